What follows belongs to an exercise in optimizing a design on an open flow for small area and a short achievable clock period; a production flow would make more cautious choices.
RTL that was checked went through simulation tests only; none was proved equivalent to the original.
The runs stand in the order in which they began. Some may have run side by side, so a run need not build on the results above it, and the first need not be the original design.
Some runs may be left out. An edit can pass the tests and still lose a function that they never use.
Only the layout flow was run in run 5; the RTL was not checked for function there.
Power figures rest on the tool's default switching activity, not on a simulated workload.

$ cat flow/config.mk
export PLATFORM = sky130hd
export DESIGN_NAME = alu_decode_stage
export DESIGN_NICKNAME = alu_decode_stage
export VERILOG_FILES = /design/flow/design.v
export SDC_FILE = /design/flow/constraint.sdc
export NUM_CORES = 4
export LEC_CHECK = 0
export CAP_MARGIN = 20
export CORE_MARGIN = 2
export CORE_UTILIZATION = 40
export SLEW_MARGIN = 20
$ cat flow/constraint.sdc
create_clock -name core_clock -period 5.5 [get_ports {clk}]
set_input_delay 1.1000 -clock core_clock [delete_from_list [all_inputs] [get_ports {clk}]]
set_output_delay 1.1000 -clock core_clock [all_outputs]
set_load 0.01 [all_outputs]
$ cat flow/design.v
package alu_pkg;
  localparam logic [3:0] OP_ADD  = 4'h0;
  localparam logic [3:0] OP_SUB  = 4'h1;
  localparam logic [3:0] OP_MULH = 4'h2;
  localparam logic [3:0] OP_MUL  = 4'h3;
  localparam logic [3:0] OP_DIV  = 4'h4;
  localparam logic [3:0] OP_REM  = 4'h5;
  localparam logic [3:0] OP_AND  = 4'h6;
  localparam logic [3:0] OP_OR   = 4'h7;
  localparam logic [3:0] OP_XOR  = 4'h8;
  localparam logic [3:0] OP_SLL  = 4'h9;
  localparam logic [3:0] OP_SRL  = 4'hA;
  localparam logic [3:0] OP_SRA  = 4'hB;
  localparam logic [3:0] OP_SLT  = 4'hC;
  localparam logic [3:0] OP_SLTU = 4'hD;
  localparam logic [3:0] OP_BEQ  = 4'hE;
  localparam logic [3:0] OP_ILL  = 4'hF;
  localparam logic [1:0] MX_IMMS = 2'b00;
  localparam logic [1:0] MX_IMMI = 2'b01;
  localparam logic [1:0] MX_RS2  = 2'b10;
  localparam logic [6:0] OPC_OP     = 7'b0110011;
  localparam logic [6:0] OPC_OPIMM  = 7'b0010011;
  localparam logic [6:0] OPC_LOAD   = 7'b0000011;
  localparam logic [6:0] OPC_STORE  = 7'b0100011;
  localparam logic [6:0] OPC_BRANCH = 7'b1100011;
  localparam logic [6:0] F7_BASE = 7'b0000000;
  localparam logic [6:0] F7_ALT  = 7'b0100000;
  localparam logic [6:0] F7_MUL  = 7'b0000001;
endpackage
module reg_file #(
  parameter int XLEN = 32
) (
  input  logic            clk,
  input  logic            rst,
  input  logic [4:0]      ra1,
  input  logic [4:0]      ra2,
  output logic [XLEN-1:0] rd1,
  output logic [XLEN-1:0] rd2,
  input  logic            we,
  input  logic [4:0]      wa,
  input  logic [XLEN-1:0] wd
);
  logic [XLEN-1:0] mem [32];
  always_ff @(posedge clk or posedge rst) begin
    if (rst) begin
      for (int i = 0; i < 32; i++) mem[i] <= '0;
    end else if (we && wa != 5'd0) begin
      mem[wa] <= wd;
    end
  end
  always_comb begin
    rd1 = ra1 == 5'd0 ? '0 : (we && wa == ra1) ? wd : mem[ra1];
    rd2 = ra2 == 5'd0 ? '0 : (we && wa == ra2) ? wd : mem[ra2];
  end
endmodule
import alu_pkg::*;
module alu_decode_stage
#(
  parameter int XLEN = 32
) (
  input  logic            clk,
  input  logic            rst,
  input  logic            in_valid,
  output logic            in_ready,
  input  logic [31:0]     instr,
  input  logic            wb_en,
  input  logic [4:0]      wb_addr,
  input  logic [XLEN-1:0] wb_data,
  output logic            out_valid,
  input  logic            out_ready,
  output logic [XLEN-1:0] A,
  output logic [XLEN-1:0] rs2,
  output logic [XLEN-1:0] immS,
  output logic [XLEN-1:0] immI,
  output logic [1:0]      IRMUX,
  output logic [3:0]      op_code,
  output logic [4:0]      rd_addr,
  output logic            rd_we,
  output logic            illegal
);
  function automatic [3:0] alu_op(input logic [2:0] f3, input logic alt);
    case (f3)
      3'b000:  alu_op = alt ? OP_SUB : OP_ADD;
      3'b001:  alu_op = OP_SLL;
      3'b010:  alu_op = OP_SLT;
      3'b011:  alu_op = OP_SLTU;
      3'b100:  alu_op = OP_XOR;
      3'b101:  alu_op = alt ? OP_SRA : OP_SRL;
      3'b110:  alu_op = OP_OR;
      default: alu_op = OP_AND;
    endcase
  endfunction
  function automatic [3:0] mul_op(input logic [2:0] f3);
    mul_op = f3 == 3'b000 ? OP_MUL : f3 == 3'b001 ? OP_MULH : f3 == 3'b100 ? OP_DIV : OP_REM;
  endfunction
  function automatic [3:0] br_op(input logic [2:0] f3);
    br_op = f3 == 3'b000 ? OP_BEQ : f3 == 3'b100 ? OP_SLT : OP_SLTU;
  endfunction
  logic [6:0] opc, f7;
  logic [2:0] f3;
  logic [4:0] rs1_a, rs2_a, d_rd;
  logic [3:0] op, d_op;
  logic [1:0] mx, d_mx;
  logic ok, wr, u1, u2, d_wr, d_u1, d_u2, d_we, shamt, hazard, accept;
  logic [XLEN-1:0] rd1, rd2, d_immi, d_imms;
  logic [31:0] busy, clr, set, live;
  assign opc   = instr[6:0];
  assign f3    = instr[14:12];
  assign f7    = instr[31:25];
  assign rs1_a = instr[19:15];
  assign rs2_a = instr[24:20];
  reg_file #(.XLEN(XLEN)) u_rf (
    .clk(clk), .rst(rst), .ra1(rs1_a), .ra2(rs2_a), .rd1(rd1), .rd2(rd2),
    .we(wb_en), .wa(wb_addr), .wd(wb_data)
  );
  always_comb begin
    op = OP_ILL;
    mx = MX_IMMS;
    ok = 1'b0;
    wr = 1'b0;
    u1 = 1'b0;
    u2 = 1'b0;
    case (opc)
      OPC_OP: begin
        ok = f7 == F7_BASE || (f7 == F7_ALT && (f3 == 3'b000 || f3 == 3'b101)) ||
             (f7 == F7_MUL && (f3 == 3'b000 || f3 == 3'b001 || f3 == 3'b100 || f3 == 3'b110));
        op = f7 == F7_MUL ? mul_op(f3) : alu_op(f3, f7 == F7_ALT);
        mx = MX_RS2;
        wr = 1'b1;
        u1 = 1'b1;
        u2 = 1'b1;
      end
      OPC_OPIMM: begin
        ok = f3 == 3'b001 ? f7 == F7_BASE : f3 == 3'b101 ? (f7 == F7_BASE || f7 == F7_ALT) : 1'b1;
        op = alu_op(f3, f3 == 3'b101 && f7 == F7_ALT);
        mx = MX_IMMI;
        wr = 1'b1;
        u1 = 1'b1;
      end
      OPC_LOAD: begin
        ok = 1'b1;
        op = OP_ADD;
        mx = MX_IMMI;
        wr = 1'b1;
        u1 = 1'b1;
      end
      OPC_STORE: begin
        ok = 1'b1;
        op = OP_ADD;
        u1 = 1'b1;
        u2 = 1'b1;
      end
      OPC_BRANCH: begin
        ok = f3 == 3'b000 || f3 == 3'b100 || f3 == 3'b110;
        op = br_op(f3);
        mx = MX_RS2;
        u1 = 1'b1;
        u2 = 1'b1;
      end
      default: ;
    endcase
  end
  assign d_op   = ok ? op : OP_ILL;
  assign d_mx   = ok ? mx : MX_IMMS;
  assign d_wr   = ok & wr;
  assign d_u1   = ok & u1;
  assign d_u2   = ok & u2;
  assign d_rd   = d_wr ? instr[11:7] : 5'd0;
  assign d_we   = d_wr && d_rd != 5'd0;
  assign shamt  = opc == OPC_OPIMM && (f3 == 3'b001 || f3 == 3'b101);
  assign d_immi = shamt ? {27'd0, instr[24:20]} : {{20{instr[31]}}, instr[31:20]};
  assign d_imms = {{20{instr[31]}}, instr[31:25], instr[11:7]};
  assign clr    = wb_en ? 32'd1 << wb_addr : 32'd0;
  assign live   = busy & ~clr;
  assign hazard = (d_u1 & live[rs1_a]) | (d_u2 & live[rs2_a]) | (d_we & live[d_rd]);
  assign in_ready = !hazard && !(out_valid && !out_ready);
  assign accept = in_valid && in_ready;
  assign set    = (accept && d_we) ? 32'd1 << d_rd : 32'd0;
  always_ff @(posedge clk or posedge rst) begin
    if (rst) begin
      busy      <= '0;
      out_valid <= 1'b0;
      A         <= '0;
      rs2       <= '0;
      immS      <= '0;
      immI      <= '0;
      IRMUX     <= '0;
      op_code   <= '0;
      rd_addr   <= '0;
      rd_we     <= 1'b0;
      illegal   <= 1'b0;
    end else begin
      busy <= live | set;
      if (accept) begin
        out_valid <= 1'b1;
        A         <= rd1;
        rs2       <= rd2;
        immS      <= d_imms;
        immI      <= d_immi;
        IRMUX     <= d_mx;
        op_code   <= d_op;
        rd_addr   <= d_rd;
        rd_we     <= d_we;
        illegal   <= !ok;
      end else if (out_ready) begin
        out_valid <= 1'b0;
      end
    end
  end
endmodule
$ cat flow/run.sh
#!/bin/bash
# synth_recipe.tcl (not shown) runs the flow's synth.tcl, then flattens the netlist and writes it again
# the make line also repeats each setting of config.mk as NAME=value (left out here)
make -C /OpenROAD-flow-scripts/flow DESIGN_CONFIG=/design/flow/config.mk WORK_HOME=/design/flow/orfs CLKGATE_MAP_FILE= SYNTH_SCRIPT=/design/flow/synth_recipe.tcl finish
==> results of run 1 <==
==> final cells by class <==
class                   count  area [um^2]
repair buffers            630         6080
clock inverters            65          848
well taps                1876         2350
fillers                 12500        72100
clock buffers             155         3320
diodes                     12         30.0
flip-flops and latches   1126        28200
multi-input cells        3155        26300
inverters                  18         71.3
==> cell families after synthesis <==
kind of cell / after synthesis
flip-flops: 1126
AND/OR/NAND/NOR: 790
multiplexers: 1107
buffers and inverters: 526
AO/OA/AOI/OAI: 1247
XOR/XNOR: 11
==> worst reg2reg max path: stages, from the launching register on <==
cell and delay [ns]:
dfrtp_1 0.46, a21boi_0 0.18, a32o_1 0.23, a2111oi_1 0.38, buf_4 0.18, nor4_2 0.04
a311oi_1 0.29, a32o_2 0.25, buf_4 0.16, and2_4 0.32, buf_12 0.25, mux2_1 0.45
==> registers in the layout, indices dropped and copies added, names as in the netlist <==
name / flops
u_rf.mem: 992
A: 32
busy: 32
rs2: 32
immI: 12
immS: 12
rd_addr: 5
op_code: 4
IRMUX: 2
illegal: 1
out_valid: 1
rd_we: 1
==> cell usage after synthesis (20+ instances only) <==
master / number
dfrtp_1: 1126
mux2_2: 1067
a22oi_1: 830
clkbuf_1: 369
nand2_1: 231
nor2_1: 160
nand4_1: 145
a21oi_1: 117
o21ai_0: 77
buf_1: 74
nor3_1: 56
a222oi_1: 55
nand3_1: 54
buf_4: 48
a221oi_1: 40
nor4_1: 36
o211ai_1: 32
mux2_1: 20
==> where the power goes <==
group	switching (uW)	total (uW)	internal, uW
Sequential	1470	11400	9890
Combinational	1770	3800	2030
Clock	3710	8730	5020
Total	6950	23900	16900
==> per-layer routing <==
metal / wire (um) / global-route usage (%)
met2: 110000 / 51.7
met4: 21100 / 22.9
met5: 120 / 0.686
met1: 102000 / 49.1
met3: 41700 / 14.7
==> stage by stage <==
stage	setup slack, ns	cell area, um^2
2_1_floorplan	-11.14	56100
3_3_place_gp	-0.223	63000
3_5_place_dp	-0.188	63000
4_1_cts	0.191	67200
5_1_grt	0.0198	67200
6_report	0.202	67200
==> how the worst min path moves through the flow <==
stage,startpoint,end,slack (ns),depth (start not counted)
6_report,immI[9],immI[9],0.48,1
5_1_grt,immI[9],immI[9],0.51,1
4_1_cts,immI[9],immI[9],0.49,1
3_5_place_dp,immI[9],immI[9],0.47,1
3_3_place_gp,immI[9],immI[9],0.47,1
2_1_floorplan,busy[16],busy[16],0.44,2
==> what timing repair did <==
| item | in CTS | in global routing |
|---|---|---|
| resized for setup | 11 | 1 |
| setup endpoints to repair | 1 | 1 |
| pin swaps | 1 | 0 |
| gates cloned | 0 | 0 |
==> run summary, run 1 <==
critical path launch point type - input pin
synthesized flop and latch total - 1126
max-slew violations - 0
Final ANT Viol Nets - 0
reg2reg end - rs2[4]
Routed Wire Length - 275 mm
register area share after synthesis - 50.2%
P&R area growth vs syn - 19.8%
H-tree depth - 3
crit path capture - in_ready
Yosys warnings - 3
worst reg2reg startpoint - busy[7]
Setup Buffers After CTS - 0
commonest cells after routing, fill and taps aside - 1126 x dfrtp_1, 1067 x mux2_2, 830 x a22oi_1
Post-CTS Hold Buffers - 0
dpl hpwl - 161 mm
Post-synth top flop - dfrtp_1
Cell Pwr Density - 355 nW/um^2
GR Util All Layers - 37.5%
Die Ht - 378 um
Sink Count - 1126
antenna violations before repair - 10
Placer Congestion - 0.982
die area - 143000 um^2
Unique masters post-synth - 76
post-synthesis simple-gate area fraction - 7.04%
clock latency (worst-skew pair) - 0.80 ns
Hold Path Class - flip-flop to flip-flop
LEAKAGE - 0.0289 uW
Starting Density - 40.3%
first-pass GRT wire length - 379 mm
crit path cell chain - clkdlybuf4s50_1 > buf_4 > buf_4 > nand4b_1 > o21ai_0 > mux4_2 > nor2b_1 > nor4_2 > a311oi_1 > a32o_2 > nand2_1 > nor2_2 > dlygate4sd2_1
Clock Path Buffers - 3
Die W - 378 um
CP Launch Point - wb_addr[3]
vias in the first global route - 47800
clk root buf - clkbuf_16
WP data required - 4.40 ns
CTS Buf Count - 119
Setup TNS Final - 0 ns
router iterations before antenna repair - 11
CP max FO - 7
Vias/cell - 7.15
PortBufs - 216
Synth top area share - 50.2%
TritonCTS clock tree - built
cell area after synthesis - 56100 um^2
Max stage delay on crit path - 0.60 ns
cell taking the most area after synthesis - dfrtp_1
mux cell area share after synthesis - 22.3%
main area contributors after synthesis - dfrtp_1 50%, mux2_2 21%, a22oi_1 11%
DR vias - 50300
post-synthesis xor/xnor area fraction - 0.172%
Period Utilization, post-route - 96.3%
Slew headroom - 10.6%
CP endpoint kind - output pin
CP bufs+invs - 4
Post-Layout Cell Count - 7037
most common cell after layout, fill and taps aside - dfrtp_1
compound-gate portion of the synthesized area - 16.2%
critical path's slowest cell - clkdlybuf4s50_1
WL per Instance - 39.0 um
placed insts - 6802
core area - 139000 um^2
number of DRC markers in iteration 0 - 10000
Post-synth EDFFs - 0
Crit. path cell count - 13
syn nets - 4881
run status - timing/DRC/antenna clean
Ports - 217
reg2reg setup slack - 2.17 ns
slew at the pin with the worst max-slew slack - 1.34 ns
proportion of layout cells with a drive suffix above 1 - 35.5%
Crit path top cell by count - buf_4
Power Total - 23900 uW
FP Rows - 137
RSZ-0062 raised after global routing - false
Hold Slack - 0.481 ns
Worst-path clk slew - 0.06 ns
Clock Skew - 0.0472 ns
Max-Cap Viols - 0
# DRC - 0
Util after Layout - 48.2%
VDD IR max - 0.277 mV
asr flop ratio synth - 100%
Synth Instances - 4807
largest family of logic cells by synthesized area - multiplexers
Critical Path AT - 4.20 ns
Final Setup Violations - 0
Worst Reg-to-Reg Cells - 11
Worst Path Class, Setup - input pin to output pin
fmax - 0.189 GHz
Adder-Cell Fraction of Synth Area - 0%
total gr overflow - 0
Syn Area/Cell - 11.7 um^2
Crit path max-delay family - buffers and inverters
Hold Fails Final Rpt - 0
largest net degree at the start of global routing - 158
NumNets Final - 5124
minimum clock period - 5.30 ns
==> run 2: changes to the inputs <==
--- a/flow/design.v
+++ b/flow/design.v
@@ -41,15 +41,31 @@
   input  logic [XLEN-1:0] wd
 );
-  logic [XLEN-1:0] mem [32];
+  logic [XLEN-1:0] mem [1:31];
+  logic [31:1] vld;
+  logic [31:1] wsel;
+  always_comb
+    for (int i = 1; i < 32; i++) wsel[i] = we && wa == 5'(i);
+  always_ff @(posedge clk)
+    for (int i = 1; i < 32; i++)
+      if (wsel[i]) mem[i] <= wd;
   always_ff @(posedge clk or posedge rst) begin
-    if (rst) begin
-      for (int i = 0; i < 32; i++) mem[i] <= '0;
-    end else if (we && wa != 5'd0) begin
-      mem[wa] <= wd;
-    end
-  end
+    if (rst) vld <= '0;
+    else     vld <= vld | wsel;
+  end
+  logic byp1, byp2;
+  logic [31:1] s1, s2;
+  assign byp1 = we && wa == ra1 && ra1 != 5'd0;
+  assign byp2 = we && wa == ra2 && ra2 != 5'd0;
   always_comb begin
-    rd1 = ra1 == 5'd0 ? '0 : (we && wa == ra1) ? wd : mem[ra1];
-    rd2 = ra2 == 5'd0 ? '0 : (we && wa == ra2) ? wd : mem[ra2];
+    for (int i = 1; i < 32; i++) begin
+      s1[i] = ra1 == 5'(i) && vld[i] && !byp1;
+      s2[i] = ra2 == 5'(i) && vld[i] && !byp2;
+    end
+    rd1 = {XLEN{byp1}} & wd;
+    rd2 = {XLEN{byp2}} & wd;
+    for (int i = 1; i < 32; i++) begin
+      rd1 = rd1 | ({XLEN{s1[i]}} & mem[i]);
+      rd2 = rd2 | ({XLEN{s2[i]}} & mem[i]);
+    end
   end
 endmodule
@@ -99,10 +115,11 @@
   logic [6:0] opc, f7;
   logic [2:0] f3;
-  logic [4:0] rs1_a, rs2_a, d_rd;
+  logic [4:0] rs1_a, rs2_a, rd_f;
   logic [3:0] op, d_op;
   logic [1:0] mx, d_mx;
-  logic ok, wr, u1, u2, d_wr, d_u1, d_u2, d_we, shamt, hazard, accept;
-  logic [XLEN-1:0] rd1, rd2, d_immi, d_imms;
-  logic [31:0] busy, clr, set, live;
+  logic ok, wr, u1, u2, d_wr, d_u1, d_u2, shamt, hazard, accept, load;
+  logic [XLEN-1:0] rd1, rd2;
+  logic [31:1] busy, clr, set, live;
+  logic [31:0] lz;
   assign opc   = instr[6:0];
   assign f3    = instr[14:12];
@@ -110,4 +127,5 @@
   assign rs1_a = instr[19:15];
   assign rs2_a = instr[24:20];
+  assign rd_f  = instr[11:7];
   reg_file #(.XLEN(XLEN)) u_rf (
     .clk(clk), .rst(rst), .ra1(rs1_a), .ra2(rs2_a), .rd1(rd1), .rd2(rd2),
@@ -166,45 +184,45 @@
   assign d_u1   = ok & u1;
   assign d_u2   = ok & u2;
-  assign d_rd   = d_wr ? instr[11:7] : 5'd0;
-  assign d_we   = d_wr && d_rd != 5'd0;
   assign shamt  = opc == OPC_OPIMM && (f3 == 3'b001 || f3 == 3'b101);
-  assign d_immi = shamt ? {27'd0, instr[24:20]} : {{20{instr[31]}}, instr[31:20]};
-  assign d_imms = {{20{instr[31]}}, instr[31:25], instr[11:7]};
-  assign clr    = wb_en ? 32'd1 << wb_addr : 32'd0;
+  always_comb
+    for (int i = 1; i < 32; i++) clr[i] = wb_en && wb_addr == 5'(i);
   assign live   = busy & ~clr;
-  assign hazard = (d_u1 & live[rs1_a]) | (d_u2 & live[rs2_a]) | (d_we & live[d_rd]);
+  assign lz     = {live, 1'b0};
+  assign hazard = (d_u1 & lz[rs1_a]) | (d_u2 & lz[rs2_a]) | (d_wr & lz[rd_f]);
   assign in_ready = !hazard && !(out_valid && !out_ready);
   assign accept = in_valid && in_ready;
-  assign set    = (accept && d_we) ? 32'd1 << d_rd : 32'd0;
+  always_comb
+    for (int i = 1; i < 32; i++) set[i] = accept && d_wr && rd_f == 5'(i);
+  assign load = !out_valid || out_ready;
   always_ff @(posedge clk or posedge rst) begin
     if (rst) begin
       busy      <= '0;
       out_valid <= 1'b0;
-      A         <= '0;
-      rs2       <= '0;
-      immS      <= '0;
-      immI      <= '0;
-      IRMUX     <= '0;
-      op_code   <= '0;
-      rd_addr   <= '0;
-      rd_we     <= 1'b0;
-      illegal   <= 1'b0;
     end else begin
-      busy <= live | set;
-      if (accept) begin
-        out_valid <= 1'b1;
-        A         <= rd1;
-        rs2       <= rd2;
-        immS      <= d_imms;
-        immI      <= d_immi;
-        IRMUX     <= d_mx;
-        op_code   <= d_op;
-        rd_addr   <= d_rd;
-        rd_we     <= d_we;
-        illegal   <= !ok;
-      end else if (out_ready) begin
-        out_valid <= 1'b0;
-      end
-    end
-  end
+      busy      <= live | set;
+      out_valid <= accept || (out_valid && !out_ready);
+    end
+  end
+  logic       q_sign, q_sh, q_wr;
+  logic [5:0] q_hi;
+  logic [4:0] q_r2, q_rd;
+  always_ff @(posedge clk) begin
+    if (load) begin
+      A       <= rd1;
+      rs2     <= rd2;
+      q_sign  <= instr[31];
+      q_hi    <= instr[30:25];
+      q_r2    <= instr[24:20];
+      q_rd    <= rd_f;
+      q_sh    <= shamt;
+      q_wr    <= d_wr;
+      IRMUX   <= d_mx;
+      op_code <= d_op;
+    end
+  end
+  assign immS    = {{20{q_sign}}, q_sign, q_hi, q_rd};
+  assign immI    = {{20{q_sign & !q_sh}}, q_sign & !q_sh, q_hi & {6{!q_sh}}, q_r2};
+  assign rd_addr = q_rd & {5{q_wr}};
+  assign rd_we   = |rd_addr;
+  assign illegal = &op_code;
 endmodule
==> run 2 against run 1 <==
  * Count of clock-buffer cells in the layout is 15 lower
  * Clock skew shrank 0.0058 ns
  * Global-route usage is essentially flat
  * Synthesized cell count decreased by 27%
  * Register-to-register slack improved by 0.33 ns
  * Synthesized area shrank 12%
  * Non-clock buffer count is 79 lower
  * Combinational power down 58%
  * Design area is 11% lower
  * Core utilization increased by 0.74 points
  * Maximum frequency down 0.52%
  * Die area is 12% lower
==> run summary, run 2 <==
Worst-path clk slew - 0.06 ns (about the same)
Die Ht - 355 um (was 378 um)
syn nets - 3586 (was 4881)
NumNets Final - 3937 (was 5124)
Max stage delay on crit path - 0.60 ns (about the same)
register area share after synthesis - 69.0% (was 50.2%)
CP Launch Point - wb_addr[4] (was wb_addr[3])
Period Utilization, post-route - 96.8% (was 96.3%)
H-tree depth - 3 (unchanged)
Final ANT Viol Nets - 0 (unchanged)
die area - 126000 um^2 (was 143000 um^2)
Ports - 217 (unchanged)
Hold Fails Final Rpt - 0 (unchanged)
Setup Buffers After CTS - 0 (unchanged)
proportion of layout cells with a drive suffix above 1 - 16.7% (was 35.5%)
Cell Pwr Density - 330 nW/um^2 (was 355 nW/um^2)
Max-Cap Viols - 0 (unchanged)
PortBufs - 216 (unchanged)
WL per Instance - 43.5 um (was 39.0 um)
synthesized flop and latch total - 1144 (was 1126)
slew at the pin with the worst max-slew slack - 1.33 ns (was 1.34 ns)
worst reg2reg startpoint - u_rf.vld[6] (was busy[7])
VDD IR max - 0.298 mV (was 0.277 mV)
Crit path top cell by count - clkdlybuf4s50_1 (was buf_4)
critical path's slowest cell - clkdlybuf4s50_1 (unchanged)
Clock Skew - 0.0414 ns (was 0.0472 ns)
cell area after synthesis - 49300 um^2 (was 56100 um^2)
asr flop ratio synth - 5.51% (was 100%)
FP Rows - 128 (was 137)
Syn Area/Cell - 14.0 um^2 (was 11.7 um^2)
Power Total - 19700 uW (was 23900 uW)
Seq. cell area - 34000 um^2 (was 28200 um^2)
total gr overflow - 0 (unchanged)
Clock Path Buffers - 3 (unchanged)
CTS Buf Count - 117 (was 119)
worst setup margin - 0.174 ns (was 0.202 ns)
Crit path max-delay family - buffers and inverters (unchanged)
multi-input logic area - 14300 um^2 (was 26300 um^2)
first-pass GRT wire length - 326 mm (was 379 mm)
CP max FO - 9 (was 7)
number of DRC markers in iteration 0 - 9326 (was 10000)
DR vias - 41500 (was 50300)
most frequent cells after synthesis - 1081 x edfxtp_1, 529 x a22oi_1, 224 x nand2_1 (was 1126 x dfrtp_1, 1067 x mux2_2, 830 x a22oi_1)
Yosys warnings - 3 (unchanged)
ANT cells - 0 (was 12)
cell taking the most area after synthesis - edfxtp_1 (was dfrtp_1)
Synth Instances - 3512 (was 4807)
critical path launch point type - input pin (unchanged)
Worst Path Class, Setup - input pin to output pin (unchanged)
dpl ws - 0.123 ns (was -0.188 ns)
crit path cell chain - clkdlybuf4s50_1 > nand4b_1 > o21ai_0 > buf_4 > mux2i_1 > o31ai_1 > nor4_1 > o21a_1 > nor3_1 > clkdlybuf4s50_1 (was clkdlybuf4s50_1 > buf_4 > buf_4 > nand4b_1 > o21ai_0 > mux4_2 > nor2b_1 > nor4_2 > a311oi_1 > a32o_2 > nand2_1 > nor2_2 > dlygate4sd2_1)
minimum clock period - 5.33 ns (was 5.30 ns)
most common cell after layout, fill and taps aside - edfxtp_1 (was dfrtp_1)
largest registers - u_rf.mem: 992 flops, A: 32 flops, rs2: 32 flops
main area contributors after synthesis - edfxtp_1 66%, a22oi_1 8.1%, dfrtp_1 3.2% (was dfrtp_1 50%, mux2_2 21%, a22oi_1 11%)
most flop-heavy register - u_rf.mem (unchanged)
commonest cells after routing, fill and taps aside - 1081 x edfxtp_1, 529 x a22oi_1, 274 x buf_4 (was 1126 x dfrtp_1, 1067 x mux2_2, 830 x a22oi_1)
Post-synth top flop - edfxtp_1 (was dfrtp_1)
Critical Path AT - 4.23 ns (was 4.20 ns)
Post-synth EDFFs - 1081 (was 0)
worst hold start - u_rf.vld[23] (was immI[9])
Synth top area share - 65.8% (was 50.2%)
LEAKAGE - 0.0195 uW (was 0.0289 uW)
CP endpoint kind - output pin (unchanged)
Hold Path Class - flip-flop to flip-flop (unchanged)
largest net degree at the start of global routing - 44 (was 158)
RSZ-0062 raised after global routing - false (unchanged)
Starting Density - 40.4% (was 40.3%)
Util after Layout - 49.0% (was 48.2%)
CP bufs+invs - 3 (was 4)
WP data required - 4.40 ns (about the same)
Sink Count - 1144 (was 1126)
# DRC - 0 (unchanged)
Routed Wire Length - 243 mm (was 275 mm)
count leader, synth - edfxtp_1 (was dfrtp_1)
core area - 122000 um^2 (was 139000 um^2)
Placer Congestion - 0.968 (was 0.982)
Die W - 355 um (was 378 um)
GR Util All Layers - 37.6% (was 37.5%)
clock latency (worst-skew pair) - 0.76 ns (was 0.80 ns)
Filler Cell Count - 10500 (was 12500)
max reg flops - 992 (unchanged)
antenna violations before repair - 5 (was 10)
Slew headroom - 11.1% (was 10.6%)
dpl hpwl - 144 mm (was 161 mm)
Final Setup Violations - 0 (unchanged)
TritonCTS clock tree - built (unchanged)
max-slew violations - 0 (unchanged)
P&R area growth vs syn - 21.1% (was 19.8%)
Unique masters post-synth - 81 (was 76)
fmax - 0.188 GHz (was 0.189 GHz)
run status - timing/DRC/antenna clean (unchanged)
vias in the first global route - 38800 (was 47800)
Setup TNS Final - 0 ns (unchanged)
Vias/cell - 7.42 (was 7.15)
router iterations before antenna repair - 11 (unchanged)
clk root buf - clkbuf_16 (unchanged)
-- run 2: cell types whose count changed after synthesis, moves of 39 or more --
cell	delta
nor2_1	-39
mux2_2	-1066
a22oi_1	-301
clkbuf_1	-184
buf_1	-57
nand3_1	+89
a21oi_1	-89
buf_2	+59
dfrtp_1	-1063
a22o_1	+80
a221oi_1	+99
edfxtp_1	+1081
-- run 2: metal layers --
metal | share of wire, % | GRT usage (%) | vias up
met5 | 0 | 0.189 | -
met4 | 7.7 | 22.6 | 0
met3 | 17 | 14.0 | 1153
met2 | 41 | 53.5 | 4552
met1 | 35 | 48.7 | 20400
li1 | - | - | 15400
-- run 2: area by class of cell --
type                            count  area share, %
Timing Repair Buffer              551           9.09
Clock inverter                     82           1.28
Multi-Input combinational cell   2032           24.0
Clock buffer                      140           5.18
Inverter                           17          0.111
Tap cell                         1625           3.40
Sequential cell                  1144           57.0
-- run 2: path summary, 6_finish.rpt --
check	slack, ns	cells after the start	to
worst max-delay path	0.17	10	in_ready
worst max register to register	2.50	8	A[23]
worst min register to register	0.49	1	u_rf.vld[23]
min in group asynchronous	0.83	2	busy[6]
worst min-delay path	0.49	1	u_rf.vld[23]
max in group asynchronous	3.62	3	u_rf.vld[3]
-- run 2: power by group --
| group | switching (uW) | total, uW | internal [uW] | leakage (uW) |
|---|---|---|---|---|
| Combinational | 1000 | 1580 | 580 | 0.00692 |
| Sequential | 169 | 9970 | 9800 | 0.0107 |
| Clock | 3610 | 8150 | 4540 | 0.00187 |
-- run 2: cells by family after synthesis --
kind of cell,synth area share [%]
XOR/XNOR,0.208
buffers and inverters,3.12
multiplexers,0.647
AO/OA/AOI/OAI,17.5
flip-flops,69.0
AND/OR/NAND/NOR,9.57
-- run 2: metrics by stage --
| stage | cells | hold WS, ns | area [um^2] |
|---|---|---|---|
| floorplan | 3512 | 0.445 | 49300 |
| global placement | 5368 | 0.463 | 55900 |
| detailed placement | 5369 | 0.471 | 55900 |
| CTS | 5591 | 0.485 | 59800 |
| global route | 5591 | 0.502 | 59800 |
| finish | 5591 | 0.491 | 59800 |
-- run 2: worst reg2reg max path: stages, from the launching register on --
cell      delay [ns]
dfrtp_1         0.43
and4_2          0.64
buf_4           0.42
a22oi_1         0.21
nor2_1          0.06
a221oi_1        0.21
nand4_1         0.12
nor4_1          0.47
nand2_1         0.15
-- run 2: timing repair --
| action | 4_1_cts | 5_1_grt |
|---|---|---|
| hold buffers | 0 | 0 |
| setup endpoints to repair | 0 | 1 |
| resized for setup | 0 | 2 |
==> run 3: changes to the inputs <==
--- a/flow/config.mk
+++ b/flow/config.mk
@@ -9,3 +9,5 @@
 export CORE_MARGIN = 2
 export CORE_UTILIZATION = 40
+export SETUP_SLACK_MARGIN = 2.5
 export SLEW_MARGIN = 20
+export TNS_END_PERCENT = 0
==> run 3 against run 2 <==
  * Still clean on timing, DRC and antenna
  * Cell count grew 0.55%
  * Sequential share of layout area shrank 0.63 points
  * Critical endpoint is now A[2]
  * Worst hold slack hardly changed
  * Largest cell class unchanged
  * Clock power increased by 3.2%
  * First-iteration DRC count grew 11%
==> run summary, run 3 <==
main area contributors after synthesis - edfxtp_1 66%, a22oi_1 8.1%, dfrtp_1 3.2% (unchanged)
TritonCTS clock tree - built (unchanged)
CP bufs+invs - 3 (unchanged)
Int Pwr - 15200 uW (was 14900 uW)
slew at the pin with the worst max-slew slack - 1.30 ns (was 1.33 ns)
largest registers - u_rf.mem: 992 flops, A: 32 flops, rs2: 32 flops (unchanged)
Placer Congestion - 0.983 (was 0.968)
Synth top area share - 65.8% (unchanged)
Util after Layout - 49.5% (was 49.0%)
router iterations before antenna repair - 10 (was 11)
most common cell after layout, fill and taps aside - edfxtp_1 (unchanged)
commonest cells after routing, fill and taps aside - 1081 x edfxtp_1, 529 x a22oi_1, 297 x buf_4 (was 1081 x edfxtp_1, 529 x a22oi_1, 274 x buf_4)
PortBufs - 216 (unchanged)
asr flop ratio synth - 5.51% (unchanged)
most flop-heavy register - u_rf.mem (unchanged)
Clock Skew - 0.0268 ns (was 0.0414 ns)
Routed Wire Length - 244 mm (was 243 mm)
critical path's slowest cell - clkdlybuf4s50_1 (unchanged)
WP data required - 5.98 ns (was 4.40 ns)
VDD IR max - 0.287 mV (was 0.298 mV)
WL per Instance - 43.5 um (about the same)
Post-synth EDFFs - 1081 (unchanged)
cell area after synthesis - 49300 um^2 (unchanged)
CP max FO - 14 (was 9)
Hold Fails Final Rpt - 0 (unchanged)
Setup TNS Final - 0 ns (unchanged)
count leader, synth - edfxtp_1 (unchanged)
Post-CTS Hold Buffers - 0 (unchanged)
Max stage delay on crit path - 0.70 ns (was 0.60 ns)
Worst Reg-to-Reg Cells - 7 (was 8)
fmax - 0.227 GHz (was 0.188 GHz)
Critical Path AT - 4.87 ns (was 4.23 ns)
CP endpoint kind - flip-flop (was output pin)
clock latency (worst-skew pair) - 0.74 ns (was 0.76 ns)
GR Util All Layers - 37.6% (about the same)
Starting Density - 40.4% (unchanged)
most frequent cells after synthesis - 1081 x edfxtp_1, 529 x a22oi_1, 224 x nand2_1 (unchanged)
antenna violations before repair - 12 (was 5)
Die W - 355 um (unchanged)
NetSw - 4760 uW (was 4780 uW)
NumNets Final - 3964 (was 3937)
die area - 126000 um^2 (unchanged)
Hold Path Class - flip-flop to flip-flop (unchanged)
Hold Slack - 0.491 ns (about the same)
Period Utilization, post-route - 79.9% (was 96.8%)
register area share after synthesis - 69.0% (unchanged)
DR vias - 42200 (was 41500)
Yosys warnings - 3 (unchanged)
Sink Count - 1144 (unchanged)
Worst Hold End - u_rf.vld[23] (unchanged)
syn nets - 3586 (unchanged)
post-route cell area - 60400 um^2 (was 59800 um^2)
Combinational Power Share - 7.9% (was 8.0%)
max-slew violations - 0 (unchanged)
cell taking the most area after synthesis - edfxtp_1 (unchanged)
clock power share - 42.1% (was 41.4%)
LEAKAGE - 0.0198 uW (was 0.0195 uW)
Slew headroom - 12.7% (was 11.1%)
Flop pwr share - 50.0% (was 50.6%)
proportion of layout cells with a drive suffix above 1 - 19.0% (was 16.7%)
Ports - 217 (unchanged)
CTS Buf Count - 119 (was 117)
critical path launch point type - input pin (unchanged)
Max-Cap Viols - 0 (unchanged)
hold depth - 1 (unchanged)
Final Setup Violations - 0 (unchanged)
Worst Path Class, Setup - input pin to flip-flop (was input pin to output pin)
Die Ht - 355 um (unchanged)
vias in the first global route - 39500 (was 38800)
Crit path max-delay family - simple AND/OR/NAND/NOR gates (was buffers and inverters)
# DRC - 0 (unchanged)
worst reg2reg startpoint - u_rf.vld[30] (was u_rf.vld[6])
synthesized flop and latch total - 1144 (unchanged)
Vias/cell - 7.50 (was 7.42)
run status - timing/DRC/antenna clean (unchanged)
FP Rows - 128 (unchanged)
Synth Instances - 3512 (unchanged)
H-tree depth - 3 (unchanged)
worst hold start - u_rf.vld[23] (unchanged)
first-pass GRT wire length - 327 mm (was 326 mm)
Worst-path clk slew - 0.06 ns (about the same)
reg2reg setup slack - 2.44 ns (was 2.50 ns)
dpl hpwl - 145 mm (was 144 mm)
Post-DP Area - 55800 um^2 (was 55900 um^2)
max reg flops - 992 (unchanged)
clk root buf - clkbuf_16 (unchanged)
Post-synth top flop - edfxtp_1 (unchanged)
crit path cell chain - clkdlybuf4s50_1 > a2111oi_4 > buf_4 > nand4_2 > and4_2 > buf_4 > a221oi_1 > nand4_1 > or4_1 (was clkdlybuf4s50_1 > nand4b_1 > o21ai_0 > buf_4 > mux2i_1 > o31ai_1 > nor4_1 > o21a_1 > nor3_1 > clkdlybuf4s50_1)
reg2reg end - rs2[21] (was A[23])
minimum clock period - 4.40 ns (was 5.33 ns)
Syn Area/Cell - 14.0 um^2 (unchanged)
Final ANT Viol Nets - 0 (unchanged)
P&R area growth vs syn - 22.5% (was 21.1%)
number of DRC markers in iteration 0 - 10300 (was 9326)
core area - 122000 um^2 (unchanged)
total gr overflow - 0 (unchanged)
Crit path top cell by count - buf_4 (was clkdlybuf4s50_1)
RSZ-0062 raised after global routing - true (was false)
largest net degree at the start of global routing - 47 (was 44)
Unique masters post-synth - 81 (unchanged)
Sw Ratio - 23.8% (was 24.3%)
Cell Pwr Density - 331 nW/um^2 (was 330 nW/um^2)
Clock Path Buffers - 3 (unchanged)
## run 3: cell count changes in the layout (fill, tap and decap cells not counted), sizes merged, moves of 2 or more
cell,delta
clkinv,-16
dlymetal6s2s,+2
inv,+2
buf,+31
diode,+10
dlygate4sd2,+15
clkdlybuf4s50,-31
clkinvlp,+4
clkdlybuf4s15,+4
bufinv,+6
clkbuf,+3
## run 3: kinds of logic after synthesis
group / Yosys count / synth area share (%)
and+or+nand+nor: 904 / 9.57
xor gates and xnor gates: 10 / 0.208
AOI/OAI and AO/OA: 1095 / 17.5
muxes: 23 / 0.647
buffers and inverters: 336 / 3.12
DFF: 1144 / 69.0
## run 3: worst reg2reg max path, delay by kind of cell (launching register included)
family                 cells  cell delay [ns]
buffers and inverters      1             0.31
and+or+nand+nor            2             0.68
AOI/OAI and AO/OA          4             1.29
DFF                        1             0.42
## run 3: routing by layer
metal  up-vias  GRT usage, %  wire length, um
li1      15500             -                -
met1     20600          48.0            83100
met2      4818          54.0           101000
met3      1240          14.1            41000
met4        22          23.2            19100
met5         -         0.830              282
## run 3: metrics by stage
| stage | instances | total power, uW | setup slack (ns) |
|---|---|---|---|
| after floorplan | 3512 | 10700 | 1.30 |
| after global placement | 5368 | 11700 | 0.0216 |
| after detailed placement | 5369 | 11700 | 0.0341 |
| after CTS | 5602 | 19900 | 1.26 |
| after global routing | 5613 | 20400 | 1.21 |
| final | 5622 | 20000 | 1.10 |
## run 3: how the worst max path moves through the flow
stage,from,to,cells after the start
finish,instr[19],A[2],9
global route,wb_addr[1],in_ready,12
CTS,wb_addr[4],in_ready,11
detailed placement,instr[21],rs2[0],12
global placement,instr[21],rs2[0],12
floorplan,wb_addr[3],in_ready,11
## run 3: area by class of cell
class	instances	area (um^2)
diodes	10	25.0
clock buffers	140	3110
clock inverters	78	890
fillers	10500	61600
inverters	17	68.8
multi-input cells	2033	14700
flip-flops and latches	1144	34000
well taps	1625	2030
repair buffers	575	5520
## run 3: repair_timing
item | 4_1_cts | 5_1_grt
pin swaps | 22 | 20
setup buffers | 14 | 7
cloned | 1 | 0
setup endpoints to repair | 314 | 147
resized for setup | 126 | 55
## run 3: power groups by stage
| stage | clock network (uW) | registers, uW | logic [uW] |
|---|---|---|---|
| final | 8410 | 10000 | 1580 |
| after global routing | 8750 | 10000 | 1620 |
| after CTS | 8420 | 9990 | 1510 |
| after detailed placement | 0 | 10200 | 1490 |
| after global placement | 0 | 10200 | 1480 |
| after floorplan | 0 | 10100 | 578 |
==> run 4: changes to the inputs <==
--- a/flow/design.v
+++ b/flow/design.v
@@ -55,18 +55,21 @@
   logic byp1, byp2;
   logic [31:1] s1, s2;
+  logic [XLEN-1:0] m1, m2;
   assign byp1 = we && wa == ra1 && ra1 != 5'd0;
   assign byp2 = we && wa == ra2 && ra2 != 5'd0;
   always_comb begin
     for (int i = 1; i < 32; i++) begin
-      s1[i] = ra1 == 5'(i) && vld[i] && !byp1;
-      s2[i] = ra2 == 5'(i) && vld[i] && !byp2;
-    end
-    rd1 = {XLEN{byp1}} & wd;
-    rd2 = {XLEN{byp2}} & wd;
+      s1[i] = ra1 == 5'(i) && vld[i];
+      s2[i] = ra2 == 5'(i) && vld[i];
+    end
+    m1 = '0;
+    m2 = '0;
     for (int i = 1; i < 32; i++) begin
-      rd1 = rd1 | ({XLEN{s1[i]}} & mem[i]);
-      rd2 = rd2 | ({XLEN{s2[i]}} & mem[i]);
-    end
-  end
+      m1 = m1 | ({XLEN{s1[i]}} & mem[i]);
+      m2 = m2 | ({XLEN{s2[i]}} & mem[i]);
+    end
+  end
+  assign rd1 = byp1 ? wd : m1;
+  assign rd2 = byp2 ? wd : m2;
 endmodule
 import alu_pkg::*;
@@ -121,5 +124,6 @@
   logic [XLEN-1:0] rd1, rd2;
   logic [31:1] busy, clr, set, live;
-  logic [31:0] lz;
+  logic [31:0] bz;
+  logic h1, h2, h3;
   assign opc   = instr[6:0];
   assign f3    = instr[14:12];
@@ -188,6 +192,17 @@
     for (int i = 1; i < 32; i++) clr[i] = wb_en && wb_addr == 5'(i);
   assign live   = busy & ~clr;
-  assign lz     = {live, 1'b0};
-  assign hazard = (d_u1 & lz[rs1_a]) | (d_u2 & lz[rs2_a]) | (d_wr & lz[rd_f]);
+  function automatic logic pick(input logic [31:0] v, input logic [4:0] a);
+    logic [15:0] l1; logic [7:0] l2; logic [3:0] l3; logic [1:0] l4;
+    for (int k = 0; k < 16; k++) l1[k] = a[0] ? v[2*k+1] : v[2*k];
+    for (int k = 0; k < 8; k++)  l2[k] = a[1] ? l1[2*k+1] : l1[2*k];
+    for (int k = 0; k < 4; k++)  l3[k] = a[2] ? l2[2*k+1] : l2[2*k];
+    for (int k = 0; k < 2; k++)  l4[k] = a[3] ? l3[2*k+1] : l3[2*k];
+    pick = a[4] ? l4[1] : l4[0];
+  endfunction
+  assign bz     = {busy, 1'b0};
+  assign h1     = d_u1 & pick(bz, rs1_a) & !(wb_en && wb_addr == rs1_a);
+  assign h2     = d_u2 & pick(bz, rs2_a) & !(wb_en && wb_addr == rs2_a);
+  assign h3     = d_wr & pick(bz, rd_f)  & !(wb_en && wb_addr == rd_f);
+  assign hazard = h1 | h2 | h3;
   assign in_ready = !hazard && !(out_valid && !out_ready);
   assign accept = in_valid && in_ready;
==> flow/flow/run.sh (new file) <==
#!/bin/bash
# The standard layout with two changes: the port buffers are plain buf_2 cells rather than
# the delay-buffer cell buffer_ports picks on its own, and the resizer may swap a cell for one of
# another footprint (MATCH_CELL_FOOTPRINT=0) when it repairs timing.
set -o pipefail
export BUFFER_PORTS_ARGS="-buffer_cell sky130_fd_sc_hd__buf_2"
bash standard.sh MATCH_CELL_FOOTPRINT=0 finish > standard_flow.log 2>&1
==> flow/standard.sh (new file) <==
#!/bin/bash
# synth_recipe.tcl (not shown) runs the flow's synth.tcl, then flattens the netlist and writes it again
# the make line also repeats each setting of config.mk as NAME=value (left out here)
make -C /OpenROAD-flow-scripts/flow DESIGN_CONFIG=/design/flow/config.mk WORK_HOME=/design/flow/orfs CLKGATE_MAP_FILE= SYNTH_SCRIPT=/design/flow/synth_recipe.tcl "${@:-finish}"
--- a/flow/config.mk
+++ b/flow/config.mk
@@ -6,8 +6,10 @@
 export NUM_CORES = 4
 export LEC_CHECK = 0
-export CAP_MARGIN = 20
+export CAP_MARGIN = 0
 export CORE_MARGIN = 2
-export CORE_UTILIZATION = 40
+export CORE_UTILIZATION = 50
+export CTS_CLUSTER_DIAMETER = 80
+export CTS_CLUSTER_SIZE = 30
 export SETUP_SLACK_MARGIN = 2.5
-export SLEW_MARGIN = 20
+export SLEW_MARGIN = 0
 export TNS_END_PERCENT = 0
removed: flow/run.sh
==> run 4 against run 3 <==
  * Cell count down 12%
  * Die area decreased by 20%
  * Maximum frequency grew 10%
  * Critical path type is now input pin to output pin
  * Sequential share of layout area grew 6.8 points
==> run summary, run 4 <==
total gr overflow - 0 (unchanged)
commonest cells after routing, fill and taps aside - 1081 x edfxtp_1, 903 x a22oi_1, 388 x nand2_1 (was 1081 x edfxtp_1, 529 x a22oi_1, 297 x buf_4)
crit path capture - in_ready (was A[2])
hold depth - 1 (unchanged)
vias in the first global route - 37200 (was 39500)
Yosys warnings - 3 (unchanged)
router iterations before antenna repair - 11 (was 10)
worst reg2reg startpoint - u_rf.vld[9] (was u_rf.vld[30])
Period Utilization, post-route - 72.4% (was 79.9%)
GRT met1 Usage - 57.4% (was 48.0%)
largest registers - u_rf.mem: 992 flops, A: 32 flops, rs2: 32 flops (unchanged)
core area - 98100 um^2 (was 122000 um^2)
run status - timing/DRC/antenna clean (unchanged)
die area - 101000 um^2 (was 126000 um^2)
Post-synth top flop - edfxtp_1 (unchanged)
Final Setup Violations - 0 (unchanged)
Critical Path AT - 2.88 ns (was 4.87 ns)
Worst Path Class, Setup - input pin to output pin (was input pin to flip-flop)
Synth top area share - 65.8% (about the same)
Clock Skew - 0.0344 ns (was 0.0268 ns)
GR peak layer - met2 (unchanged)
GR Util All Layers - 43.5% (was 37.6%)
most common cell after layout, fill and taps aside - edfxtp_1 (unchanged)
Routed Wire Length - 227 mm (was 244 mm)
Setup TNS Final - 0 ns (unchanged)
Cell Pwr Density - 301 nW/um^2 (was 331 nW/um^2)
Placer Congestion - 0.947 (was 0.983)
WP data required - 4.40 ns (was 5.98 ns)
met3 Use GR - 17.0% (was 14.1%)
Post-CTS Hold Buffers - 0 (unchanged)
Hold Path Class - flip-flop to flip-flop (unchanged)
NumNets Final - 3706 (was 3964)
Crit path max-delay family - simple AND/OR/NAND/NOR gates (unchanged)
CTS Buf Count - 53 (was 119)
Flop pwr share - 61.3% (was 50.0%)
Die W - 318 um (was 355 um)
dpl ws - 1.04 ns (was 0.0341 ns)
dpl hpwl - 118 mm (was 145 mm)
Die Ht - 318 um (was 355 um)
Max stage delay on crit path - 0.55 ns (was 0.70 ns)
clock latency (worst-skew pair) - 0.73 ns (was 0.74 ns)
first-pass GRT wire length - 304 mm (was 327 mm)
Clock Path Buffers - 3 (unchanged)
proportion of layout cells with a drive suffix above 1 - 16.7% (was 19.0%)
Crit. path cell count - 8 (was 9)
# DRC - 0 (unchanged)
DR vias - 39700 (was 42200)
met2 Resource Use GR - 60.9% (was 54.0%)
Slew headroom - 10.6% (was 12.7%)
antenna violations before repair - 17 (was 12)
H-tree depth - 2 (was 3)
critical path's slowest cell - or4bb_4 (was clkdlybuf4s50_1)
CP bufs+invs - 2 (was 3)
FP Rows - 115 (was 128)
number of DRC markers in iteration 0 - 10600 (was 10300)
Int Pwr - 12200 uW (was 15200 uW)
Syn Area/Cell - 13.8 um^2 (was 14.0 um^2)
slew at the pin with the worst max-slew slack - 1.34 ns (was 1.30 ns)
minimum clock period - 3.98 ns (was 4.40 ns)
Sink Count - 1144 (unchanged)
Synth Instances - 3588 (was 3512)
Worst-path clk slew - 0.11 ns (was 0.06 ns)
register area share after synthesis - 69.0% (about the same)
WL per Instance - 45.7 um (was 43.5 um)
worst setup margin - 1.52 ns (was 1.10 ns)
largest net degree at the start of global routing - 65 (was 47)
asr flop ratio synth - 5.51% (unchanged)
TritonCTS clock tree - built (unchanged)
Worst Reg-to-Reg Cells - 6 (was 7)
P&R area growth vs syn - 9.26% (was 22.5%)
Post-synth EDFFs - 1081 (unchanged)
Max-Cap Viols - 0 (unchanged)
critical path launch point type - input pin (unchanged)
Unique masters post-synth - 72 (was 81)
Hold Fails Final Rpt - 0 (unchanged)
max-slew violations - 0 (unchanged)
synthesized flop and latch total - 1144 (unchanged)
Combinational Power Share - 7.4% (was 7.9%)
main area contributors after synthesis - edfxtp_1 66%, a22oi_1 14%, dfrtp_1 3.2% (was edfxtp_1 66%, a22oi_1 8.1%, dfrtp_1 3.2%)
reg2reg setup slack - 2.52 ns (was 2.44 ns)
RSZ-0062 raised after global routing - true (unchanged)
Sw Ratio - 24.9% (was 23.8%)
CP max FO - 3 (was 14)
Ports - 217 (unchanged)
most frequent cells after synthesis - 1081 x edfxtp_1, 904 x a22oi_1, 389 x nand2_1 (was 1081 x edfxtp_1, 529 x a22oi_1, 224 x nand2_1)
cell taking the most area after synthesis - edfxtp_1 (unchanged)
Filler Cell Count - 7935 (was 10500)
most flop-heavy register - u_rf.mem (unchanged)
reg2reg end - A[17] (was rs2[21])
PortBufs - 216 (unchanged)
Final ANT Viol Nets - 0 (unchanged)
VDD IR max - 0.262 mV (was 0.287 mV)
syn nets - 3662 (was 3586)
clk root buf - clkbuf_16 (unchanged)
max reg flops - 992 (unchanged)
cell area after synthesis - 49300 um^2 (about the same)
CP endpoint kind - output pin (was flip-flop)
count leader, synth - edfxtp_1 (unchanged)
LEAKAGE - 0.0185 uW (was 0.0198 uW)
NetSw - 4040 uW (was 4760 uW)
Vias/cell - 8.00 (was 7.50)
fmax - 0.251 GHz (was 0.227 GHz)
Starting Density - 50.3% (was 40.4%)
crit path cell chain - buf_2 > or4bb_4 > or3_4 > a31oi_4 > o41ai_4 > a31oi_4 > a21oi_2 > buf_2 (was clkdlybuf4s50_1 > a2111oi_4 > buf_4 > nand4_2 > and4_2 > buf_4 > a221oi_1 > nand4_1 > or4_1)
clock power share - 31.3% (was 42.1%)
CP Launch Point - instr[3] (was instr[19])
-- run 4: cell count changes after synthesis, moves of 50 or more --
cell / change
nand3_1: -89
a221oi_1: -139
nand2_1: +165
nor3_1: +50
a22o_1: -88
a22oi_1: +375
clkbuf_1: +99
nand4_1: -110
buf_2: -60
-- run 4: final cells by class --
class | instances | area, um^2 | area share [%]
sequential | 1144 | 34000 | 63.2
tap | 1287 | 1610 | 2.99
antenna | 8 | 20.0 | 0.0371
clock inverter | 32 | 445 | 0.826
timing repair buffer | 335 | 2180 | 4.04
inverter | 23 | 86.3 | 0.160
clock buffer | 55 | 1330 | 2.47
multi-input combinational | 2075 | 14200 | 26.3
-- run 4: worst min-delay path by stage --
stage                            start            to  slack, ns
after floorplan           u_rf.vld[16]  u_rf.vld[16]       0.44
after global placement    u_rf.vld[24]  u_rf.vld[24]       0.49
after detailed placement   u_rf.vld[4]   u_rf.vld[4]       0.49
after CTS                  u_rf.vld[4]   u_rf.vld[4]       0.51
after global routing      u_rf.vld[17]  u_rf.vld[17]       0.53
final                     u_rf.vld[24]  u_rf.vld[24]       0.52
-- run 4: stage by stage --
stage	cell area, um^2	instances	util (%)	hold WS, ns	power (uW)
after floorplan	49400	3588	-	0.440	10700
after global placement	51700	4849	52.7	0.488	11200
after detailed placement	51700	4849	52.7	0.486	11300
after global routing	53900	4955	54.9	0.535	16500
after CTS	53800	4951	54.9	0.514	16100
final	53900	4959	54.9	0.517	16200
-- run 4: worst register-to-register path, delay by kind of cell (launching register included) --
family,cells,cell delay [ns]
AND/OR/NAND/NOR,3,1.20
AO/OA/AOI/OAI,2,0.57
buffers and inverters,1,0.52
flip-flops,1,0.42
-- run 4: per-layer routing --
layer / wire, um / share of wire, % / vias up
met3: 40700 / 18 / 1169
li1: - / - / 14600
met4: 17400 / 7.7 / 12
met5: 66 / 0.029 / -
met2: 92200 / 41 / 4794
met1: 76100 / 34 / 19100
-- run 4: power by group through the flow --
stage / Combinational [uW] / Clock, uW / Sequential (uW)
finish: 1210 / 5080 / 9950
global route: 1240 / 5310 / 9960
CTS: 1150 / 5030 / 9930
detailed placement: 1130 / 0 / 10100
global placement: 1120 / 0 / 10100
floorplan: 533 / 0 / 10100
-- run 4: cells by family (layout without fill, tap and decap cells) --
| kind of cell | after synthesis | in the layout | synth area share (%) |
|---|---|---|---|
| flip-flops | 1144 | 1144 | 69.0 |
| AO/OA/AOI/OAI | 1118 | 1118 | 17.4 |
| AND/OR/NAND/NOR | 901 | 901 | 9.07 |
| buffers and inverters | 369 | 445 | 3.26 |
| multiplexers | 41 | 41 | 1.05 |
| XOR/XNOR | 15 | 15 | 0.266 |
| other | 0 | 8 | 0 |
-- run 4: what timing repair did --
item,CTS,global route
hold endpoints to repair,0,0
endpoints found under the setup margin,157,252
gates cloned,2,0
setup buffers,13,0
resized for setup,49,8
pin swaps,10,2
==> run 5: changes to the inputs <==
--- a/flow/design.v
+++ b/flow/design.v
@@ -219,5 +219,5 @@
     end
   end
-  logic       q_sign, q_sh, q_wr;
+  logic       q_sign, q_isign, q_sh, q_wr;
   logic [5:0] q_hi;
   logic [4:0] q_r2, q_rd;
@@ -227,4 +227,5 @@
       rs2     <= rd2;
       q_sign  <= instr[31];
+      q_isign <= instr[31] & !shamt;
       q_hi    <= instr[30:25];
       q_r2    <= instr[24:20];
@@ -237,5 +238,5 @@
   end
   assign immS    = {{20{q_sign}}, q_sign, q_hi, q_rd};
-  assign immI    = {{20{q_sign & !q_sh}}, q_sign & !q_sh, q_hi & {6{!q_sh}}, q_r2};
+  assign immI    = {{20{q_isign}}, q_isign, q_hi & {6{!q_sh}}, q_r2};
   assign rd_addr = q_rd & {5{q_wr}};
   assign rd_we   = |rd_addr;
==> flow/flow/run.sh (replaced) <==
#!/bin/bash
# The standard layout with these changes:
#  - synthesis: the in_ready cone is mapped by ABC for delay, the rest as standard (abc_split.tcl,
#    sourced ahead of the standard flow's own synth_recipe.tcl, which is otherwise unchanged);
#  - the port buffers are plain buf_2 cells rather than the delay-buffer cell buffer_ports picks;
#  - the resizer may swap a cell for one of another footprint (MATCH_CELL_FOOTPRINT=0).
set -o pipefail
W=$PWD
{ cat "$W/flow/abc_split.tcl"; cat "$W/synth_recipe.tcl"; } > "$W/split_synth.tcl"
export BUFFER_PORTS_ARGS="-buffer_cell sky130_fd_sc_hd__buf_2"
bash standard.sh MATCH_CELL_FOOTPRINT=0 SYNTH_SCRIPT="$W/split_synth.tcl" finish > standard_flow.log 2>&1
==> flow/flow/abc_split.tcl (new file) <==
# Sourced before synth_recipe.tcl. The ABC step maps the logic that feeds the in_ready output
# with ABC's delay-oriented "map" script (ORFS's abc_area.script), then maps the rest of the
# design with the standard script. Only combinational gates are re-mapped: the flip-flops are
# already mapped by dfflibmap before ABC runs, so the registers are those of the standard synthesis.
proc abc {args} {
  set i [lsearch $args -script]
  set fast [lreplace $args $i [expr {$i + 1}] -script $::env(SCRIPTS_DIR)/abc_area.script]
  yosys select -set fastcone o:in_ready %ci*:-sky130_fd_sc_hd__edfxtp_1,sky130_fd_sc_hd__dfrtp_1
  yosys abc {*}$fast @fastcone t:\$_* %i
  yosys abc {*}$args
}
--- a/flow/config.mk
+++ b/flow/config.mk
@@ -9,6 +9,6 @@
 export CORE_MARGIN = 2
 export CORE_UTILIZATION = 50
-export CTS_CLUSTER_DIAMETER = 80
-export CTS_CLUSTER_SIZE = 30
+export CTS_CLUSTER_DIAMETER = 70
+export CTS_CLUSTER_SIZE = 24
 export SETUP_SLACK_MARGIN = 2.5
 export SLEW_MARGIN = 0
==> run 5 against run 4 <==
  * Via count rose by 18%
  * Wire length rose by 21%
  * Count of clock-buffer cells in the layout rose by 24
  * Critical path depth rose by 1
  * Largest power group unchanged
  * Synthesized cell count rose by 11%
  * Total power rose by 14%
  * Clock power rose by 21%
  * Critical path type is now input pin to flip-flop
  * Highest routed layer unchanged
  * Combinational power rose by 75%
  * Sequential share of layout area fell by 4.3 points
==> run summary, run 5 <==
fmax - 0.273 GHz (was 0.251 GHz)
largest registers - u_rf.mem: 992 flops, A: 32 flops, rs2: 32 flops (unchanged)
Hold Fails Final Rpt - 0 (unchanged)
Starting Density - 50.5% (was 50.3%)
Vias/cell - 8.39 (was 8.00)
WL per Instance - 49.0 um (was 45.7 um)
Max-Cap Viols - 0 (unchanged)
minimum clock period - 3.67 ns (was 3.98 ns)
clock latency (worst-skew pair) - 0.72 ns (was 0.73 ns)
most common cell after layout, fill and taps aside - edfxtp_1 (unchanged)
Hold Slack - 0.566 ns (was 0.517 ns)
most frequent cells after synthesis - 1082 x edfxtp_1, 367 x nand3_1, 349 x nand2_1 (was 1081 x edfxtp_1, 904 x a22oi_1, 389 x nand2_1)
Die W - 325 um (was 318 um)
reg2reg setup slack - 2.11 ns (was 2.52 ns)
Placer Congestion - 1.06 (was 0.947)
Worst Hold End - q_hi[0] (was u_rf.vld[24])
run status - timing/DRC/antenna clean (unchanged)
Post-synth top flop - edfxtp_1 (unchanged)
Clock Skew - 0.0623 ns (was 0.0344 ns)
hold depth - 1 (unchanged)
GR peak layer - met2 (unchanged)
H-tree depth - 3 (was 2)
largest net degree at the start of global routing - 64 (was 65)
Setup TNS Final - 0 ns (unchanged)
Post-synth EDFFs - 1082 (was 1081)
first-pass GRT wire length - 360 mm (was 304 mm)
Worst Path Class, Setup - input pin to flip-flop (was input pin to output pin)
Slew headroom - 2.76% (was 10.6%)
Hold Path Class - input pin to flip-flop (was flip-flop to flip-flop)
WP data required - 6.03 ns (was 4.40 ns)
FP Rows - 117 (was 115)
Critical Path AT - 4.20 ns (was 2.88 ns)
syn nets - 4039 (was 3662)
most flop-heavy register - u_rf.mem (unchanged)
CP max FO - 30 (was 3)
clk root buf - clkbuf_16 (unchanged)
router iterations before antenna repair - 9 (was 11)
Flop pwr share - 55.2% (was 61.3%)
Yosys warnings - 3 (unchanged)
critical path launch point type - input pin (unchanged)
die area - 105000 um^2 (was 101000 um^2)
VDD IR max - 0.294 mV (was 0.262 mV)
antenna violations before repair - 20 (was 17)
Sw Ratio - 29.1% (was 24.9%)
Period Utilization, post-route - 66.7% (was 72.4%)
Ports - 217 (unchanged)
met3 Use GR - 24.7% (was 17.0%)
CTS Buf Count - 73 (was 53)
GR Util All Layers - 50.2% (was 43.5%)
commonest cells after routing, fill and taps aside - 1082 x edfxtp_1, 360 x nand3_1, 337 x nand2_1 (was 1081 x edfxtp_1, 903 x a22oi_1, 388 x nand2_1)
LEAKAGE - 0.0193 uW (was 0.0185 uW)
met2 Resource Use GR - 67.9% (was 60.9%)
core area - 102000 um^2 (was 98100 um^2)
number of DRC markers in iteration 0 - 11500 (was 10600)
P&R area growth vs syn - 12.7% (was 9.26%)
register area share after synthesis - 66.3% (was 69.0%)
RSZ-0062 raised after global routing - true (unchanged)
DR vias - 46800 (was 39700)
slew at the pin with the worst max-slew slack - 1.46 ns (was 1.34 ns)
vias in the first global route - 42400 (was 37200)
Die Ht - 325 um (was 318 um)
proportion of layout cells with a drive suffix above 1 - 18.8% (was 16.7%)
Filler Cell Count - 8301 (was 7935)
PortBufs - 216 (unchanged)
Synth Instances - 3965 (was 3588)
total gr overflow - 0 (unchanged)
worst reg2reg startpoint - u_rf.vld[1] (was u_rf.vld[9])
Unique masters post-synth - 81 (was 72)
worst hold start - instr[25] (was u_rf.vld[24])
synthesized flop and latch total - 1145 (was 1144)
Final Setup Violations - 0 (unchanged)
Clock Path Buffers - 3 (unchanged)
main area contributors after synthesis - edfxtp_1 63%, a32oi_1 4.2%, nand3_1 3.6% (was edfxtp_1 66%, a22oi_1 14%, dfrtp_1 3.2%)
reg2reg end - rs2[15] (was A[17])
worst setup margin - 1.83 ns (was 1.52 ns)
Routed Wire Length - 274 mm (was 227 mm)
Util after Layout - 56.9% (was 54.9%)
TritonCTS clock tree - built (unchanged)
Int Pwr - 13100 uW (was 12200 uW)
cell taking the most area after synthesis - edfxtp_1 (unchanged)
Syn Area/Cell - 13.0 um^2 (was 13.8 um^2)
clock power share - 33.3% (was 31.3%)
Synth top area share - 63.2% (was 65.8%)
asr flop ratio synth - 5.50% (was 5.51%)
dpl ws - 0.730 ns (was 1.04 ns)
Worst Reg-to-Reg Cells - 5 (was 6)
GRT met1 Usage - 62.1% (was 57.4%)
count leader, synth - edfxtp_1 (unchanged)
cell area after synthesis - 51400 um^2 (was 49300 um^2)
CP Launch Point - instr[19] (was instr[3])
NetSw - 5380 uW (was 4040 uW)
Cell Pwr Density - 319 nW/um^2 (was 301 nW/um^2)
Worst-path clk slew - 0.09 ns (was 0.11 ns)
Sink Count - 1145 (was 1144)
Post-DP Area - 54400 um^2 (was 51700 um^2)
max-slew violations - 0 (unchanged)
Final ANT Viol Nets - 0 (unchanged)
# DRC - 0 (unchanged)
NumNets Final - 4224 (was 3706)
max reg flops - 992 (unchanged)
dpl hpwl - 162 mm (was 118 mm)
post-route cell area - 57900 um^2 (was 53900 um^2)
Combinational Power Share - 11.5% (was 7.4%)
CP endpoint kind - flip-flop (was output pin)
[run 5: per-layer routing]
| metal | up-vias | wire length (um) |
|---|---|---|
| li1 | 16600 | - |
| met1 | 22400 | 89200 |
| met2 | 5909 | 107000 |
| met3 | 1817 | 50400 |
| met4 | 34 | 27100 |
| met5 | - | 265 |
[run 5: critical path: stages]
cell     delay (ns)
buf_2          0.30
buf_4          0.48
nand2_1        0.38
nor2_4         0.91
buf_12         0.31
a31oi_1        0.11
nand4_1        0.18
or4_1          0.12
o22a_1         0.26
[run 5: worst max path at each step]
| stage | end | slack [ns] | cells past startpoint |
|---|---|---|---|
| floorplan | u_rf.mem[23][0] | 2.06 | 3 |
| global placement | rs2[7] | 0.75 | 7 |
| detailed placement | rs2[7] | 0.73 | 7 |
| CTS | in_ready | 2.09 | 12 |
| global route | in_ready | 1.98 | 10 |
| finish | A[29] | 1.83 | 9 |
[run 5: layout make-up]
class	instances	area (um^2)	share of cell area, %
clock inverters	47	551	0.950
multi-input cells	2381	15800	27.2
flip-flops and latches	1145	34100	58.8
well taps	1368	1710	2.95
inverters	70	322	0.555
clock buffers	79	1890	3.27
diodes	14	35.0	0.0605
repair buffers	476	3560	6.15
repair inverters	3	28.8	0.0497
[run 5: cells by family after synthesis]
family / count (synthesis) / share of synthesized area (%)
and+or+nand+nor: 1303 / 12.9
DFF: 1145 / 66.3
AOI/OAI and AO/OA: 1075 / 16.7
buffers and inverters: 439 / 4.11
xor gates and xnor gates: 2 / 0.0341
muxes: 1 / 0.0195
[run 5: per-stage QoR]
step | instances | total power, uW
after floorplan | 3965 | 11100
after global placement | 5390 | 12200
after detailed placement | 5390 | 12200
after CTS | 5550 | 18200
after global routing | 5569 | 18700
final | 5583 | 18500
[run 5: power groups by stage]
| stage | combinational (uW) | sequential, uW | clock, uW |
|---|---|---|---|
| 2_1_floorplan | 931 | 10200 | 0 |
| 3_3_place_gp | 1880 | 10400 | 0 |
| 3_5_place_dp | 1890 | 10400 | 0 |
| 4_1_cts | 1950 | 10200 | 6120 |
| 5_1_grt | 2080 | 10200 | 6390 |
| 6_report | 2120 | 10200 | 6160 |
[run 5: what timing repair did]
item	4_1_cts	5_1_grt
cloned	5	1
setup buffers	29	18
resized for setup	125	38
setup endpoints to repair	109	94
hold buffers	0	0
pin swaps	25	24
endpoints found under the hold margin	0	0
==> run 6: changes to the inputs <==
--- a/flow/design.v
+++ b/flow/design.v
@@ -219,5 +219,5 @@
     end
   end
-  logic       q_sign, q_isign, q_sh, q_wr;
+  logic       q_sign, q_isign, q_sh, q_wr, q_we;
   logic [5:0] q_hi;
   logic [4:0] q_r2, q_rd;
@@ -233,4 +233,5 @@
       q_sh    <= shamt;
       q_wr    <= d_wr;
+      q_we    <= d_wr && rd_f != 5'd0;
       IRMUX   <= d_mx;
       op_code <= d_op;
@@ -240,5 +241,5 @@
   assign immI    = {{20{q_isign}}, q_isign, q_hi & {6{!q_sh}}, q_r2};
   assign rd_addr = q_rd & {5{q_wr}};
-  assign rd_we   = |rd_addr;
+  assign rd_we   = q_we;
   assign illegal = &op_code;
 endmodule
==> flow/flow/run.sh (replaced) <==
#!/bin/bash
# The standard layout (standard.sh) with these changes:
#  - synthesis: synth_recipe.tcl unchanged, preceded by abc_remap.tcl, which re-maps the logic
#    feeding in_ready for delay after the standard ABC mapping;
#  - the port buffers are plain buf_2 cells rather than the delay-buffer cell buffer_ports picks;
#  - the resizer may swap a cell for one of another footprint (MATCH_CELL_FOOTPRINT=0).
# Each tool's output goes to a log file in this folder.
set -o pipefail
W=$PWD
python3 "$W/flow/genfuncs.py" "$FLOW_HOME/platforms/sky130hd/lib/sky130_fd_sc_hd__tt_025C_1v80.lib" \
  "$W/cellfuncs.v" > genfuncs.log 2>&1 || exit 1
{ cat "$W/flow/abc_remap.tcl"; cat "$W/synth_recipe.tcl"; } > "$W/remap_synth.tcl"
export CELLFUNCS="$W/cellfuncs.v"
export BUFFER_PORTS_ARGS="-buffer_cell sky130_fd_sc_hd__buf_2"
bash standard.sh MATCH_CELL_FOOTPRINT=0 SYNTH_SCRIPT="$W/remap_synth.tcl" finish > standard_flow.log 2>&1
==> flow/flow/abc_remap.tcl (new file) <==
# Sourced ahead of the standard flow's synth_recipe.tcl. ORFS's ABC step first maps the whole design with the
# standard script, as usual. The cells in the input cone of in_ready (up to the flip-flops) are
# then turned back into logic gates, using each liberty cell's function (cellfuncs.v, made by
# genfuncs.py from the platform's liberty file), and mapped again with ABC's delay-oriented
# "map" script (ORFS's abc_area.script). Only combinational cells are re-mapped: the flip-flops
# were mapped by dfflibmap before ABC runs, so the registers are those of the standard synthesis.
proc abc {args} {
  set i [lsearch $args -script]
  set fast [lreplace $args $i [expr {$i + 1}] -script $::env(SCRIPTS_DIR)/abc_area.script]
  yosys abc {*}$args
  yosys select -set cone o:in_ready %ci*:-sky130_fd_sc_hd__edfxtp_1,sky130_fd_sc_hd__dfrtp_1
  yosys techmap -map $::env(CELLFUNCS) @cone
  yosys opt_clean
  yosys techmap
  yosys opt -fast
  yosys abc {*}$fast
}
==> flow/flow/genfuncs.py (new file) <==
# Generate a yosys techmap file giving each single-output combinational liberty cell its logic
import re,sys
lib=open(sys.argv[1]).read()
out=[]
for m in re.finditer(r'\n\s*cell\s*\(\s*"?(\w+)"?\s*\)\s*\{',lib):
    name=m.group(1); start=m.end()
    # find the cell body by brace matching
    depth=1;i=start
    while depth:
        c=lib[i]
        if c=='{':depth+=1
        elif c=='}':depth-=1
        i+=1
    body=lib[start:i]
    if 'ff (' in body or 'ff(' in body or 'latch' in body or 'statetable' in body: continue
    pins=[]; outs=[]
    for pm in re.finditer(r'\n\s*pin\s*\(\s*"?(\w+)"?\s*\)\s*\{',body):
        pn=pm.group(1); s=pm.end(); d=1; j=s
        while d:
            c=body[j]
            if c=='{':d+=1
            elif c=='}':d-=1
            j+=1
        pb=body[s:j]
        dm=re.search(r'direction\s*:\s*"?(\w+)"?',pb)
        if not dm: continue
        fm=re.search(r'function\s*:\s*"([^"]*)"',pb)
        pins.append((pn,dm.group(1)))
        if dm.group(1)=='output': outs.append((pn,fm.group(1) if fm else None))
    if len(outs)!=1 or outs[0][1] is None: continue
    f=outs[0][1]
    if 'VPWR' in f or 'VGND' in f: continue
    ins=[p for p,d in pins if d=='input']
    if not ins: continue
    e=f.replace('!','~').replace('+','|')
    e=re.sub(r"(\w+)'",r'~\1',e)
    toks=set(re.findall(r'[A-Za-z_]\w*',e))
    if not toks<=set(ins): continue
    out.append(f"module {name} ({', '.join(ins+[outs[0][0]])});\n" + ''.join(f"  input {p};\n" for p in ins) + f"  output {outs[0][0]};\n  assign {outs[0][0]} = {e};\nendmodule\n")
open(sys.argv[2],'w').write(''.join(out))
print(len(out),'cells')
removed: flow/flow/abc_split.tcl
==> run 6 against run 5 <==
  * Wire length fell by 17%
  * Register-to-register slack improved by 0.56 ns
  * Design area fell by 4.8%
  * Maximum frequency rose by 2.0%
  * Sequential power barely moved
  * Highest routed layer unchanged
  * Sequential share of layout area rose by 3.0 points
  * Sequential cell count rose by 1
  * Clock power fell by 6.3%
  * Synthesized area fell by 4.0%
  * Clock skew fell by 0.037 ns
  * First-iteration DRC count fell by 6.4%
  * Via count fell by 13%
==> run summary, run 6 <==
run status - timing/DRC/antenna clean (unchanged)
router iterations before antenna repair - 10 (was 9)
synthesized flop and latch total - 1146 (was 1145)
Crit path top cell by count - nor3_1
NetSw - 4150 uW (was 5380 uW)
Util after Layout - 56.2% (was 56.9%)
VDD IR max - 0.325 mV (was 0.294 mV)
count leader, synth - edfxtp_1 (unchanged)
Synth top area share - 65.9% (was 63.2%)
Hold Slack - 0.493 ns (was 0.566 ns)
number of DRC markers in iteration 0 - 10800 (was 11500)
FP Rows - 115 (was 117)
main area contributors after synthesis - edfxtp_1 66%, a22oi_1 13%, nand2_1 3.4% (was edfxtp_1 63%, a32oi_1 4.2%, nand3_1 3.6%)
clock latency (worst-skew pair) - 0.69 ns (was 0.72 ns)
fmax - 0.278 GHz (was 0.273 GHz)
most common cell after layout, fill and taps aside - edfxtp_1 (unchanged)
max reg flops - 992 (unchanged)
Sw Ratio - 24.4% (was 29.1%)
Slew headroom - 5.22% (was 2.76%)
WP data required - 5.98 ns (was 6.03 ns)
Yosys warnings - 3 (unchanged)
Period Utilization, post-route - 65.4% (was 66.7%)
cell area after synthesis - 49400 um^2 (was 51400 um^2)
CP max FO - 18 (was 30)
Clock Path Buffers - 3 (unchanged)
Post-CTS Hold Buffers - 0 (unchanged)
RSZ-0062 raised after global routing - true (unchanged)
GR Util All Layers - 43.8% (was 50.2%)
syn nets - 3812 (was 4039)
die area - 101000 um^2 (was 105000 um^2)
proportion of layout cells with a drive suffix above 1 - 16.9% (was 18.8%)
Die W - 318 um (was 325 um)
dpl hpwl - 127 mm (was 162 mm)
Sink Count - 1146 (was 1145)
Routed Wire Length - 228 mm (was 274 mm)
Int Pwr - 12800 uW (was 13100 uW)
Die Ht - 318 um (was 325 um)
asr flop ratio synth - 5.50% (about the same)
Hold Fails Final Rpt - 0 (unchanged)
Final ANT Viol Nets - 0 (unchanged)
CP bufs+invs - 2 (was 3)
Cell Pwr Density - 308 nW/um^2 (was 319 nW/um^2)
P&R area growth vs syn - 11.8% (was 12.7%)
antenna violations before repair - 5 (was 20)
total gr overflow - 0 (unchanged)
commonest cells after routing, fill and taps aside - 1083 x edfxtp_1, 876 x a22oi_1, 442 x nand2_1 (was 1082 x edfxtp_1, 360 x nand3_1, 337 x nand2_1)
largest registers - u_rf.mem: 992 flops, A: 32 flops, rs2: 32 flops (unchanged)
TritonCTS clock tree - built (unchanged)
clk root buf - clkbuf_16 (unchanged)
Syn Area/Cell - 13.2 um^2 (was 13.0 um^2)
# DRC - 0 (unchanged)
most frequent cells after synthesis - 1083 x edfxtp_1, 876 x a22oi_1, 443 x nand2_1 (was 1082 x edfxtp_1, 367 x nand3_1, 349 x nand2_1)
LEAKAGE - 0.0193 uW (about the same)
most flop-heavy register - u_rf.mem (unchanged)
Starting Density - 50.3% (was 50.5%)
CP endpoint kind - flip-flop (unchanged)
Worst Path Class, Setup - input pin to flip-flop (unchanged)
critical path's slowest cell - and4_2 (was nor2_4)
CP Launch Point - instr[18] (was instr[19])
crit path cell chain - clkbuf_4 > nor3_1 > and4_2 > buf_4 > a22oi_1 > nand2_1 > nor3_1 > a31oi_1 (was buf_2 > buf_4 > nand2_1 > nor2_4 > buf_12 > a31oi_1 > nand4_1 > or4_1 > o22a_1)
Synth Instances - 3738 (was 3965)
largest net degree at the start of global routing - 64 (unchanged)
Final Setup Violations - 0 (unchanged)
CTS Buf Count - 67 (was 73)
H-tree depth - 3 (unchanged)
Ports - 217 (unchanged)
worst hold start - u_rf.vld[28] (was instr[25])
Flop pwr share - 58.7% (was 55.2%)
critical path launch point type - input pin (unchanged)
register area share after synthesis - 69.1% (was 66.3%)
Vias/cell - 7.79 (was 8.39)
Placer Congestion - 0.953 (was 1.06)
DR vias - 40600 (was 46800)
worst reg2reg startpoint - u_rf.vld[28] (was u_rf.vld[1])
cell taking the most area after synthesis - edfxtp_1 (unchanged)
Worst-path clk slew - 0.10 ns (was 0.09 ns)
WL per Instance - 43.8 um (was 49.0 um)
Hold Path Class - flip-flop to flip-flop (was input pin to flip-flop)
Max-Cap Viols - 0 (unchanged)
slew at the pin with the worst max-slew slack - 1.42 ns (was 1.46 ns)
Post-synth EDFFs - 1083 (was 1082)
Max stage delay on crit path - 1.18 ns (was 0.91 ns)
Unique masters post-synth - 57 (was 81)
NumNets Final - 3955 (was 4224)
Post-Layout Cell Count - 5219 (was 5583)
PortBufs - 216 (unchanged)
max-slew violations - 0 (unchanged)
first-pass GRT wire length - 306 mm (was 360 mm)
minimum clock period - 3.60 ns (was 3.67 ns)
Clock Skew - 0.0252 ns (was 0.0623 ns)
Setup TNS Final - 0 ns (unchanged)
Crit path max-delay family - simple AND/OR/NAND/NOR gates (unchanged)
placed insts - 5071 (was 5390)
vias in the first global route - 37300 (was 42400)
core area - 98100 um^2 (was 102000 um^2)
clock power share - 34.0% (was 33.3%)
Critical Path AT - 4.07 ns (was 4.20 ns)
Combinational Power Share - 7.3% (was 11.5%)
Post-synth top flop - edfxtp_1 (unchanged)
[run 6: what timing repair did]
item                                   CTS  global route
gates resized for setup                 72            28
setup endpoints to repair              140           279
gates cloned                             2             1
endpoints found under the hold margin    0             0
pin swaps                                6            14
setup buffers                           18             7
[run 6: kinds of logic after synthesis]
| family | after synthesis | synth area share [%] |
|---|---|---|
| AOI/OAI and AO/OA | 1110 | 16.8 |
| and+or+nand+nor | 1069 | 10.4 |
| buffers and inverters | 406 | 3.54 |
| xor gates and xnor gates | 7 | 0.124 |
| DFF | 1146 | 69.1 |
[run 6: worst paths after layout]
path	to	slack, ns	depth (start not counted)
worst max-delay path	A[16]	1.90	8
worst min register to register	u_rf.vld[28]	0.49	1
max in group asynchronous	busy[20]	4.26	3
min in group asynchronous	u_rf.vld[31]	0.67	3
worst max register to register	A[3]	2.67	6
worst min-delay path	u_rf.vld[28]	0.49	1
[run 6: layer usage]
metal	share of wire, %	GRT usage, %
met1	33	57.3
met2	41	62.6
met3	18	15.2
met4	8.3	27.4
met5	0.0083	0
[run 6: layout make-up]
type,instances,area (um^2)
Multi-Input combinational cell,2187,13900
Timing Repair inverter,1,7.51
Fill cell,8046,43000
Antenna cell,6,15.0
Sequential cell,1146,34100
Clock inverter,36,385
Tap cell,1287,1610
Timing Repair Buffer,399,2980
Clock buffer,78,1850
Inverter,79,340
[run 6: power by group through the flow]
stage | sequential, uW | combinational, uW | clock (uW)
4_1_cts | 9960 | 1180 | 5740
3_3_place_gp | 10200 | 1140 | 0
5_1_grt | 9980 | 1280 | 6050
3_5_place_dp | 10200 | 1150 | 0
2_1_floorplan | 10100 | 529 | 0
6_report | 9970 | 1240 | 5770
[run 6: per-stage QoR]
step / power [uW] / instance area [um^2] / worst slack [ns]
CTS: 16900 / 55000 / 1.98
floorplan: 10700 / 49400 / 2.13
detailed placement: 11300 / 52400 / 1.31
global route: 17300 / 55200 / 1.89
global placement: 11300 / 52400 / 1.27
finish: 17000 / 55200 / 1.90
[run 6: worst reg2reg max path, stage by stage, from the launching register on]
cell and delay [ns]:
dfrtp_1 0.36, and4b_2 0.94, buf_4 0.41, a22oi_1 0.13, nand3_1 0.17, nor3_1 0.06, a31oi_1 0.48
==> run 7: changes to the inputs <==
--- a/flow/config.mk
+++ b/flow/config.mk
@@ -6,10 +6,10 @@
 export NUM_CORES = 4
 export LEC_CHECK = 0
-export CAP_MARGIN = 0
+export CAP_MARGIN = 20
 export CORE_MARGIN = 2
-export CORE_UTILIZATION = 50
+export CORE_UTILIZATION = 60
 export CTS_CLUSTER_DIAMETER = 70
 export CTS_CLUSTER_SIZE = 24
 export SETUP_SLACK_MARGIN = 2.5
-export SLEW_MARGIN = 0
+export SLEW_MARGIN = 20
 export TNS_END_PERCENT = 0
==> run 7 against run 6 <==
  * Register-to-register slack worse by 0.24 ns
  * Highest routed layer unchanged
  * Worst hold slack worse by 0.087 ns
  * Design area is 1.4% lower
  * Count of clock-buffer cells in the layout is 11 lower
  * Via count is 3.7% higher
  * Sequential cell count stayed put
==> run summary, run 7 <==
WL per Instance - 45.4 um (was 43.8 um)
clock power share - 31.0% (was 34.0%)
TritonCTS clock tree - built (unchanged)
Hold Fails Final Rpt - 0 (unchanged)
CP bufs+invs - 4 (was 2)
CTS Buf Count - 59 (was 67)
largest net degree at the start of global routing - 65 (was 64)
total gr overflow - 0 (unchanged)
Worst Path Class, Setup - input pin to flip-flop (unchanged)
vias in the first global route - 38900 (was 37300)
max reg flops - 992 (unchanged)
Cell Pwr Density - 300 nW/um^2 (was 308 nW/um^2)
Post-Layout Cell Count - 4969 (was 5219)
antenna violations before repair - 21 (was 5)
largest registers - u_rf.mem: 992 flops, A: 32 flops, rs2: 32 flops (unchanged)
Max stage delay on crit path - 0.97 ns (was 1.18 ns)
number of DRC markers in iteration 0 - 12300 (was 10800)
H-tree depth - 2 (was 3)
dpl hpwl - 121 mm (was 127 mm)
WP data required - 5.97 ns (was 5.98 ns)
dpl ws - 1.20 ns (was 1.31 ns)
Starting Density - 60.4% (was 50.3%)
NumNets Final - 3924 (was 3955)
Period Utilization, post-route - 67.4% (was 65.4%)
proportion of layout cells with a drive suffix above 1 - 16.5% (was 16.9%)
Syn Area/Cell - 13.2 um^2 (unchanged)
Util after Layout - 66.6% (was 56.2%)
clock latency (worst-skew pair) - 0.71 ns (was 0.69 ns)
Post-synth EDFFs - 1083 (unchanged)
Post-CTS Hold Buffers - 0 (unchanged)
register area share after synthesis - 69.1% (unchanged)
slew at the pin with the worst max-slew slack - 1.36 ns (was 1.42 ns)
first-pass GRT wire length - 304 mm (was 306 mm)
Setup TNS Final - 0 ns (unchanged)
count leader, synth - edfxtp_1 (unchanged)
Final ANT Viol Nets - 0 (unchanged)
fmax - 0.270 GHz (was 0.278 GHz)
FP Rows - 105 (was 115)
CP endpoint kind - flip-flop (unchanged)
most flop-heavy register - u_rf.mem (unchanged)
Clock Skew - 0.0357 ns (was 0.0252 ns)
Clock Path Buffers - 3 (unchanged)
cell area after synthesis - 49400 um^2 (unchanged)
LEAKAGE - 0.0189 uW (was 0.0193 uW)
Combinational Power Share - 7.7% (was 7.3%)
main area contributors after synthesis - edfxtp_1 66%, a22oi_1 13%, nand2_1 3.4% (unchanged)
commonest cells after routing, fill and taps aside - 1083 x edfxtp_1, 876 x a22oi_1, 436 x nand2_1 (was 1083 x edfxtp_1, 876 x a22oi_1, 442 x nand2_1)
Die W - 291 um (was 318 um)
clk root buf - clkbuf_16 (unchanged)
Crit path top cell by count - buf_4 (was nor3_1)
RSZ-0062 raised after global routing - true (unchanged)
VDD IR max - 0.306 mV (was 0.325 mV)
core area - 81700 um^2 (was 98100 um^2)
synthesized flop and latch total - 1146 (unchanged)
# DRC - 0 (unchanged)
most frequent cells after synthesis - 1083 x edfxtp_1, 876 x a22oi_1, 443 x nand2_1 (unchanged)
DR vias - 42100 (was 40600)
router iterations before antenna repair - 17 (was 10)
Int Pwr - 12300 uW (was 12800 uW)
max-slew violations - 0 (unchanged)
Routed Wire Length - 226 mm (was 228 mm)
Power Total - 16300 uW (was 17000 uW)
Worst-path clk slew - 0.11 ns (was 0.10 ns)
Die Ht - 291 um (was 318 um)
Flop pwr share - 61.3% (was 58.7%)
Final Setup Violations - 0 (unchanged)
GR Util All Layers - 52.0% (was 43.8%)
Yosys warnings - 3 (unchanged)
Sw Ratio - 24.3% (was 24.4%)
Crit path max-delay family - simple AND/OR/NAND/NOR gates (unchanged)
PortBufs - 216 (unchanged)
cell taking the most area after synthesis - edfxtp_1 (unchanged)
critical path launch point type - input pin (unchanged)
CP max FO - 18 (unchanged)
Filler Cell Count - 5866 (was 8046)
P&R area growth vs syn - 10.2% (was 11.8%)
Critical Path AT - 4.18 ns (was 4.07 ns)
reg2reg setup slack - 2.43 ns (was 2.67 ns)
worst setup margin - 1.79 ns (was 1.90 ns)
Vias/cell - 8.48 (was 7.79)
Unique masters post-synth - 57 (unchanged)
most common cell after layout, fill and taps aside - edfxtp_1 (unchanged)
critical path's slowest cell - and4b_2 (was and4_2)
die area - 84600 um^2 (was 101000 um^2)
Sink Count - 1146 (unchanged)
run status - timing/DRC/antenna clean (unchanged)
crit path cell chain - buf_16 > buf_4 > buf_4 > and3b_1 > and4b_2 > buf_4 > a22oi_1 > and3_1 > a41oi_1 (was clkbuf_4 > nor3_1 > and4_2 > buf_4 > a22oi_1 > nand2_1 > nor3_1 > a31oi_1)
Post-synth top flop - edfxtp_1 (unchanged)
asr flop ratio synth - 5.50% (unchanged)
minimum clock period - 3.71 ns (was 3.60 ns)
Slew headroom - 9.05% (was 5.22%)
placed insts - 4829 (was 5071)
NetSw - 3950 uW (was 4150 uW)
Hold Path Class - input pin to asynchronous set/reset pin (was flip-flop to flip-flop)
Synth Instances - 3738 (unchanged)
Synth top area share - 65.9% (unchanged)
Max-Cap Viols - 0 (unchanged)
syn nets - 3812 (unchanged)
Placer Congestion - 1.01 (was 0.953)
Ports - 217 (unchanged)
-- run 7: through the flow --
| stage | hold slack [ns] | instance area, um^2 |
|---|---|---|
| finish | 0.406 | 54400 |
| floorplan | 0.440 | 49400 |
| global placement | 0.478 | 51800 |
| global route | 0.455 | 54300 |
| detailed placement | 0.478 | 51800 |
| CTS | 0.429 | 53900 |
-- run 7: power by group through the flow --
stage               logic [uW]  registers [uW]  clock network (uW)
finish                    1260            9980                5050
global route              1290            9990                5240
CTS                       1160            9960                4970
detailed placement        1130           10200                   0
global placement          1120           10200                   0
floorplan                  529           10100                   0
-- run 7: repair_timing --
item	in CTS	in global routing
setup buffers	11	12
endpoints found under the setup margin	117	208
pin swaps	11	21
gates cloned	2	5
gates resized for setup	76	61
-- run 7: final timing paths --
kind	start	endpoint	cells after the start
min	rst	u_rf.vld[1]	2
min in group core_clock	u_rf.vld[14]	u_rf.vld[14]	1
min reg2reg	u_rf.vld[14]	u_rf.vld[14]	1
max	instr[15]	A[27]	9
max reg2reg	u_rf.vld[11]	A[27]	5
max in group asynchronous	rst	busy[24]	3
-- run 7: layout make-up --
class	count	area (um^2)	share of cell area, %
Timing Repair inverter	3	25.0	0.0460
Antenna cell	21	52.6	0.0966
Timing Repair Buffer	375	2750	5.06
Clock inverter	22	262	0.481
Tap cell	1070	1340	2.46
Sequential cell	1146	34100	62.7
Clock buffer	67	1510	2.77
Multi-Input combinational cell	2186	14000	25.7
Inverter	79	348	0.640
-- run 7: metal layers --
| metal | part of all wire (%) | vias up | GRT usage (%) |
|---|---|---|---|
| met5 | 0.14 | - | 1.42 |
| met4 | 9.7 | 27 | 34.3 |
| met3 | 20 | 1783 | 26.8 |
| met2 | 39 | 5526 | 70.8 |
| met1 | 31 | 19700 | 64.7 |
| li1 | - | 15100 | - |
-- run 7: cells by family (layout without fill, tap and decap cells) --
family / Yosys count / count (layout) / synth area share, %
flops: 1146 / 1146 / 69.1
simple gates: 1069 / 1069 / 10.4
xor+xnor: 7 / 7 / 0.124
other cells: 0 / 21 / 0
compound gates: 1110 / 1110 / 16.8
buf+inv: 406 / 546 / 3.54
-- run 7: worst reg2reg max path, cell delays in order, from the launching register on --
cell and delay (ns):
dfrtp_1 0.41, and4b_2 0.96, buf_4 0.67, a22oi_1 0.21, and3_1 0.25, a41oi_1 0.36
==> run 8: changes to the inputs <==
==> flow/flow/run.sh (replaced) <==
#!/bin/bash
# The standard layout (standard.sh) with these changes:
#  - synthesis: synth_recipe.tcl unchanged, preceded by abc_remap.tcl, which maps the design with
#    abc_main.script and then re-maps the logic feeding in_ready for delay;
#  - the port buffers are plain buf_2 cells rather than the delay-buffer cell buffer_ports picks;
#  - the resizer may swap a cell for one of another footprint (MATCH_CELL_FOOTPRINT=0).
# Each tool's output goes to a log file in this folder.
set -o pipefail
W=$PWD
python3 "$W/flow/genfuncs.py" "$FLOW_HOME/platforms/sky130hd/lib/sky130_fd_sc_hd__tt_025C_1v80.lib" \
  "$W/cellfuncs.v" > genfuncs.log 2>&1 || exit 1
{ cat "$W/flow/abc_remap.tcl"; cat "$W/synth_recipe.tcl"; } > "$W/remap_synth.tcl"
export CELLFUNCS="$W/cellfuncs.v"
export ABC_MAIN_SCRIPT="$W/flow/abc_main.script"
export BUFFER_PORTS_ARGS="-buffer_cell sky130_fd_sc_hd__buf_2"
bash standard.sh MATCH_CELL_FOOTPRINT=0 SYNTH_SCRIPT="$W/remap_synth.tcl" finish > standard_flow.log 2>&1
==> flow/flow/abc_main.script (new file) <==
strash
&get -n
&fraig -x
&put
scorr
dc2
dretime
strash
&get -n
&dch -f
&nf -D 3000
&put
buffer -c
upsize -c -D 3000
dnsize -c -D 3000
stime -p
==> flow/flow/abc_remap.tcl (replaced) <==
# Sourced ahead of the standard flow's synth_recipe.tcl. It replaces the ABC step of ORFS's synthesis:
#  1. the whole design is mapped with abc_main.script, an area-leaning script (the classic
#     fraig/scorr/dc2 clean-up, then &dch and &nf mapping with a loose delay target);
#  2. the cells in the input cone of in_ready (up to the flip-flops) are turned back into logic
#     gates, using each liberty cell's function (cellfuncs.v, made by genfuncs.py from the
#     platform's liberty file), and mapped again with ABC's delay-oriented "map" script
#     (ORFS's abc_area.script).
# Only combinational cells are mapped here: the flip-flops were mapped by dfflibmap before ABC
# runs, so the registers are those of the standard synthesis.
proc abc {args} {
  set i [lsearch $args -script]
  set main [lreplace $args $i [expr {$i + 1}] -script $::env(ABC_MAIN_SCRIPT)]
  set fast [lreplace $args $i [expr {$i + 1}] -script $::env(SCRIPTS_DIR)/abc_area.script]
  yosys abc {*}$main
  yosys select -set cone o:in_ready %ci*:-sky130_fd_sc_hd__edfxtp_1,sky130_fd_sc_hd__dfrtp_1
  yosys techmap -map $::env(CELLFUNCS) @cone
  yosys opt_clean
  yosys techmap
  yosys opt -fast
  yosys abc {*}$fast
}
--- a/flow/config.mk
+++ b/flow/config.mk
@@ -6,10 +6,10 @@
 export NUM_CORES = 4
 export LEC_CHECK = 0
-export CAP_MARGIN = 20
+export CAP_MARGIN = 0
 export CORE_MARGIN = 2
-export CORE_UTILIZATION = 60
+export CORE_UTILIZATION = 50
 export CTS_CLUSTER_DIAMETER = 70
 export CTS_CLUSTER_SIZE = 24
 export SETUP_SLACK_MARGIN = 2.5
-export SLEW_MARGIN = 20
+export SLEW_MARGIN = 0
 export TNS_END_PERCENT = 0
==> run 8 against run 7 <==
  * Wire length is 2.8% higher
  * Clock power is 9.1% higher
  * Sequential share of layout area is 0.17 points higher
  * Sequential cell count stayed put
  * Critical path type is now input pin to output pin
  * Worst hold slack better by 0.086 ns
  * Clock skew is 0.0067 ns higher
  * Critical endpoint is now in_ready
  * Core utilization is 9.5 points lower
  * Via count is 3.0% lower
==> run summary, run 8 <==
PortBufs - 216 (unchanged)
commonest cells after routing, fill and taps aside - 1083 x edfxtp_1, 442 x a222oi_1, 306 x nand2_1 (was 1083 x edfxtp_1, 876 x a22oi_1, 436 x nand2_1)
Starting Density - 50.6% (was 60.4%)
main area contributors after synthesis - edfxtp_1 68%, a222oi_1 9.2%, dfrtp_1 3.3% (was edfxtp_1 66%, a22oi_1 13%, nand2_1 3.4%)
Final ANT Viol Nets - 0 (unchanged)
number of DRC markers in iteration 0 - 15600 (was 12300)
most common cell after layout, fill and taps aside - edfxtp_1 (unchanged)
Period Utilization, post-route - 64.6% (was 67.4%)
Hold Path Class - flip-flop to flip-flop (was input pin to asynchronous set/reset pin)
CP max FO - 12 (was 18)
Yosys warnings - 3 (unchanged)
Worst Path Class, Setup - input pin to output pin (was input pin to flip-flop)
largest registers - u_rf.mem: 992 flops, A: 32 flops, rs2: 32 flops (unchanged)
Max stage delay on crit path - 0.17 ns (was 0.97 ns)
RSZ-0062 raised after global routing - true (unchanged)
max reg flops - 992 (unchanged)
max-slew violations - 0 (unchanged)
Post-DP Area - 51600 um^2 (was 51800 um^2)
Final Setup Violations - 0 (unchanged)
Routed Wire Length - 232 mm (was 226 mm)
most frequent cells after synthesis - 1083 x edfxtp_1, 442 x a222oi_1, 316 x nand2_1 (was 1083 x edfxtp_1, 876 x a22oi_1, 443 x nand2_1)
proportion of layout cells with a drive suffix above 1 - 18.7% (was 16.5%)
antenna violations before repair - 16 (was 21)
register area share after synthesis - 70.9% (was 69.1%)
core area - 95200 um^2 (was 81700 um^2)
Post-synth top flop - edfxtp_1 (unchanged)
slew at the pin with the worst max-slew slack - 1.37 ns (was 1.36 ns)
clk root buf - clkbuf_16 (unchanged)
run status - timing/DRC/antenna clean (unchanged)
syn nets - 3430 (was 3812)
die area - 98700 um^2 (was 84600 um^2)
Max-Cap Viols - 0 (unchanged)
TritonCTS clock tree - built (unchanged)
minimum clock period - 3.55 ns (was 3.71 ns)
Slew headroom - 8.20% (was 9.05%)
Post-Layout Cell Count - 4852 (was 4969)
WP data required - 4.40 ns (was 5.97 ns)
VDD IR max - 0.257 mV (was 0.306 mV)
Post-CTS Hold Buffers - 0 (unchanged)
CP Launch Point - instr[14] (was instr[15])
Placer Congestion - 1.01 (about the same)
Die W - 314 um (was 291 um)
cell area after synthesis - 48100 um^2 (was 49400 um^2)
Clock Path Buffers - 3 (unchanged)
fmax - 0.281 GHz (was 0.270 GHz)
router iterations before antenna repair - 24 (was 17)
total gr overflow - 0 (unchanged)
asr flop ratio synth - 5.50% (unchanged)
Clock Skew - 0.0425 ns (was 0.0357 ns)
Synth top area share - 67.6% (was 65.9%)
crit path cell chain - clkbuf_4 > inv_1 > nand3_1 > inv_2 > nand3_2 > nand2_2 > nand2_2 > nand2_4 > nand4_1 > buf_6 > o21ai_4 > nor2_2 > buf_2 (was buf_16 > buf_4 > buf_4 > and3b_1 > and4b_2 > buf_4 > a22oi_1 > and3_1 > a41oi_1)
CTS Buf Count - 66 (was 59)
placed insts - 4719 (was 4829)
H-tree depth - 3 (was 2)
largest net degree at the start of global routing - 64 (was 65)
Synth Instances - 3356 (was 3738)
CP endpoint kind - output pin (was flip-flop)
Ports - 217 (unchanged)
Filler Cell Count - 7392 (was 5866)
Critical Path AT - 2.45 ns (was 4.18 ns)
Crit path top cell by count - nand2_2 (was buf_4)
reg2reg setup slack - 2.63 ns (was 2.43 ns)
Syn Area/Cell - 14.3 um^2 (was 13.2 um^2)
dpl hpwl - 125 mm (was 121 mm)
count leader, synth - edfxtp_1 (unchanged)
LEAKAGE - 0.0180 uW (was 0.0189 uW)
worst hold start - u_rf.vld[13]
Cell Pwr Density - 312 nW/um^2 (was 300 nW/um^2)
post-route cell area - 54200 um^2 (was 54400 um^2)
clock latency (worst-skew pair) - 0.67 ns (was 0.71 ns)
most flop-heavy register - u_rf.mem (unchanged)
DR vias - 40900 (was 42100)
worst reg2reg startpoint - u_rf.vld[21] (was u_rf.vld[11])
# DRC - 0 (unchanged)
FP Rows - 113 (was 105)
synthesized flop and latch total - 1146 (unchanged)
Setup TNS Final - 0 ns (unchanged)
Hold Slack - 0.492 ns (was 0.406 ns)
Post-synth EDFFs - 1083 (unchanged)
cell taking the most area after synthesis - edfxtp_1 (unchanged)
CP bufs+invs - 5 (was 4)
Die Ht - 314 um (was 291 um)
NumNets Final - 3611 (was 3924)
first-pass GRT wire length - 311 mm (was 304 mm)
Vias/cell - 8.42 (was 8.48)
WL per Instance - 47.8 um (was 45.4 um)
critical path launch point type - input pin (unchanged)
P&R area growth vs syn - 12.8% (was 10.2%)
critical path's slowest cell - clkbuf_4 (was and4b_2)
GR Util All Layers - 46.0% (was 52.0%)
Unique masters post-synth - 58 (was 57)
Crit path max-delay family - buffers and inverters (was simple AND/OR/NAND/NOR gates)
Sink Count - 1146 (unchanged)
Worst-path clk slew - 0.08 ns (was 0.11 ns)
vias in the first global route - 38000 (was 38900)
Hold Fails Final Rpt - 0 (unchanged)
==> run 8: worst register-to-register path, cell delays in order (launching register included) <==
cell and delay [ns]:
dfrtp_1 0.45, and3_2 0.58, buf_4 0.53, a222oi_1 0.29, inv_1 0.07, a2111oi_0 0.53, a31oi_1 0.16
==> run 8: report_power, final <==
part	leakage, uW	total [uW]	internal (uW)	switching (uW)
Combinational	0.00630	1360	419	944
Clock	0.00102	5510	2440	3070
Sequential	0.0107	10000	9840	206
==> run 8: metal layers <==
| metal | part of all wire [%] | vias to the layer above | track usage, % |
|---|---|---|---|
| met5 | 0.039 | - | 0 |
| met4 | 8.9 | 14 | 28.9 |
| met1 | 32 | 19300 | 58.5 |
| met3 | 20 | 1523 | 21.7 |
| met2 | 40 | 5465 | 63.2 |
| li1 | - | 14500 | - |
==> run 8: cell families after synthesis <==
family	after synthesis	synth area share, %
AOI/OAI and AO/OA	868	15.9
xor gates and xnor gates	5	0.0911
and+or+nand+nor	965	9.82
DFF	1146	70.9
buffers and inverters	372	3.31
==> run 8: path summary, 6_finish.rpt <==
kind | depth (start not counted) | to
max in group asynchronous | 3 | busy[5]
setup / recovery | 13 | in_ready
hold / removal | 1 | u_rf.vld[13]
setup reg to reg | 6 | rs2[27]
min in group asynchronous | 3 | busy[27]
hold reg to reg | 1 | u_rf.vld[13]
==> run 8: layout make-up <==
type | instances | area, um^2 | area share, %
Sequential cell | 1146 | 34100 | 62.9
Multi-Input combinational cell | 1838 | 13200 | 24.3
Timing Repair Buffer | 390 | 2880 | 5.31
Clock buffer | 75 | 1790 | 3.30
Tap cell | 1265 | 1580 | 2.92
Inverter | 95 | 392 | 0.722
Clock inverter | 30 | 282 | 0.519
Antenna cell | 13 | 32.5 | 0.0600
==> run 8: repair_timing <==
item                                    4_1_cts  5_1_grt
pin swaps                                    18       17
setup buffers                                10        5
endpoints found under the setup margin      118      211
resized for setup                           109       37
==> run 8: metrics by stage <==
stage	setup slack, ns	total power (uW)	utilization [%]
2_1_floorplan	1.65	10800	-
3_3_place_gp	1.29	11500	54.2
3_5_place_dp	1.26	11500	54.2
4_1_cts	1.96	16800	56.8
5_1_grt	1.87	17200	57.0
6_report	1.95	16900	57.0
==> run 9: changes to the inputs <==
--- a/flow/config.mk
+++ b/flow/config.mk
@@ -6,5 +6,5 @@
 export NUM_CORES = 4
 export LEC_CHECK = 0
-export CAP_MARGIN = 0
+export CAP_MARGIN = 20
 export CORE_MARGIN = 2
 export CORE_UTILIZATION = 50
@@ -12,4 +12,4 @@
 export CTS_CLUSTER_SIZE = 24
 export SETUP_SLACK_MARGIN = 2.5
-export SLEW_MARGIN = 0
+export SLEW_MARGIN = 20
 export TNS_END_PERCENT = 0
==> run 9 against run 8 <==
  * Still clean on timing, DRC and antenna
  * Sequential cell count did not move
  * Via count grew 0.17%
  * Sequential share of layout area barely moved
  * Sequential power hardly changed
  * Core utilization barely moved
  * Design area barely moved
  * Wire length about the same
  * Maximum frequency is essentially flat
  * Non-clock buffer count up 1
  * Clock skew fell by 0.0020 ns
  * Synthesized cell count is the same
  * Critical path type unchanged
==> run summary, run 9 <==
run status - timing/DRC/antenna clean (unchanged)
multi-input logic area - 13200 um^2 (unchanged)
Worst Reg-to-Reg Cells - 6 (unchanged)
GR Util All Layers - 46.0% (unchanged)
worst hold start - u_rf.vld[13] (unchanged)
Die Ht - 314 um (unchanged)
asr flop ratio synth - 5.50% (unchanged)
reg2reg end - rs2[27] (unchanged)
commonest cells after routing, fill and taps aside - 1083 x edfxtp_1, 442 x a222oi_1, 306 x nand2_1 (unchanged)
Cell Pwr Density - 312 nW/um^2 (about the same)
largest net degree at the start of global routing - 64 (unchanged)
RSZ-0062 raised after global routing - true (unchanged)
max reg flops - 992 (unchanged)
die area - 98700 um^2 (unchanged)
FP Rows - 113 (unchanged)
Filler Cell Count - 7390 (was 7392)
Post-Layout Cell Count - 4851 (was 4852)
Sink Count - 1146 (unchanged)
CTS Buf Count - 66 (unchanged)
Setup TNS Final - 0 ns (unchanged)
most common cell after layout, fill and taps aside - edfxtp_1 (unchanged)
Worst-path clk slew - 0.08 ns (about the same)
# DRC - 0 (unchanged)
Worst Path Class, Setup - input pin to output pin (unchanged)
core area - 95200 um^2 (unchanged)
synthesized flop and latch total - 1146 (unchanged)
Worst Hold End - u_rf.vld[13] (unchanged)
cell taking the most area after synthesis - edfxtp_1 (unchanged)
Clock Skew - 0.0405 ns (was 0.0425 ns)
main area contributors after synthesis - edfxtp_1 68%, a222oi_1 9.2%, dfrtp_1 3.3% (unchanged)
Seq. cell area - 34100 um^2 (unchanged)
minimum clock period - 3.56 ns (was 3.55 ns)
slew at the pin with the worst max-slew slack - 1.31 ns (was 1.37 ns)
syn nets - 3430 (unchanged)
Max-Cap Viols - 0 (unchanged)
Period Utilization, post-route - 64.6% (about the same)
critical path launch point type - input pin (unchanged)
Slew headroom - 12.4% (was 8.20%)
PortBufs - 216 (unchanged)
Final ANT Viol Nets - 0 (unchanged)
Starting Density - 50.6% (unchanged)
Hold Path Class - flip-flop to flip-flop (unchanged)
Placer Congestion - 1.01 (unchanged)
placed insts - 4719 (unchanged)
worst reg2reg startpoint - u_rf.vld[26] (was u_rf.vld[21])
clock latency (worst-skew pair) - 0.67 ns (about the same)
WL per Instance - 47.9 um (was 47.8 um)
clk root buf - clkbuf_16 (unchanged)
Critical Path AT - 2.46 ns (was 2.45 ns)
DR vias - 40900 (about the same)
WP data required - 4.40 ns (about the same)
largest registers - u_rf.mem: 992 flops, A: 32 flops, rs2: 32 flops (unchanged)
count leader, synth - edfxtp_1 (unchanged)
Vias/cell - 8.44 (was 8.42)
Routed Wire Length - 232 mm (about the same)
TritonCTS clock tree - built (unchanged)
Unique masters post-synth - 58 (unchanged)
number of DRC markers in iteration 0 - 15400 (was 15600)
max-slew violations - 0 (unchanged)
P&R area growth vs syn - 12.8% (about the same)
Synth Instances - 3356 (unchanged)
most flop-heavy register - u_rf.mem (unchanged)
total gr overflow - 0 (unchanged)
router iterations before antenna repair - 23 (was 24)
dpl hpwl - 125 mm (unchanged)
fmax - 0.281 GHz (about the same)
cell area after synthesis - 48100 um^2 (unchanged)
CP endpoint kind - output pin (unchanged)
register area share after synthesis - 70.9% (unchanged)
vias in the first global route - 38000 (unchanged)
NumNets Final - 3612 (was 3611)
first-pass GRT wire length - 311 mm (unchanged)
most frequent cells after synthesis - 1083 x edfxtp_1, 442 x a222oi_1, 316 x nand2_1 (unchanged)
VDD IR max - 0.256 mV (was 0.257 mV)
Ports - 217 (unchanged)
LEAKAGE - 0.0180 uW (about the same)
antenna violations before repair - 16 (unchanged)
Post-synth top flop - edfxtp_1 (unchanged)
CP max FO - 3 (was 12)
Final Setup Violations - 0 (unchanged)
Yosys warnings - 3 (unchanged)
hold depth - 1 (unchanged)
Syn Area/Cell - 14.3 um^2 (unchanged)
Clock Path Buffers - 3 (unchanged)
proportion of layout cells with a drive suffix above 1 - 18.8% (was 18.7%)
worst setup margin - 1.94 ns (was 1.95 ns)
H-tree depth - 3 (unchanged)
reg2reg setup slack - 2.64 ns (was 2.63 ns)
dpl ws - 1.26 ns (unchanged)
Die W - 314 um (unchanged)
Post-synth EDFFs - 1083 (unchanged)
Synth top area share - 67.6% (unchanged)
Hold Fails Final Rpt - 0 (unchanged)
run 9: worst max-delay path by stage:
stage	start	end	slack, ns	depth (start not counted)
final	instr[26]	in_ready	1.94	13
after global routing	instr[14]	in_ready	1.87	13
after CTS	instr[26]	in_ready	1.96	13
after detailed placement	instr[16]	A[6]	1.26	8
after global placement	instr[16]	A[14]	1.29	9
after floorplan	out_ready	in_ready	1.65	4
run 9: per-layer routing:
metal	GRT usage, %	share of wire, %	routed length [um]
met5	0	0.059	138
met1	58.5	31	72600
met4	28.9	9.1	21100
met3	21.7	20	46600
met2	63.2	40	91800
run 9: stage by stage:
| step | hold WS, ns | power, uW | utilization [%] | instance area [um^2] |
|---|---|---|---|---|
| 6_report | 0.487 | 16900 | 57.0 | 54300 |
| 4_1_cts | 0.491 | 16800 | 56.8 | 54000 |
| 3_5_place_dp | 0.464 | 11500 | 54.2 | 51600 |
| 5_1_grt | 0.519 | 17200 | 57.0 | 54200 |
| 3_3_place_gp | 0.454 | 11500 | 54.2 | 51600 |
| 2_1_floorplan | 0.440 | 10800 | - | 48200 |
run 9: cell families (layout without fill, tap and decap cells):
kind of cell    after synthesis  count (layout)  share of synthesized area (%)
xor+xnor                      5               5                         0.0911
flops                      1146            1146                           70.9
simple gates                965             965                           9.82
other cells                   0              11                              0
buf+inv                     372             591                           3.31
compound gates              868             868                           15.9
run 9: what timing repair did:
action | in CTS | in global routing
pin swaps | 18 | 17
gates cloned | 0 | 0
gates resized for setup | 109 | 37
hold buffers | 0 | 0
endpoints found under the hold margin | 0 | 0
setup buffers | 10 | 5
setup endpoints to repair | 118 | 202
run 9: where the power goes:
group,internal (uW),total (uW),switching [uW]
registers,9840,10000,208
logic,419,1360,943
clock network,2440,5500,3060
run 9: critical path, stage by stage:
cell and delay, ns:
buf_6 0.10, nor2_4 0.11, nand2_2 0.09, nor2_4 0.10, nand3_2 0.12, nand2_2 0.08, nand2_2 0.06, nand2_4 0.08
nand4_1 0.10, buf_6 0.16, o21ai_4 0.16, nor2_2 0.05, buf_2 0.13
run 9: final cells by class:
cell class	instances	share of cell area, %
inverter	95	0.724
timing repair buffer	391	5.35
clock buffer	75	3.30
tap	1265	2.92
antenna	11	0.0507
multi-input combinational	1838	24.3
clock inverter	30	0.519
sequential	1146	62.8

[static timing again, ports no longer ideal]
The results above use ideal ports. As a check the final layouts listed here were re-extracted and re-timed, cells and wires unchanged.
Step 1 assumes that a clkbuf_16 drives the clock port and a buf_2 every other input.
Step 2 also shifts input and output timing later by t, the mid clock arrival at the registers, as if the neighbouring blocks saw the same clock.
Three values: no drivers, after step 1, after step 2; two values: the first two.
| run | shift t [ns] | setup slack, ns | worst setup path at the end |
|---|---|---|---|
| run 1 | 0.863 | 0.202 / 0.160 / 0.138 | input to register |
| run 2 | 0.815 | 0.174 / 0.112 / -0.033 | input to register |
| run 3 | 0.807 | 1.103 / 1.164 / 0.356 | input to register |
| run 4 | 0.786 | 1.518 / 1.389 / 0.931 | input to register |
| run 5 | 0.768 | 1.832 / 1.817 / 1.049 | input to register |
| run 6 | 0.748 | 1.905 / 1.804 / 1.147 | input to register |
| run 7 | 0.768 | 1.793 / 1.733 / 0.965 | input to register |
| run 8 | 0.728 | 1.945 / 1.911 / 1.266 | input to register |
| run 9 | 0.728 | 1.944 / 1.909 / 1.284 | input to register |
Met with ideal ports but missed after step 2: setup timing in run 2. For run 7, which loses most, drivers alone change the setup slack by -0.060 ns; drivers and shift together by -0.828 ns.
